Background: an optimization exercise with open tools, aiming at small area, a short achievable clock period and few clock cycles. Do not read the settings as production practice.
Only simulation tests tie the RTL to the original design; equivalence was not proved.
Runs are listed by start time; runs that overlapped did not see each other's results, and the first one shown may already differ from the original design.
Not every run is shown, and edits may drop behaviour that the tests do not exercise.

==> design.v <==
package lane_isa_pkg;
  typedef enum logic [2:0] {
    VOP_ADD,
    VOP_SUB,
    VOP_AND,
    VOP_OR,
    VOP_XOR,
    VOP_STORE
  } vop_e;
  typedef logic [$clog2(8)-1:0] vreg_t;
  typedef logic [$clog2(8)-1:0]    velem_t;
  typedef logic [$clog2(8):0]      vlen_t;
  typedef logic [3:0]                        vid_t;   
  typedef logic [32-1:0]             elem_t;
  typedef struct packed {
    vop_e  op;
    vreg_t vd;
    vreg_t vs1;
    vreg_t vs2;
    vlen_t vl;
    vid_t  id;
  } vinsn_t;
  typedef logic [$clog2(8 * 8 / 2)-1:0] vaddr_t;
  typedef enum logic {
    OPQ_A,
    OPQ_B
  } opqueue_e;
  typedef struct packed {
    logic     we;
    vaddr_t   addr;
    elem_t    wdata;
    opqueue_e tgt;
  } vrf_req_t;
  typedef struct packed {
    vreg_t  vreg;
    velem_t idx;
    elem_t  data;
  } ldu_wr_t;
  typedef struct packed {
    vop_e  op;
    vlen_t vl;
  } alu_cmd_t;
  localparam int unsigned VidW    = 4;
  localparam int unsigned VinsnW  = 3 + 3 * $clog2(8) + $clog2(8) + 1 + VidW;
  localparam int unsigned VaddrW  = $clog2(8 * 8 / 2);
  localparam int unsigned VrfReqW = 1 + VaddrW + 32 + 1;
  localparam int unsigned LduWrW  = $clog2(8) + $clog2(8) + 32;
endpackage
`timescale 1ns/1ps
module stream_buffer #(
  parameter int unsigned Width = 1,
  parameter int unsigned Depth = 2
) (
  input  logic     clk_i,
  input  logic     rst_ni,
  input  logic [Width-1:0] data_i,
  input  logic     valid_i,
  output logic     ready_o,
  output logic [Width-1:0] data_o,
  output logic     valid_o,
  input  logic     ready_i
);
  localparam int unsigned PtrW = (Depth > 1) ? $clog2(Depth) : 1;
  localparam int unsigned CntW = $clog2(Depth + 1);
  logic     [Width-1:0] mem_q [Depth];
  logic     [PtrW-1:0] wr_ptr_q, rd_ptr_q;
  logic     [CntW-1:0] count_q;
  logic                full, push, pop;
  assign full    = (count_q == CntW'(Depth));
  assign ready_o = (Depth > 1) ? (count_q + 2 <= Depth) : !full;
  assign valid_o = (count_q != '0);
  assign data_o  = mem_q[rd_ptr_q];
  assign push    = valid_i && !full;
  assign pop     = valid_o && ready_i;
  always_ff @(posedge clk_i) begin
    if (push) mem_q[wr_ptr_q] <= data_i;
  end
  always_ff @(posedge clk_i or negedge rst_ni) begin
    if (!rst_ni) begin
      wr_ptr_q <= '0;
      rd_ptr_q <= '0;
      count_q  <= '0;
    end else begin
      if (push) wr_ptr_q <= (wr_ptr_q == PtrW'(Depth - 1)) ? '0 : wr_ptr_q + 1'b1;
      if (pop) rd_ptr_q <= (rd_ptr_q == PtrW'(Depth - 1)) ? '0 : rd_ptr_q + 1'b1;
      count_q <= count_q + CntW'(push) - CntW'(pop);
    end
  end
endmodule
`timescale 1ns/1ps
module vector_regfile (
  input  logic                                          clk_i,
  input  logic                                          rst_ni,
  input  logic [2-1:0][lane_isa_pkg::VrfReqW-1:0] req_i,
  input  logic [2-1:0]                      req_valid_i,
  output logic [1:0][32-1:0]                     rdata_o,
  output logic [1:0]                                     rdata_valid_o
);
  localparam int unsigned NrWords = 8 * 8 / 2;
  logic [2-1:0]                 req_we, req_tgt;
  logic [2-1:0][32-1:0] bank_rdata;
  logic [1:0][32-1:0]                rdata_q;
  logic [1:0]                                rd_hit, rvalid_q;
  logic [2-1:0][lane_isa_pkg::VaddrW-1:0] req_addr;
  logic [2-1:0][32-1:0] req_wdata;
  localparam int unsigned TgtBit   = 0;
  localparam int unsigned WdataLsb = 1;
  localparam int unsigned AddrLsb  = WdataLsb + 32;
  localparam int unsigned WeBit    = AddrLsb + lane_isa_pkg::VaddrW;
  for (genvar b = 0; b < 2; b++) begin : gen_bank
    logic [32-1:0] mem_q [NrWords];
    assign req_we[b]     = req_i[b][WeBit];
    assign req_tgt[b]    = req_i[b][TgtBit];
    assign req_addr[b]   = req_i[b][AddrLsb +: lane_isa_pkg::VaddrW];
    assign req_wdata[b]  = req_i[b][WdataLsb +: 32];
    assign bank_rdata[b] = mem_q[req_addr[b]];
    always_ff @(posedge clk_i) begin
      if (req_valid_i[b] && req_we[b]) mem_q[req_addr[b]] <= req_wdata[b];
    end
  end
  always_comb begin
    rd_hit = '0;
    for (int b = 0; b < 2; b++) begin
      if (req_valid_i[b] && !req_we[b]) rd_hit[req_tgt[b]] = 1'b1;
    end
  end
  always_ff @(posedge clk_i) begin
    for (int b = 0; b < 2; b++) begin
      if (req_valid_i[b] && !req_we[b]) rdata_q[req_tgt[b]] <= bank_rdata[b];
    end
  end
  always_ff @(posedge clk_i or negedge rst_ni) begin
    if (!rst_ni) rvalid_q <= '0;
    else rvalid_q <= rd_hit;
  end
  assign rdata_o       = rdata_q;
  assign rdata_valid_o = rvalid_q;
endmodule
`timescale 1ns/1ps
module vector_alu (
  input  logic     clk_i,
  input  logic     rst_ni,
  input  lane_isa_pkg::alu_cmd_t cmd_i,
  input  logic     cmd_valid_i,
  output logic     cmd_ready_o,
  input  lane_isa_pkg::elem_t    opa_i,
  input  logic     opa_valid_i,
  output logic     opa_ready_o,
  input  lane_isa_pkg::elem_t    opb_i,
  input  logic     opb_valid_i,
  output logic     opb_ready_o,
  output lane_isa_pkg::elem_t    res_o,
  output logic     res_valid_o,
  input  logic     res_ready_i,
  output lane_isa_pkg::elem_t    stu_operand_o,
  output logic     stu_valid_o,
  input  logic     stu_ready_i,
  output logic     idle_o
);
  lane_isa_pkg::alu_cmd_t cmd_q;
  logic     busy_q, out_valid_q;
  lane_isa_pkg::vlen_t    cnt_q;
  lane_isa_pkg::elem_t    out_q, result;
  logic     is_store, out_ready, pop, last;
  assign is_store    = (cmd_q.op == lane_isa_pkg::VOP_STORE);
  assign cmd_ready_o = !busy_q;
  assign idle_o      = !busy_q;
  assign out_ready   = is_store ? stu_ready_i : res_ready_i;
  assign pop = busy_q && (cnt_q < cmd_q.vl) && opb_valid_i && (is_store || opa_valid_i) &&
               (!out_valid_q || out_ready);
  assign opa_ready_o = pop && !is_store;
  assign opb_ready_o = pop;
  assign last        = busy_q && (cnt_q == cmd_q.vl) && (!out_valid_q || out_ready);
  always_comb begin
    case (cmd_q.op)
      lane_isa_pkg::VOP_ADD: result = opa_i + opb_i;
      lane_isa_pkg::VOP_SUB: result = opa_i - opb_i;
      lane_isa_pkg::VOP_AND: result = opa_i & opb_i;
      lane_isa_pkg::VOP_OR:  result = opa_i | opb_i;
      lane_isa_pkg::VOP_XOR: result = opa_i ^ opb_i;
      default: result = opb_i;
    endcase
  end
  always_ff @(posedge clk_i or negedge rst_ni) begin
    if (!rst_ni) begin
      busy_q      <= 1'b0;
      out_valid_q <= 1'b0;
      cnt_q       <= '0;
    end else begin
      if (cmd_valid_i && cmd_ready_o) begin
        busy_q <= 1'b1;
        cnt_q  <= '0;
      end else if (last) begin
        busy_q <= 1'b0;
      end
      if (pop) begin
        cnt_q       <= cnt_q + 1'b1;
        out_valid_q <= 1'b1;
      end else if (out_ready) begin
        out_valid_q <= 1'b0;
      end
    end
  end
  always_ff @(posedge clk_i) begin
    if (cmd_valid_i && cmd_ready_o) cmd_q <= cmd_i;
    if (pop) out_q <= result;
  end
  assign res_o         = out_q;
  assign res_valid_o   = out_valid_q && !is_store;
  assign stu_operand_o = out_q;
  assign stu_valid_o   = out_valid_q && is_store;
endmodule
`timescale 1ns/1ps
module operand_requester (
  input  logic                          clk_i,
  input  logic                          rst_ni,
  input  lane_isa_pkg::vinsn_t                        cmd_i,
  input  logic                          cmd_valid_i,
  output logic                          cmd_ready_o,
  output logic [2-1:0][lane_isa_pkg::VrfReqW-1:0] vrf_req_o,
  output logic     [2-1:0] vrf_req_valid_o,
  input  logic                          qa_ready_i,
  input  logic                          qb_ready_i,
  input  lane_isa_pkg::elem_t                         alu_res_i,
  input  logic                          alu_res_valid_i,
  output logic                          alu_res_ready_o,
  input  lane_isa_pkg::ldu_wr_t                       ldu_wr_i,
  input  logic                          ldu_valid_i,
  output logic                          ldu_ready_o,
  output logic                          wb_done_o
);
  localparam int unsigned NrBanks = 2;
  localparam int unsigned BankW   = (NrBanks > 1) ? $clog2(NrBanks) : 1;
  localparam int unsigned AddrW   = lane_isa_pkg::VaddrW;
  localparam int unsigned IdxW    = $clog2(8);
  localparam int unsigned RegW    = $clog2(8);
  typedef logic [BankW-1:0] bank_t;
  function automatic logic [BankW-1:0] bank_of(logic [RegW-1:0] r, logic [IdxW-1:0] i);
    logic [31:0] s;
    s = 32'(r) + 32'(i);
    bank_of = s[BankW-1:0];
  endfunction
  function automatic logic [AddrW-1:0] addr_of(logic [RegW-1:0] r, logic [IdxW-1:0] i);
    logic [31:0] a;
    a = 32'(r) * (8 / NrBanks) + 32'(i) / NrBanks;
    addr_of = a[AddrW-1:0];
  endfunction
  lane_isa_pkg::vinsn_t                   cmd_q;
  logic                     busy_q, a_done_q, b_done_q;
  lane_isa_pkg::vlen_t                    rd_cnt_q, wr_cnt_q;
  lane_isa_pkg::velem_t                   rd_idx, wr_idx;
  bank_t                    wr_bank, ldu_bank, a_bank, b_bank;
  logic                     is_alu, alu_wr, ldu_wr, rd_active;
  logic                     gnt_a, gnt_b, elem_done;
  logic [NrBanks-1:0]       wr_busy;
  logic [NrBanks-1:0][3:0]  acc;
  lane_isa_pkg::vrf_req_t                 req;
  assign cmd_ready_o = !busy_q;
  assign is_alu      = busy_q && (cmd_q.op != lane_isa_pkg::VOP_STORE);
  assign rd_idx      = rd_cnt_q[IdxW-1:0];
  assign wr_idx      = wr_cnt_q[IdxW-1:0];
  assign wr_bank     = bank_of(cmd_q.vd, wr_idx);
  assign ldu_bank    = bank_of(ldu_wr_i.vreg, ldu_wr_i.idx);
  assign a_bank      = bank_of(cmd_q.vs1, rd_idx);
  assign b_bank      = bank_of(cmd_q.vs2, rd_idx);
  assign alu_res_ready_o = is_alu;
  assign alu_wr          = is_alu && alu_res_valid_i;
  assign ldu_ready_o     = !(alu_wr && (ldu_bank == wr_bank));
  assign ldu_wr          = ldu_valid_i && ldu_ready_o;
  always_comb begin
    for (int b = 0; b < NrBanks; b++) begin
      wr_busy[b] = (alu_wr && (wr_bank == BankW'(b))) || (ldu_wr && (ldu_bank == BankW'(b)));
    end
  end
  assign rd_active = busy_q && (rd_cnt_q < cmd_q.vl);
  assign gnt_a = rd_active && is_alu && !a_done_q && qa_ready_i && !wr_busy[a_bank];
  assign gnt_b = rd_active && !b_done_q && qb_ready_i && !wr_busy[b_bank] &&
                 !(gnt_a && (a_bank == b_bank));
  assign elem_done = rd_active && (a_done_q || gnt_a || !is_alu) && (b_done_q || gnt_b);
  assign wb_done_o = is_alu ? (alu_wr && (wr_cnt_q == cmd_q.vl - 1))
                            : (busy_q && gnt_b && (rd_cnt_q == cmd_q.vl - 1));
  always_comb begin
    for (int b = 0; b < NrBanks; b++) begin
      acc[b] = {gnt_b && (b_bank == BankW'(b)), gnt_a && (a_bank == BankW'(b)),
                ldu_wr && (ldu_bank == BankW'(b)), alu_wr && (wr_bank == BankW'(b))};
      vrf_req_valid_o[b] = |acc[b];
      req            = '0;
      if (acc[b][0]) begin
        req.we    = 1'b1;
        req.addr  = addr_of(cmd_q.vd, wr_idx);
        req.wdata = alu_res_i;
        req.tgt   = lane_isa_pkg::OPQ_A;
      end else if (acc[b][1]) begin
        req.we    = 1'b1;
        req.addr  = addr_of(ldu_wr_i.vreg, ldu_wr_i.idx);
        req.wdata = ldu_wr_i.data;
        req.tgt   = lane_isa_pkg::OPQ_A;
      end else if (acc[b][2]) begin
        req.addr  = addr_of(cmd_q.vs1, rd_idx);
        req.tgt   = lane_isa_pkg::OPQ_A;
      end else if (acc[b][3]) begin
        req.addr  = addr_of(cmd_q.vs2, rd_idx);
        req.tgt   = lane_isa_pkg::OPQ_B;
      end
      vrf_req_o[b] = req;
    end
  end
  always_ff @(posedge clk_i or negedge rst_ni) begin
    if (!rst_ni) begin
      busy_q   <= 1'b0;
      rd_cnt_q <= '0;
      wr_cnt_q <= '0;
      a_done_q <= 1'b0;
      b_done_q <= 1'b0;
    end else if (cmd_valid_i && cmd_ready_o) begin
      busy_q   <= 1'b1;
      rd_cnt_q <= '0;
      wr_cnt_q <= '0;
      a_done_q <= 1'b0;
      b_done_q <= 1'b0;
    end else begin
      if (wb_done_o) busy_q <= 1'b0;
      if (alu_wr) wr_cnt_q <= wr_cnt_q + 1'b1;
      if (elem_done) begin
        rd_cnt_q <= rd_cnt_q + 1'b1;
        a_done_q <= 1'b0;
        b_done_q <= 1'b0;
      end else begin
        a_done_q <= a_done_q || gnt_a;
        b_done_q <= b_done_q || gnt_b;
      end
    end
  end
  always_ff @(posedge clk_i) begin
    if (cmd_valid_i && cmd_ready_o) cmd_q <= cmd_i;
  end
endmodule
`timescale 1ns/1ps
module lane_sequencer (
  input  logic     clk_i,
  input  logic     rst_ni,
  input  lane_isa_pkg::vinsn_t   insn_i,
  input  logic     insn_valid_i,
  output logic     insn_ready_o,
  output lane_isa_pkg::vinsn_t   cmd_o,
  output logic     cmd_valid_o,
  input  logic     cmd_ready_i,
  output lane_isa_pkg::alu_cmd_t alu_cmd_o,
  output logic     alu_cmd_valid_o,
  input  logic     alu_cmd_ready_i,
  input  logic     wb_done_i,
  input  logic     alu_idle_i,
  output logic     done_o,
  output lane_isa_pkg::vid_t     done_id_o
);
  typedef enum logic [1:0] {
    IDLE,
    ISSUE,
    WAIT
  } state_e;
  state_e state_q, state_d;
  lane_isa_pkg::vinsn_t insn_q;
  logic   cmd_sent_q, alu_sent_q, wb_seen_q;
  logic   cmd_fire, alu_fire;
  assign insn_ready_o    = (state_q == IDLE);
  assign cmd_o           = insn_q;
  assign cmd_valid_o     = (state_q == ISSUE) && !cmd_sent_q;
  assign alu_cmd_o       = {insn_q.op, insn_q.vl};
  assign alu_cmd_valid_o = (state_q == ISSUE) && !alu_sent_q;
  assign cmd_fire        = cmd_valid_o && cmd_ready_i;
  assign alu_fire        = alu_cmd_valid_o && alu_cmd_ready_i;
  assign done_o    = (state_q == WAIT) && (wb_seen_q || wb_done_i) && alu_idle_i;
  assign done_id_o = insn_q.id;
  always_comb begin
    state_d = state_q;
    case (state_q)
      IDLE:  if (insn_valid_i) state_d = ISSUE;
      ISSUE: if ((cmd_sent_q || cmd_fire) && (alu_sent_q || alu_fire)) state_d = WAIT;
      WAIT:  if (done_o) state_d = IDLE;
      default: state_d = IDLE;
    endcase
  end
  always_ff @(posedge clk_i or negedge rst_ni) begin
    if (!rst_ni) begin
      state_q    <= IDLE;
      cmd_sent_q <= 1'b0;
      alu_sent_q <= 1'b0;
      wb_seen_q  <= 1'b0;
    end else begin
      state_q <= state_d;
      if (state_q == IDLE) begin
        cmd_sent_q <= 1'b0;
        alu_sent_q <= 1'b0;
        wb_seen_q  <= 1'b0;
      end else begin
        cmd_sent_q <= cmd_sent_q || cmd_fire;
        alu_sent_q <= alu_sent_q || alu_fire;
        wb_seen_q  <= wb_seen_q || wb_done_i;
      end
    end
  end
  always_ff @(posedge clk_i) begin
    if (insn_valid_i && insn_ready_o) insn_q <= insn_i;
  end
endmodule
`timescale 1ns/1ps
module lane (
  input  logic    clk_i,
  input  logic    rst_ni,
  input  logic [lane_isa_pkg::VinsnW-1:0]  insn_i,
  input  logic    insn_valid_i,
  output logic    insn_ready_o,
  input  logic [lane_isa_pkg::LduWrW-1:0] ldu_wr_i,
  input  logic    ldu_valid_i,
  output logic    ldu_ready_o,
  output logic [32-1:0]     stu_operand_o,
  output logic    stu_valid_o,
  input  logic    stu_ready_i,
  output logic    done_o,
  output logic [lane_isa_pkg::VidW-1:0]    done_id_o
);
  lane_isa_pkg::vinsn_t   cmd;
  logic     cmd_valid, cmd_ready;
  lane_isa_pkg::alu_cmd_t alu_cmd;
  logic     alu_cmd_valid, alu_cmd_ready, alu_idle, wb_done;
  lane_sequencer lane_sequencer_inst (
    .clk_i          (clk_i),
    .rst_ni         (rst_ni),
    .insn_i         (insn_i),
    .insn_valid_i   (insn_valid_i),
    .insn_ready_o   (insn_ready_o),
    .cmd_o          (cmd),
    .cmd_valid_o    (cmd_valid),
    .cmd_ready_i    (cmd_ready),
    .alu_cmd_o      (alu_cmd),
    .alu_cmd_valid_o(alu_cmd_valid),
    .alu_cmd_ready_i(alu_cmd_ready),
    .wb_done_i      (wb_done),
    .alu_idle_i     (alu_idle),
    .done_o         (done_o),
    .done_id_o      (done_id_o)
  );
  logic [2-1:0][lane_isa_pkg::VrfReqW-1:0] vrf_req;
  logic     [2-1:0] vrf_req_valid;
  logic [1:0][32-1:0]     vrf_rdata;
  logic     [1:0]                vrf_rdata_valid;
  lane_isa_pkg::ldu_wr_t                       ldu_wr;
  logic                          ldu_valid, ldu_ready;
  logic                          qa_ready, qb_ready;
  lane_isa_pkg::elem_t                         alu_res;
  logic                          alu_res_valid, alu_res_ready;
  stream_buffer #(.Width(lane_isa_pkg::LduWrW), .Depth(1)) ldu_buffer_inst (
    .clk_i  (clk_i),
    .rst_ni (rst_ni),
    .data_i (ldu_wr_i),
    .valid_i(ldu_valid_i),
    .ready_o(ldu_ready_o),
    .data_o (ldu_wr),
    .valid_o(ldu_valid),
    .ready_i(ldu_ready)
  );
  operand_requester operand_requester_inst (
    .clk_i          (clk_i),
    .rst_ni         (rst_ni),
    .cmd_i          (cmd),
    .cmd_valid_i    (cmd_valid),
    .cmd_ready_o    (cmd_ready),
    .vrf_req_o      (vrf_req),
    .vrf_req_valid_o(vrf_req_valid),
    .qa_ready_i     (qa_ready),
    .qb_ready_i     (qb_ready),
    .alu_res_i      (alu_res),
    .alu_res_valid_i(alu_res_valid),
    .alu_res_ready_o(alu_res_ready),
    .ldu_wr_i       (ldu_wr),
    .ldu_valid_i    (ldu_valid),
    .ldu_ready_o    (ldu_ready),
    .wb_done_o      (wb_done)
  );
  vector_regfile vector_regfile_inst (
    .clk_i        (clk_i),
    .rst_ni       (rst_ni),
    .req_i        (vrf_req),
    .req_valid_i  (vrf_req_valid),
    .rdata_o      (vrf_rdata),
    .rdata_valid_o(vrf_rdata_valid)
  );
  lane_isa_pkg::elem_t opa, opb;
  logic  opa_valid, opa_ready, opb_valid, opb_ready;
  stream_buffer #(.Width(32), .Depth(4)) queue_a_inst (
    .clk_i  (clk_i),
    .rst_ni (rst_ni),
    .data_i (vrf_rdata[lane_isa_pkg::OPQ_A]),
    .valid_i(vrf_rdata_valid[lane_isa_pkg::OPQ_A]),
    .ready_o(qa_ready),
    .data_o (opa),
    .valid_o(opa_valid),
    .ready_i(opa_ready)
  );
  stream_buffer #(.Width(32), .Depth(4)) queue_b_inst (
    .clk_i  (clk_i),
    .rst_ni (rst_ni),
    .data_i (vrf_rdata[lane_isa_pkg::OPQ_B]),
    .valid_i(vrf_rdata_valid[lane_isa_pkg::OPQ_B]),
    .ready_o(qb_ready),
    .data_o (opb),
    .valid_o(opb_valid),
    .ready_i(opb_ready)
  );
  vector_alu vector_alu_inst (
    .clk_i        (clk_i),
    .rst_ni       (rst_ni),
    .cmd_i        (alu_cmd),
    .cmd_valid_i  (alu_cmd_valid),
    .cmd_ready_o  (alu_cmd_ready),
    .opa_i        (opa),
    .opa_valid_i  (opa_valid),
    .opa_ready_o  (opa_ready),
    .opb_i        (opb),
    .opb_valid_i  (opb_valid),
    .opb_ready_o  (opb_ready),
    .res_o        (alu_res),
    .res_valid_o  (alu_res_valid),
    .res_ready_i  (alu_res_ready),
    .stu_operand_o(stu_operand_o),
    .stu_valid_o  (stu_valid_o),
    .stu_ready_i  (stu_ready_i),
    .idle_o       (alu_idle)
  );
endmodule
==> run.sh <==
#!/bin/bash
# synth_recipe.tcl (not shown) runs the flow's synth.tcl, then flattens the netlist and writes it again
# the make line also repeats each setting of config.mk as NAME=value (left out here)
make -C /OpenROAD-flow-scripts/flow DESIGN_CONFIG=/design/flow/config.mk WORK_HOME=/design/flow/orfs CLKGATE_MAP_FILE= SYNTH_SCRIPT=/design/flow/synth_recipe.tcl finish
==> config.mk <==
export PLATFORM = sky130hd
export DESIGN_NAME = lane
export DESIGN_NICKNAME = lane
export VERILOG_FILES = /design/flow/design.v
export SDC_FILE = /design/flow/constraint.sdc
export NUM_CORES = 4
export LEC_CHECK = 0
export CAP_MARGIN = 20
export CORE_MARGIN = 2
export CORE_UTILIZATION = 40
export SLEW_MARGIN = 20
==> constraint.sdc <==
create_clock -name core_clock -period 7.0 [get_ports {clk_i}]
set_input_delay 1.4000 -clock core_clock [delete_from_list [all_inputs] [get_ports {clk_i}]]
set_output_delay 1.4000 -clock core_clock [all_outputs]
set_load 0.01 [all_outputs]
==> reports/qor.csv, run 1 <==
stage,metric,value,unit
sta,fin crit period,6620,ps
yosys,Post-synth EDFFs,2417,
clock_network,Longest Clk Path Bufs,3,
global_routing,GRT Total Usage,22.9,%
min_path,Hold Crit Start,lane_sequencer_inst.insn_q[13]$_DFFE_PP_,
routing,Via Count,62343,
min_path,Worst Hold Class,flip-flop to flip-flop,
min_path,WHS Endpoint,operand_requester_inst.cmd_q[13]$_DFFE_PP_,
worst_setup_path,Worst R2R Setup Slack,850,ps
routing,First-pass DRT Iterations,6,
die,Die Wd,511,um
worst_setup_path,Worst EP required,5600,ps
die,number of cell rows,186,
yosys,Post-Synthesis Cells,7131,
worst_setup_path,crit path cell chain,inv_1 > ha_1 > nor2b_1 > o31ai_4 > nand3_2 > a211oi_4 > nor2_1 > o41ai_1 > nor2_1 > nor3_1 > clkdlybuf4s50_1,
die,die height,511,um
die,initial core utilization,40.1,%
worst_setup_path,CP Capture Type,output pin,
routing,# DRC,0,
status,status,"complete, no violations",
routing,Starting DRT DRC Count,7299,
global_routing,grt ovf,0,
global_routing,first-pass GRT wire length,435,mm
yosys,Mean Syn Cell Area,14.4,um^2
yosys,Mapped Area,103000,um^2
job,max cap viols,0,
global_routing,largest net degree at the start of global routing,157,
finish,nets,7511,
worst_setup_path,"slowest stage cell, crit path",o41ai_1,
die,die area,261000,um^2
sta,RSZ-0062 raised after global routing,false,
sta,Final Hold Fails,0,
sta,max-slew violation count,0,
routing,Vias/cell,5.71,
clock_network,Post-CTS Repair Setup Buffers,0,
worst_setup_path,"Max FO, Critical Path",12,
sta,part of the cycle the worst path needs,94.6,%
clock_network,hold_buf cts,0,
sta,Clock Skew,66.8,ps
finish,Util after Layout,45.6,%
worst_setup_path,Crit Path Class,flip-flop to output pin,
clock_network,TritonCTS Sinks,2520,
sta,setup tns final,0,ps
clock_network,Num CTS Buffers,240,
global_routing,initial antenna violation count,7,
yosys,Ys Warns,6,
worst_setup_path,CP Launch Type,flip-flop,
finish,Layout area overhead,13.7,%
die,core area,256000,um^2
worst_setup_path,CP max stage delay,920,ps
sta,final setup vio count,0,
finish,"commonest cells after routing, fill and taps aside","2,417 x edfxtp_1, 1,419 x nand2_1, 529 x mux2i_1",
die,I/O pin count,103,
finish,fraction of layout cells with a size suffix above 1,11.2,%
sta,max_slew headroom,21.1,%
clock_network,"Gates resized, CTS repair",0,
placement,hpwl dp,190,mm
clock_network,CTS H-Tree Depth,4,
sta,Worst Max-Slew Pin Slew,1180,ps
yosys,Yosys reg bits,2520,
min_path,Min-Delay Path Depth,0,
sta,fmax,151,MHz
routing,WL/cell,28.1,um
yosys,share of async-settable or async-resettable flops after synthesis,1.55,%
routing,post-route ant nets,0,
yosys,sequential share of the synthesized area,72.9,%
yosys,post-synth cell types,91,
yosys,Mapped Nets,7321,
clock_network,CTS root buffer,clkbuf_16,
worst_setup_path,most frequent CP cell,nor2_1,
worst_setup_path,R2R Path Start,operand_requester_inst.rd_cnt_q[0]$_DFFE_PN0P_,
clock_network,Clock Latency Late Sink,910,ps
finish,"most common cell after layout, fill and taps aside",edfxtp_1,
worst_setup_path,Crit path arrival time,5220,ps
routing,routed wire length,307,mm
clock_network,TritonCTS clock tree,done,
worst_setup_path,Worst Reg-to-Reg Cells,13,
placement,I/O Buffers,102,
worst_setup_path,Critical R2R Capture,vector_regfile_inst.rdata_q[0]$_DFF_P_,
clock_network,"Reg clk slew, reported paths",60,ps
global_routing,vias in the first global route,59981,
placement,gpl congestion,0.932,
yosys,Most used DFF post-synth,edfxtp_1,
==> cell type report <==
cell class                      count  area [um^2]
Inverter                          114          428
Antenna cell                        5         12.5
Clock buffer                      315         6340
Timing Repair Buffer              349         3240
Sequential cell                  2520        74800
Tap cell                         3384         4230
Fill cell                       22223       139000
Multi-Input combinational cell   4096        26600
Clock inverter                    128         1110
==> worst max path at each step <==
stage                                                   start                                       to  cells after the start
2_1_floorplan            queue_b_inst.rd_ptr_q[1]$_DFFE_PN0P_      vector_alu_inst.out_q[31]$_DFFE_PP_                     21
3_3_place_gp   operand_requester_inst.rd_cnt_q[0]$_DFFE_PN0P_  vector_regfile_inst.rdata_q[19]$_DFF_P_                     12
3_5_place_dp   operand_requester_inst.rd_cnt_q[0]$_DFFE_PN0P_  vector_regfile_inst.rdata_q[30]$_DFF_P_                     15
4_1_cts        operand_requester_inst.rd_cnt_q[0]$_DFFE_PN0P_                                   done_o                     11
5_1_grt        operand_requester_inst.rd_cnt_q[0]$_DFFE_PN0P_                                   done_o                     11
6_report       operand_requester_inst.rd_cnt_q[0]$_DFFE_PN0P_                                   done_o                     11
==> metal layers <==
metal | track usage, % | vias up | routed length [um]
met1 | 30.3 | 31793 | 124000
met4 | 8.52 | 0 | 12600
li1 | - | 27386 | -
met3 | 3.35 | 520 | 21800
met2 | 38.3 | 2644 | 149000
met5 | 0 | - | 0
==> stage by stage <==
stage / instances / cell area [um^2] / hold WS (ps) / setup slack [ps]
floorplan: 7131 / 103000 / 400 / 1640
global placement: 10456 / 109000 / 410 / 764
detailed placement: 10459 / 109000 / 416 / 867
finish: 10911 / 117000 / 433 / 379
global route: 10907 / 117000 / 438 / 152
CTS: 10902 / 117000 / 433 / 407
==> cell usage after synthesis (15+ instances only) <==
| master | n | share of area [%] |
|---|---|---|
| a21o_1 | 25 | 0.18 |
| a21oi_1 | 417 | 2.0 |
| o21ai_0 | 67 | 0.33 |
| a22oi_1 | 30 | 0.22 |
| a221oi_1 | 42 | 0.36 |
| or4_1 | 22 | 0.16 |
| nor2_1 | 264 | 0.97 |
| inv_1 | 112 | 0.41 |
| nand2_1 | 1436 | 5.2 |
| or3_1 | 32 | 0.19 |
| o22ai_1 | 158 | 0.96 |
| xnor2_1 | 59 | 0.50 |
| dfxtp_1 | 64 | 1.2 |
| mux4_2 | 64 | 1.4 |
| and4_1 | 51 | 0.44 |
| nor3_1 | 31 | 0.15 |
| nor4_1 | 93 | 0.57 |
| dfrtp_1 | 39 | 0.95 |
| edfxtp_1 | 2417 | 71 |
| buf_1 | 41 | 0.15 |
| ha_1 | 124 | 1.5 |
| buf_4 | 15 | 0.11 |
| a21boi_0 | 21 | 0.15 |
| a32oi_1 | 77 | 0.66 |
| o221ai_1 | 33 | 0.28 |
| mux2i_1 | 529 | 5.2 |
| nand3_1 | 229 | 1.1 |
| a2111oi_0 | 19 | 0.16 |
| clkbuf_1 | 218 | 0.80 |
| buf_2 | 126 | 0.61 |
| xor2_1 | 19 | 0.16 |
==> critical path: cells and delay by family (launching register included) <==
kind,cells,cell delay (ps)
compound gates,3,1660
simple gates,5,1020
buf+inv,2,880
flops,1,570
fa+ha+maj,1,200
==> state kept, by name, indices dropped and copies added (netlist names), 2 cells and up <==
signal / count
lane_sequencer_inst.insn_q: 20
lane_sequencer_inst.state_q: 2
ldu_buffer_inst.mem_q: 38
operand_requester_inst.cmd_q: 16
operand_requester_inst.rd_cnt_q: 4
operand_requester_inst.wr_cnt_q: 4
queue_a_inst.count_q: 3
queue_a_inst.mem_q: 128
queue_a_inst.rd_ptr_q: 2
queue_a_inst.wr_ptr_q: 2
queue_b_inst.count_q: 3
queue_b_inst.mem_q: 128
queue_b_inst.rd_ptr_q: 2
queue_b_inst.wr_ptr_q: 2
vector_alu_inst.cmd_q: 7
vector_alu_inst.cnt_q: 4
vector_alu_inst.out_q: 32
vector_regfile_inst.gen_bank.mem_q: 2048
vector_regfile_inst.rdata_q: 64
vector_regfile_inst.rvalid_q: 2
==> cell families (layout without fill, tap and decap cells) <==
family	count (synthesis)	count (layout)	synth area share, %
other	0	5	0
muxes	603	603	6.67
DFF	2520	2520	72.9
AOI/OAI and AO/OA	1032	1032	6.57
adders and majority gates	127	127	1.57
xor gates and xnor gates	79	79	0.681
and+or+nand+nor	2255	2255	9.53
buffers and inverters	515	906	2.10
Testbench counts, summed over its fixed seeds: cycles 74,728.
Power of run 1 is not shown: the default activity estimate is doubtful for this run.
==> run 2: changes to the inputs <==
==> design.v (replaced) <==
package lane_isa_pkg;
  typedef enum logic [2:0] {
    VOP_ADD,
    VOP_SUB,
    VOP_AND,
    VOP_OR,
    VOP_XOR,
    VOP_STORE
  } vop_e;
  typedef logic [$clog2(8)-1:0] vreg_t;
  typedef logic [$clog2(8)-1:0]    velem_t;
  typedef logic [$clog2(8):0]      vlen_t;
  typedef logic [3:0]                        vid_t;   
  typedef logic [32-1:0]             elem_t;
  typedef struct packed {
    vop_e  op;
    vreg_t vd;
    vreg_t vs1;
    vreg_t vs2;
    vlen_t vl;
    vid_t  id;
  } vinsn_t;
  typedef logic [$clog2(8 * 8 / 2)-1:0] vaddr_t;
  typedef enum logic {
    OPQ_A,
    OPQ_B
  } opqueue_e;
  typedef struct packed {
    logic     we;
    vaddr_t   addr;
    elem_t    wdata;
    opqueue_e tgt;
  } vrf_req_t;
  typedef struct packed {
    vreg_t  vreg;
    velem_t idx;
    elem_t  data;
  } ldu_wr_t;
  typedef struct packed {
    vop_e  op;
    vlen_t vl;
  } alu_cmd_t;
  localparam int unsigned VidW    = 4;
  localparam int unsigned VinsnW  = 3 + 3 * $clog2(8) + $clog2(8) + 1 + VidW;
  localparam int unsigned VaddrW  = $clog2(8 * 8 / 2);
  localparam int unsigned VrfReqW = 1 + VaddrW + 32 + 1;
  localparam int unsigned LduWrW  = $clog2(8) + $clog2(8) + 32;
endpackage
`timescale 1ns/1ps
module stream_buffer #(
  parameter int unsigned Depth = 2
) (
  input  logic                                   clk_i,
  input  logic                                   rst_ni,
  input  logic [8-1:0][32-1:0] data_i,
  input  lane_isa_pkg::vlen_t                    vl_i,
  input  logic                                   push_i,
  output logic                                   full_o,
  output logic [32-1:0]                  data_o,
  output logic                                   valid_o,
  input  logic                                   ready_i
);
  localparam int unsigned PtrW = (Depth > 1) ? $clog2(Depth) : 1;
  localparam int unsigned CntW = $clog2(Depth + 1);
  localparam int unsigned IdxW = $clog2(8);
  logic [8-1:0][32-1:0] mem_q [Depth];
  logic [IdxW-1:0]   last_q [Depth];
  logic [PtrW-1:0]   wr_ptr_q, rd_ptr_q;
  logic [CntW-1:0]   count_q;
  logic [IdxW-1:0]   idx_q;
  logic              pop, pop_vec;
  assign full_o  = (count_q == CntW'(Depth));
  assign valid_o = (count_q != '0);
  assign data_o  = mem_q[rd_ptr_q][idx_q];
  assign pop     = valid_o && ready_i;
  assign pop_vec = pop && (idx_q == last_q[rd_ptr_q]);
  always_ff @(posedge clk_i) begin
    if (push_i) begin
      mem_q[wr_ptr_q]  <= data_i;
      last_q[wr_ptr_q] <= IdxW'(vl_i - 1'b1);
    end
  end
  always_ff @(posedge clk_i or negedge rst_ni) begin
    if (!rst_ni) begin
      wr_ptr_q <= '0;
      rd_ptr_q <= '0;
      count_q  <= '0;
      idx_q    <= '0;
    end else begin
      if (push_i) wr_ptr_q <= (wr_ptr_q == PtrW'(Depth - 1)) ? '0 : wr_ptr_q + 1'b1;
      if (pop_vec) rd_ptr_q <= (rd_ptr_q == PtrW'(Depth - 1)) ? '0 : rd_ptr_q + 1'b1;
      if (pop) idx_q <= pop_vec ? '0 : idx_q + 1'b1;
      count_q <= count_q + CntW'(push_i) - CntW'(pop_vec);
    end
  end
endmodule
`timescale 1ns/1ps
module vector_regfile (
  input  logic                                    clk_i,
  input  logic [8-1:0]               row_en_i,
  input  logic [8-1:0]                  col_en_i,
  input  logic [8-1:0][32-1:0]  wdata_i,
  input  logic [8-1:0]               ra_sel_i,
  input  logic [8-1:0]               rb_sel_i,
  output logic [8-1:0][32-1:0]  ra_o,
  output logic [8-1:0][32-1:0]  rb_o
);
  logic [8*8*32-1:0] q;
  for (genvar i = 0; i < 8; i++) begin : gen_elem
    for (genvar r = 0; r < 8; r++) begin : gen_reg
      always_ff @(posedge clk_i) begin
        if (row_en_i[r] && col_en_i[i]) q[(r*8+i)*32 +: 32] <= wdata_i[i];
      end
    end
    always_comb begin
      ra_o[i] = '0;
      rb_o[i] = '0;
      for (int r = 0; r < 8; r++) begin
        ra_o[i] = ra_o[i] | ({32{ra_sel_i[r]}} & q[(r*8+i)*32 +: 32]);
        rb_o[i] = rb_o[i] | ({32{rb_sel_i[r]}} & q[(r*8+i)*32 +: 32]);
      end
    end
  end
endmodule
`timescale 1ns/1ps
module vector_alu (
  input  lane_isa_pkg::elem_t opa_i,
  input  lane_isa_pkg::elem_t opb_i,
  input  lane_isa_pkg::elem_t ldata_i,
  input  logic                sub_i,     
  input  logic                f_arith_i,
  input  logic                f_and_i,
  input  logic                f_or_i,
  input  logic                f_xor_i,
  input  logic                f_ld_i,
  output lane_isa_pkg::elem_t res_o
);
  logic [32:0] sum;
  assign sum = {opa_i, 1'b1} + {opb_i ^ {32{sub_i}}, sub_i};
  assign res_o = ({32{f_arith_i}} & sum[32:1]) |
                 ({32{f_and_i}}   & (opa_i & opb_i)) |
                 ({32{f_or_i}}    & (opa_i | opb_i)) |
                 ({32{f_xor_i}}   & (opa_i ^ opb_i)) |
                 ({32{f_ld_i}}    & ldata_i);
endmodule
`timescale 1ns/1ps
`timescale 1ns/1ps
`timescale 1ns/1ps
module lane (
  input  logic    clk_i,
  input  logic    rst_ni,
  input  logic [lane_isa_pkg::VinsnW-1:0]  insn_i,
  input  logic    insn_valid_i,
  output logic    insn_ready_o,
  input  logic [lane_isa_pkg::LduWrW-1:0] ldu_wr_i,
  input  logic    ldu_valid_i,
  output logic    ldu_ready_o,
  output logic [32-1:0]     stu_operand_o,
  output logic    stu_valid_o,
  input  logic    stu_ready_i,
  output logic    done_o,
  output logic [lane_isa_pkg::VidW-1:0]    done_id_o
);
  localparam int unsigned NrRegs = 8;
  localparam int unsigned VlMax  = 8;
  lane_isa_pkg::vinsn_t  insn;
  lane_isa_pkg::ldu_wr_t ldu;
  assign insn = insn_i;
  assign ldu  = ldu_wr_i;
  logic                 i_valid_q, i_store_q, i_alu_q;
  logic                 i_arith_q, i_sub_q, i_and_q, i_or_q, i_xor_q;
  logic [NrRegs-1:0]    i_vd_q, i_vs1_q, i_vs2_q;
  logic [VlMax-1:0]     i_mask_q;
  lane_isa_pkg::vlen_t  i_vl_q;
  lane_isa_pkg::vid_t   i_id_q;
  logic                 l_valid_q;
  logic [NrRegs-1:0]    l_reg_q;
  logic [VlMax-1:0]     l_idx_q;
  lane_isa_pkg::elem_t  l_data_q;
  logic sb_full, sb_push;
  logic i_go, l_go;
  assign i_go = i_valid_q && !(i_store_q && sb_full);
  assign l_go = l_valid_q && !i_alu_q;
  assign insn_ready_o = !(i_store_q && sb_full);
  assign ldu_ready_o  = !(l_valid_q && i_alu_q);
  assign done_o    = i_go;
  assign done_id_o = i_id_q;
  assign sb_push   = i_store_q && !sb_full;
  always_ff @(posedge clk_i or negedge rst_ni) begin
    if (!rst_ni) begin
      i_valid_q <= 1'b0;
      i_store_q <= 1'b0;
      i_alu_q   <= 1'b0;
      i_arith_q <= 1'b0;
      i_sub_q   <= 1'b0;
      i_and_q   <= 1'b0;
      i_or_q    <= 1'b0;
      i_xor_q   <= 1'b0;
      l_valid_q <= 1'b0;
    end else begin
      if (insn_ready_o) begin
        i_valid_q <= insn_valid_i;
        i_store_q <= insn_valid_i && (insn.op == lane_isa_pkg::VOP_STORE);
        i_alu_q   <= insn_valid_i && (insn.op != lane_isa_pkg::VOP_STORE);
        i_arith_q <= insn_valid_i && ((insn.op == lane_isa_pkg::VOP_ADD) ||
                                      (insn.op == lane_isa_pkg::VOP_SUB));
        i_sub_q   <= insn_valid_i && (insn.op == lane_isa_pkg::VOP_SUB);
        i_and_q   <= insn_valid_i && (insn.op == lane_isa_pkg::VOP_AND);
        i_or_q    <= insn_valid_i && (insn.op == lane_isa_pkg::VOP_OR);
        i_xor_q   <= insn_valid_i && (insn.op == lane_isa_pkg::VOP_XOR);
      end
      if (ldu_ready_o) l_valid_q <= ldu_valid_i;
    end
  end
  always_ff @(posedge clk_i) begin
    if (insn_ready_o && insn_valid_i) begin
      for (int r = 0; r < NrRegs; r++) begin
        i_vd_q[r]  <= (insn.vd  == lane_isa_pkg::vreg_t'(r));
        i_vs1_q[r] <= (insn.vs1 == lane_isa_pkg::vreg_t'(r));
        i_vs2_q[r] <= (insn.vs2 == lane_isa_pkg::vreg_t'(r));
      end
      for (int i = 0; i < VlMax; i++) i_mask_q[i] <= (insn.vl > lane_isa_pkg::vlen_t'(i));
      i_vl_q <= insn.vl;
      i_id_q <= insn.id;
    end
    if (ldu_ready_o && ldu_valid_i) begin
      for (int r = 0; r < NrRegs; r++) l_reg_q[r] <= (ldu.vreg == lane_isa_pkg::vreg_t'(r));
      for (int i = 0; i < VlMax; i++) l_idx_q[i] <= (ldu.idx == lane_isa_pkg::velem_t'(i));
      l_data_q <= ldu.data;
    end
  end
  logic [NrRegs-1:0]                  row_en;
  logic [VlMax-1:0]                   col_en;
  logic [VlMax-1:0][32-1:0]   wdata, opa, opb;
  assign row_en = i_alu_q ? i_vd_q   : (l_valid_q ? l_reg_q : '0);
  assign col_en = i_alu_q ? i_mask_q : l_idx_q;
  vector_regfile vector_regfile_inst (
    .clk_i   (clk_i),
    .row_en_i(row_en),
    .col_en_i(col_en),
    .wdata_i (wdata),
    .ra_sel_i(i_vs1_q),
    .rb_sel_i(i_vs2_q),
    .ra_o    (opa),
    .rb_o    (opb)
  );
  for (genvar i = 0; i < VlMax; i++) begin : gen_alu
    vector_alu vector_alu_inst (
      .opa_i    (opa[i]),
      .opb_i    (opb[i]),
      .ldata_i  (l_data_q),
      .sub_i    (i_sub_q),
      .f_arith_i(i_arith_q),
      .f_and_i  (i_and_q),
      .f_or_i   (i_or_q),
      .f_xor_i  (i_xor_q),
      .f_ld_i   (!i_alu_q),
      .res_o    (wdata[i])
    );
  end
  stream_buffer #(.Depth(2)) store_buffer_inst (
    .clk_i  (clk_i),
    .rst_ni (rst_ni),
    .data_i (opb),
    .vl_i   (i_vl_q),
    .push_i (sb_push),
    .full_o (sb_full),
    .data_o (stu_operand_o),
    .valid_o(stu_valid_o),
    .ready_i(stu_ready_i)
  );
endmodule
==> run 2 against run 1 <==
Effect of this change: core utilization shrank 0.13 points; critical path depth grew 3; global-route usage grew 6.8 points; flip-flop and latch count grew 149; first-iteration DRC count grew 120%; hold slack gained 65 ps; synthesized area grew 32%; routed wire length grew 72%; fmax grew 16%; critical path type is now flip-flop to flip-flop.
==> reports/qor.csv, run 2 <==
stage,metric,value,unit,change
routing,WL/cell,34.9,um,was 28.1 um
clock_network,CTS root buffer,clkbuf_16,,unchanged
sta,RSZ-0062 raised after global routing,false,,unchanged
status,status,"complete, no violations",,unchanged
placement,dpl cells,14475,,"was 10,459"
clock_network,"Gates resized, CTS repair",0,,unchanged
routing,Via Count,103884,,"was 62,343"
placement,I/O Buffers,102,,unchanged
sta,max_slew headroom,18.6,%,was 21.1%
die,I/O pin count,103,,unchanged
sta,Clock Skew,61.8,ps,was 66.8 ps
min_path,Worst Hold Class,flip-flop to flip-flop,,unchanged
clock_network,"Reg clk slew, reported paths",60,ps,about the same
min_path,Min-Delay Path Depth,1,,was 0
yosys,"count leader, synth",edfxtp_1,,unchanged
yosys,sequential share of the synthesized area,59.3,%,was 72.9%
clock_network,Longest Clk Path Bufs,4,,was 3
finish,max reg flops,2048,,unchanged
sta,fin crit period,5720,ps,was 6620 ps
routing,routed wire length,526,mm,was 307 mm
sta,setup tns final,0,ps,unchanged
worst_setup_path,Worst Reg-to-Reg Cells,14,,was 13
yosys,Mapped Nets,11043,,"was 7,321"
finish,biggest regs,"vector_regfile_inst.q: 2048 flops, store_buffer_inst.mem_q: 512 flops, l_data_q: 32 flops",,"was vector_regfile_inst.gen_bank.mem_q: 2048 flops, queue_a_inst.mem_q: 128 flops, queue_b_inst.mem_q: 128 flops"
clock_network,Post-CTS Repair Setup Buffers,0,,unchanged
finish,nets,11085,,"was 7,511"
worst_setup_path,Crit path arrival time,6320,ps,was 5220 ps
placement,hpwl dp,315,mm,was 190 mm
clock_network,CTS H-Tree Depth,5,,was 4
placement,Place WS,1400,ps,was 867 ps
global_routing,first-pass GRT wire length,733,mm,was 435 mm
routing,First-pass DRT Iterations,6,,unchanged
yosys,Ys Warns,3,,was 6
die,die area,342000,um^2,"was 261,000 um^2"
clock_network,Clock Latency Late Sink,950,ps,was 910 ps
sta,Worst Max-Slew Pin Slew,1220,ps,was 1180 ps
die,die height,585,um,was 511 um
yosys,Post-synth EDFFs,2653,,"was 2,417"
die,initial core utilization,40.2,%,was 40.1%
yosys,top cell type's share of synthesized area,59.0,%,was 70.7%
routing,# DRC,0,,unchanged
clock_network,TritonCTS clock tree,done,,unchanged
yosys,post-synth cell types,95,,was 91
global_routing,GRT Total Usage,29.7,%,was 22.9%
clock_network,hold_buf cts,0,,unchanged
die,number of cell rows,213,,was 186
yosys,Post-Synthesis Cells,10216,,"was 7,131"
finish,Non-Filler Instances,15063,,"was 10,911"
yosys,Synth area leader,edfxtp_1,,unchanged
die,core area,336000,um^2,"was 256,000 um^2"
yosys,Mapped Area,135000,um^2,"was 103,000 um^2"
yosys,Yosys reg bits,2669,,"was 2,520"
yosys,Mean Syn Cell Area,13.2,um^2,was 14.4 um^2
clock_network,TritonCTS Sinks,2669,,"was 2,520"
worst_setup_path,Worst EP required,7600,ps,was 5600 ps
yosys,commonest cells in the netlist,"2,653 x edfxtp_1, 2,127 x a22oi_1, 764 x ha_1",,"was 2,417 x edfxtp_1, 1,436 x nand2_1, 529 x mux2i_1"
routing,Starting DRT DRC Count,16367,,"was 7,299"
finish,"commonest cells after routing, fill and taps aside","2,653 x edfxtp_1, 2,120 x a22oi_1, 764 x ha_1",,"was 2,417 x edfxtp_1, 1,419 x nand2_1, 529 x mux2i_1"
finish,Layout area overhead,13.2,%,was 13.7%
clock_network,Num CTS Buffers,296,,was 240
finish,Largest Register,vector_regfile_inst.q,,was vector_regfile_inst.gen_bank.mem_q
global_routing,vias in the first global route,100664,,"was 59,981"
yosys,share of async-settable or async-resettable flops after synthesis,0.599,%,was 1.55%
global_routing,grt ovf,0,,unchanged
job,max cap viols,0,,unchanged
finish,fraction of layout cells with a size suffix above 1,10.5,%,was 11.2%
finish,"most common cell after layout, fill and taps aside",edfxtp_1,,unchanged
routing,Vias/cell,6.90,,was 5.71
die,Die Wd,585,um,was 511 um
yosys,Most used DFF post-synth,edfxtp_1,,unchanged
sta,max-slew violation count,0,,unchanged
placement,gpl congestion,0.931,,was 0.932
routing,post-route ant nets,0,,unchanged
worst_setup_path,CP Capture Type,flip-flop,,was output pin
yosys,Area contributors post-synth,"edfxtp_1 59%, a22oi_1 12%, ha_1 7.1%, mux4_2 2.7%, nand4_1 2.6%",,"was edfxtp_1 71%, nand2_1 5.2%, mux2i_1 5.2%, a21oi_1 2.0%, ha_1 1.5%"
sta,PnR worst setup slack,1280,ps,was 379 ps
worst_setup_path,Crit Path Class,flip-flop to flip-flop,,was flip-flop to output pin
sta,final setup vio count,0,,unchanged
sta,part of the cycle the worst path needs,81.7,%,was 94.6%
worst_setup_path,"Max FO, Critical Path",9,,was 12
sta,fmax,175,MHz,was 151 MHz
global_routing,initial antenna violation count,53,,was 7
global_routing,largest net degree at the start of global routing,106,,was 157
sta,Final Hold Fails,0,,unchanged
worst_setup_path,CP Launch Type,flip-flop,,unchanged
## run 2: final cells by class
type	count	area, um^2
antenna	54	135
clock buffer	354	7710
clock inverter	180	1880
fill	29513	183000
inverter	588	2220
multi-input combinational	6256	50800
sequential	2669	80100
tap	4515	5650
timing repair buffer	447	4480
## run 2: final timing paths
path	slack [ps]	end	startpoint
setup reg to reg	1280	vector_regfile_inst.q[1340]$_DFFE_PP_	i_vs2_q[3]$_DFFE_PP_
hold reg to reg	500	store_buffer_inst.count_q[1]$_DFF_PN0_	store_buffer_inst.count_q[1]$_DFF_PN0_
setup / recovery	1280	vector_regfile_inst.q[1340]$_DFFE_PP_	i_vs2_q[3]$_DFFE_PP_
max in group asynchronous	5460	i_arith_q$_DFFE_PN0N_	rst_ni
hold / removal	500	store_buffer_inst.count_q[1]$_DFF_PN0_	store_buffer_inst.count_q[1]$_DFF_PN0_
min in group asynchronous	940	i_xor_q$_DFFE_PN0N_	rst_ni
## run 2: per-stage QoR
step,hold WS [ps],util [%],cell area (um^2)
final,498,45.5,153000
after floorplan,441,-,135000
after detailed placement,462,42.6,143000
after global routing,521,45.5,153000
after CTS,499,45.4,153000
after global placement,465,42.6,143000
## run 2: per-layer routing
metal  vias up  global-route usage, %  routed length, um
li1      41295                      -                  -
met1     52120                   38.3             190000
met2      8702                   43.7             226000
met3      1719                   8.93              74500
met4        48                   18.8              35400
met5         -                      0                342
## run 2: worst max-delay path, stage by stage (launching register included)
cell and delay [ps]:
edfxtp_1 960, buf_4 360, a22oi_1 120, nand4_1 270, xor2_1 180, ha_1 250
a211oi_1 80, o31a_1 350, o31ai_1 430, nand3_1 240, o21ai_1 570, a211oi_1 200
nor3_2 380, o221ai_1 220, o311ai_1 730
## run 2: kinds of logic (layout without fill, tap and decap cells)
kind of cell	Yosys count	in the layout	share of synthesized area, %
other	0	54	0
DFF	2669	2669	59.3
muxes	184	184	2.85
adders and majority gates	764	764	7.07
xor gates and xnor gates	488	488	3.16
AOI/OAI and AO/OA	3313	3313	18.2
buffers and inverters	1291	1569	3.61
and+or+nand+nor	1507	1507	5.86
Testbench counts for the RTL of run 2, summed over its fixed seeds: cycles 7,026.
Power of run 2 is not shown: the default activity estimate is doubtful for this run.
==> run 3: changes to the inputs <==
==> design.v (replaced) <==
package lane_isa_pkg;
  typedef enum logic [2:0] {
    VOP_ADD,
    VOP_SUB,
    VOP_AND,
    VOP_OR,
    VOP_XOR,
    VOP_STORE
  } vop_e;
  typedef logic [$clog2(8)-1:0] vreg_t;
  typedef logic [$clog2(8)-1:0]    velem_t;
  typedef logic [$clog2(8):0]      vlen_t;
  typedef logic [3:0]                        vid_t;   
  typedef logic [32-1:0]             elem_t;
  typedef struct packed {
    vop_e  op;
    vreg_t vd;
    vreg_t vs1;
    vreg_t vs2;
    vlen_t vl;
    vid_t  id;
  } vinsn_t;
  typedef logic [$clog2(8 * 8 / 2)-1:0] vaddr_t;
  typedef enum logic {
    OPQ_A,
    OPQ_B
  } opqueue_e;
  typedef struct packed {
    logic     we;
    vaddr_t   addr;
    elem_t    wdata;
    opqueue_e tgt;
  } vrf_req_t;
  typedef struct packed {
    vreg_t  vreg;
    velem_t idx;
    elem_t  data;
  } ldu_wr_t;
  typedef struct packed {
    vop_e  op;
    vlen_t vl;
  } alu_cmd_t;
  localparam int unsigned VidW    = 4;
  localparam int unsigned VinsnW  = 3 + 3 * $clog2(8) + $clog2(8) + 1 + VidW;
  localparam int unsigned VaddrW  = $clog2(8 * 8 / 2);
  localparam int unsigned VrfReqW = 1 + VaddrW + 32 + 1;
  localparam int unsigned LduWrW  = $clog2(8) + $clog2(8) + 32;
endpackage
`timescale 1ns/1ps
module stream_buffer #(
  parameter int unsigned Depth = 2
) (
  input  logic                                   clk_i,
  input  logic                                   rst_ni,
  input  logic [8-1:0][32-1:0] data_i,
  input  logic [$clog2(8)-1:0]         last_i,    
  input  logic                                   push_i,
  output logic                                   full_o,
  output logic                                   full_next_o,
  output logic [32-1:0]                  data_o,
  output logic                                   valid_o,
  input  logic                                   ready_i
);
  localparam int unsigned PtrW = (Depth > 1) ? $clog2(Depth) : 1;
  localparam int unsigned CntW = $clog2(Depth + 1);
  localparam int unsigned IdxW = $clog2(8);
  logic [8-1:0][32-1:0] mem_q [Depth];
  logic [IdxW-1:0]   last_q [Depth];
  logic [PtrW-1:0]   wr_ptr_q, rd_ptr_q;
  logic [CntW-1:0]   count_q, count_d;
  logic [IdxW-1:0]   idx_q;
  logic              o_valid_q;
  logic [32-1:0] o_data_q;
  logic              pop, load, free;
  assign pop         = o_valid_q && ready_i;
  assign load        = (!o_valid_q || pop) && (count_q != '0);
  assign free        = load && (idx_q == last_q[rd_ptr_q]);
  assign count_d     = count_q + CntW'(push_i) - CntW'(free);
  assign full_o      = (count_q == CntW'(Depth));
  assign full_next_o = (count_d == CntW'(Depth));
  assign data_o      = o_data_q;
  assign valid_o     = o_valid_q;
  always_ff @(posedge clk_i) begin
    if (push_i) begin
      mem_q[wr_ptr_q]  <= data_i;
      last_q[wr_ptr_q] <= last_i;
    end
    if (load) o_data_q <= mem_q[rd_ptr_q][idx_q];
  end
  always_ff @(posedge clk_i or negedge rst_ni) begin
    if (!rst_ni) begin
      wr_ptr_q  <= '0;
      rd_ptr_q  <= '0;
      count_q   <= '0;
      idx_q     <= '0;
      o_valid_q <= 1'b0;
    end else begin
      if (push_i) wr_ptr_q <= (wr_ptr_q == PtrW'(Depth - 1)) ? '0 : wr_ptr_q + 1'b1;
      if (free)   rd_ptr_q <= (rd_ptr_q == PtrW'(Depth - 1)) ? '0 : rd_ptr_q + 1'b1;
      if (load)   idx_q    <= free ? '0 : idx_q + 1'b1;
      count_q <= count_d;
      if (load)     o_valid_q <= 1'b1;
      else if (pop) o_valid_q <= 1'b0;
    end
  end
endmodule
`timescale 1ns/1ps
module vector_regfile (
  input  logic                                        clk_i,
  input  logic [8-1:0]                   row_en_i,
  input  logic [8-1:0]                      col_en_i,
  input  logic [8-1:0][32-1:0]      wdata_i,
  input  logic [8-1:0][8-1:0]  ra_sel_i,
  input  logic [8-1:0][8-1:0]  rb_sel_i,
  output logic [8-1:0][32-1:0]      ra_o,
  output logic [8-1:0][32-1:0]      rb_o
);
  logic [8*8*32-1:0] q;
  for (genvar i = 0; i < 8; i++) begin : gen_elem
    for (genvar r = 0; r < 8; r++) begin : gen_reg
      always_ff @(posedge clk_i) begin
        if (row_en_i[r] && col_en_i[i]) q[(r*8+i)*32 +: 32] <= wdata_i[i];
      end
    end
    always_comb begin
      ra_o[i] = '0;
      rb_o[i] = '0;
      for (int r = 0; r < 8; r++) begin
        ra_o[i] = ra_o[i] | ({32{ra_sel_i[i][r]}} & q[(r*8+i)*32 +: 32]);
        rb_o[i] = rb_o[i] | ({32{rb_sel_i[i][r]}} & q[(r*8+i)*32 +: 32]);
      end
    end
  end
endmodule
`timescale 1ns/1ps
module vector_alu_pg (
  input  lane_isa_pkg::elem_t opa_i,
  input  lane_isa_pkg::elem_t opb_i,
  input  logic                sub_i,
  output lane_isa_pkg::elem_t p_o,
  output lane_isa_pkg::elem_t g_o
);
  lane_isa_pkg::elem_t b;
  assign b   = opb_i ^ {32{sub_i}};
  assign p_o = opa_i ^ b;
  assign g_o = opa_i & b;
endmodule
module vector_alu (
  input  lane_isa_pkg::elem_t p_i,
  input  lane_isa_pkg::elem_t g_i,
  input  logic                cin_i,
  input  lane_isa_pkg::elem_t ldata_i,
  input  logic                f_arith_i,
  input  logic                f_and_i,
  input  logic                f_or_i,
  input  logic                f_xor_i,
  input  logic                f_ld_i,
  output lane_isa_pkg::elem_t res_o
);
  localparam int unsigned W = 32;
  localparam int unsigned L = $clog2(W);
  logic [L:0][W-1:0] gg, pp;
  logic [W-1:0]      c, sum;
  assign gg[0] = {g_i[W-1:1], g_i[0] | (p_i[0] & cin_i)};
  assign pp[0] = p_i;
  for (genvar l = 0; l < L; l++) begin : gen_level
    for (genvar k = 0; k < W; k++) begin : gen_bit
      if (((k >> l) & 1) == 1) begin : gen_node
        localparam int unsigned J = ((k >> l) << l) - 1;
        assign gg[l+1][k] = gg[l][k] | (pp[l][k] & gg[l][J]);
        assign pp[l+1][k] = pp[l][k] & pp[l][J];
      end else begin : gen_pass
        assign gg[l+1][k] = gg[l][k];
        assign pp[l+1][k] = pp[l][k];
      end
    end
  end
  assign c   = {gg[L][W-2:0], cin_i};
  assign sum = p_i ^ c;
  assign res_o = ({W{f_arith_i}} & sum) |
                 ({W{f_and_i}}   & g_i) |
                 ({W{f_or_i}}    & (p_i | g_i)) |
                 ({W{f_xor_i}}   & p_i) |
                 ({W{f_ld_i}}    & ldata_i);
endmodule
`timescale 1ns/1ps
`timescale 1ns/1ps
`timescale 1ns/1ps
module lane (
  input  logic    clk_i,
  input  logic    rst_ni,
  input  logic [lane_isa_pkg::VinsnW-1:0]  insn_i,
  input  logic    insn_valid_i,
  output logic    insn_ready_o,
  input  logic [lane_isa_pkg::LduWrW-1:0] ldu_wr_i,
  input  logic    ldu_valid_i,
  output logic    ldu_ready_o,
  output logic [32-1:0]     stu_operand_o,
  output logic    stu_valid_o,
  input  logic    stu_ready_i,
  output logic    done_o,
  output logic [lane_isa_pkg::VidW-1:0]    done_id_o
);
  localparam int unsigned NrRegs = 8;
  localparam int unsigned VlMax  = 8;
  localparam int unsigned W      = 32;
  localparam int unsigned IdxW   = $clog2(8);
  localparam int unsigned NrF    = 2;
  localparam int unsigned ItemW  = 1 + lane_isa_pkg::LduWrW;
  localparam int unsigned CntW   = $clog2(NrF + 3);
  typedef logic [ItemW-1:0] item_t;
  logic  free1_q, free2_q;    
  logic  ld_acc, in_acc;
  logic  done_q;
  lane_isa_pkg::vid_t done_id_q;
  assign insn_ready_o = free1_q;
  assign ldu_ready_o  = free2_q;
  assign ld_acc       = ldu_valid_i && free2_q;
  assign in_acc       = insn_valid_i && free1_q;
  assign done_o    = done_q;
  assign done_id_o = done_id_q;
  always_ff @(posedge clk_i or negedge rst_ni) begin
    if (!rst_ni) done_q <= 1'b0;
    else         done_q <= in_acc;
  end
  always_ff @(posedge clk_i) begin
    if (in_acc) done_id_q <= insn_i[lane_isa_pkg::VidW-1:0];
  end
  logic [NrF-1:0] f_valid_q;
  item_t          f_item_q [NrF];
  item_t          strm [NrF+2];
  logic [NrF+1:0] strm_v;
  logic [CntW-1:0] f_cnt, cnt_d;
  logic           r_adv, take;
  item_t          r_src;
  logic           r_src_v;
  always_comb begin
    item_t inc0, inc1;
    inc0 = ld_acc ? {1'b1, ldu_wr_i} : {1'b0, (lane_isa_pkg::LduWrW - lane_isa_pkg::VinsnW)'(0), insn_i};
    inc1 = {1'b0, (lane_isa_pkg::LduWrW - lane_isa_pkg::VinsnW)'(0), insn_i};
    f_cnt = '0;
    for (int k = 0; k < NrF; k++) f_cnt = f_cnt + CntW'(f_valid_q[k]);
    for (int k = 0; k < NrF + 2; k++) begin
      if (k < NrF && f_valid_q[k]) begin
        strm[k]   = f_item_q[k];
        strm_v[k] = 1'b1;
      end else if (CntW'(k) == f_cnt) begin
        strm[k]   = inc0;
        strm_v[k] = ld_acc || in_acc;
      end else begin
        strm[k]   = inc1;
        strm_v[k] = (CntW'(k) == f_cnt + 1'b1) && ld_acc && in_acc;
      end
    end
  end
  assign r_src   = strm[0];
  assign r_src_v = strm_v[0];
  assign take    = r_adv && r_src_v;
  always_comb begin
    cnt_d = '0;
    for (int k = 0; k < NrF + 2; k++) cnt_d = cnt_d + CntW'(strm_v[k]);
    cnt_d = cnt_d - CntW'(take);
  end
  always_ff @(posedge clk_i or negedge rst_ni) begin
    if (!rst_ni) begin
      f_valid_q <= '0;
      free1_q   <= 1'b0;
      free2_q   <= 1'b0;
    end else begin
      for (int k = 0; k < NrF; k++) f_valid_q[k] <= take ? strm_v[k+1] : strm_v[k];
      free1_q <= (cnt_d <= CntW'(NrF - 1));
      free2_q <= (cnt_d <= CntW'(NrF - 2));
    end
  end
  always_ff @(posedge clk_i) begin
    for (int k = 0; k < NrF; k++) f_item_q[k] <= take ? strm[k+1] : strm[k];
  end
  typedef struct packed {
    logic                 valid;
    logic                 alu;
    logic                 store;
    logic                 load;
    logic                 sub;
    logic                 arith;
    logic                 f_and;
    logic                 f_or;
    logic                 f_xor;
    logic [NrRegs-1:0]    vd;      
    logic [NrRegs-1:0]    vs1;     
    logic [NrRegs-1:0]    vs2;     
    logic [VlMax-1:0]     mask;    
    logic [IdxW-1:0]      last;    
    logic [NrRegs-1:0]    ldreg;   
    logic [VlMax-1:0]     ldidx;   
    lane_isa_pkg::elem_t  lddata;
  } ritem_t;
  ritem_t dec, r_q, rn;
  always_comb begin
    logic [2:0] op;
    logic       is_ld;
    lane_isa_pkg::vlen_t vl;
    is_ld      = r_src[ItemW-1];
    op         = r_src[19:17];
    vl         = r_src[7:4];
    dec        = '0;
    dec.valid  = r_src_v;
    dec.alu    = r_src_v && !is_ld && (op != 3'd5);
    dec.store  = r_src_v && !is_ld && (op == 3'd5);
    dec.load   = r_src_v && is_ld;
    dec.sub    = dec.alu && (op == 3'd1);
    dec.arith  = dec.alu && ((op == 3'd0) || (op == 3'd1));
    dec.f_and  = dec.alu && (op == 3'd2);
    dec.f_or   = dec.alu && (op == 3'd3);
    dec.f_xor  = dec.alu && (op == 3'd4);
    for (int r = 0; r < NrRegs; r++) begin
      dec.vd[r]    = dec.alu && (r_src[16:14] == 3'(r));
      dec.vs1[r]   = dec.alu && (r_src[13:11] == 3'(r));
      dec.vs2[r]   = (dec.alu || dec.store) && (r_src[10:8] == 3'(r));
      dec.ldreg[r] = dec.load && (r_src[37:35] == 3'(r));
    end
    for (int i = 0; i < VlMax; i++) begin
      dec.mask[i]  = (vl > 4'(i));
      dec.ldidx[i] = (r_src[34:32] == 3'(i));
    end
    dec.last   = IdxW'(vl - 1'b1);
    dec.lddata = r_src[31:0];
  end
  assign rn = r_adv ? dec : r_q;
  always_ff @(posedge clk_i or negedge rst_ni) begin
    if (!rst_ni) begin
      r_q.valid <= 1'b0;
      r_q.alu   <= 1'b0;
      r_q.store <= 1'b0;
      r_q.load  <= 1'b0;
    end else begin
      r_q.valid <= rn.valid;
      r_q.alu   <= rn.alu;
      r_q.store <= rn.store;
      r_q.load  <= rn.load;
    end
  end
  always_ff @(posedge clk_i) begin
    r_q.sub    <= rn.sub;
    r_q.arith  <= rn.arith;
    r_q.f_and  <= rn.f_and;
    r_q.f_or   <= rn.f_or;
    r_q.f_xor  <= rn.f_xor;
    r_q.vd     <= rn.vd;
    r_q.vs1    <= rn.vs1;
    r_q.vs2    <= rn.vs2;
    r_q.mask   <= rn.mask;
    r_q.last   <= rn.last;
    r_q.ldreg  <= rn.ldreg;
    r_q.ldidx  <= rn.ldidx;
    r_q.lddata <= rn.lddata;
  end
  logic                 p_valid_q, p_go_q;
  logic [NrRegs-1:0]    p_vs2_q, p_lock;
  logic [VlMax-1:0]     p_mask_q;
  logic [IdxW-1:0]      p_last_q;
  logic                 sb_full, sb_full_next, sb_push;
  logic [IdxW-1:0]      sb_last;
  logic [NrRegs-1:0]    e_wr_q;
  logic                 hz, go_alu, go_ld, st_direct, p_take, r_go, p_valid_d;
  assign p_lock = p_valid_q ? p_vs2_q : '0;
  assign hz = |((r_q.vs1 | r_q.vs2) & e_wr_q);
  assign go_alu    = r_q.alu && !hz && !p_go_q && !(|(r_q.vd & p_lock));
  assign go_ld     = r_q.load && (p_go_q || !(|(r_q.ldreg & p_lock)));
  assign st_direct = r_q.store && !p_valid_q && !sb_full && !hz;
  assign p_take    = r_q.store && (p_go_q || (!p_valid_q && (sb_full || hz)));
  assign r_go      = go_alu || go_ld || st_direct || p_take;
  assign r_adv     = !r_q.valid || r_go;
  assign sb_push   = p_go_q || st_direct;
  assign sb_last   = p_go_q ? p_last_q : r_q.last;
  assign p_valid_d = p_take || (p_valid_q && !p_go_q);
  always_ff @(posedge clk_i or negedge rst_ni) begin
    if (!rst_ni) begin
      p_valid_q <= 1'b0;
      p_go_q    <= 1'b0;
    end else begin
      p_valid_q <= p_valid_d;
      p_go_q    <= p_valid_d && !sb_full_next;
    end
  end
  always_ff @(posedge clk_i) begin
    if (p_take) begin
      p_vs2_q  <= r_q.vs2;
      p_mask_q <= r_q.mask;
      p_last_q <= r_q.last;
    end
  end
  logic [VlMax-1:0][NrRegs-1:0] a_sel_q, b_sel_q;
  always_ff @(posedge clk_i) begin
    for (int i = 0; i < VlMax; i++) begin
      a_sel_q[i] <= rn.vs1 & {NrRegs{rn.mask[i]}};
      if (p_valid_d && !sb_full_next) begin
        b_sel_q[i] <= p_take ? (r_q.vs2 & {NrRegs{r_q.mask[i]}})
                             : (p_vs2_q & {NrRegs{p_mask_q[i]}});
      end else begin
        b_sel_q[i] <= rn.vs2 & {NrRegs{rn.mask[i]}};
      end
    end
  end
  logic [VlMax-1:0][W-1:0] opa, opb, pg_p, pg_g, wdata;
  logic [VlMax-1:0]        e_col_q;
  logic [VlMax-1:0][W-1:0] e_p_q, e_g_q;
  logic                    e_cin_q, e_arith_q, e_and_q, e_or_q, e_xor_q, e_ld_q;
  lane_isa_pkg::elem_t     e_lddata_q;
  always_ff @(posedge clk_i or negedge rst_ni) begin
    if (!rst_ni) e_wr_q <= '0;
    else         e_wr_q <= go_alu ? r_q.vd : (go_ld ? r_q.ldreg : '0);
  end
  always_ff @(posedge clk_i) begin
    e_col_q    <= r_q.load ? r_q.ldidx : r_q.mask;
    e_p_q      <= pg_p;
    e_g_q      <= pg_g;
    e_cin_q    <= r_q.sub;
    e_arith_q  <= r_q.arith;
    e_and_q    <= r_q.f_and;
    e_or_q     <= r_q.f_or;
    e_xor_q    <= r_q.f_xor;
    e_ld_q     <= r_q.load;
    e_lddata_q <= r_q.lddata;
  end
  vector_regfile vector_regfile_inst (
    .clk_i   (clk_i),
    .row_en_i(e_wr_q),
    .col_en_i(e_col_q),
    .wdata_i (wdata),
    .ra_sel_i(a_sel_q),
    .rb_sel_i(b_sel_q),
    .ra_o    (opa),
    .rb_o    (opb)
  );
  for (genvar i = 0; i < VlMax; i++) begin : gen_alu
    vector_alu_pg vector_alu_pg_inst (
      .opa_i(opa[i]),
      .opb_i(opb[i]),
      .sub_i(r_q.sub),
      .p_o  (pg_p[i]),
      .g_o  (pg_g[i])
    );
    vector_alu vector_alu_inst (
      .p_i      (e_p_q[i]),
      .g_i      (e_g_q[i]),
      .cin_i    (e_cin_q),
      .ldata_i  (e_lddata_q),
      .f_arith_i(e_arith_q),
      .f_and_i  (e_and_q),
      .f_or_i   (e_or_q),
      .f_xor_i  (e_xor_q),
      .f_ld_i   (e_ld_q),
      .res_o    (wdata[i])
    );
  end
  stream_buffer #(.Depth(2)) store_buffer_inst (
    .clk_i      (clk_i),
    .rst_ni     (rst_ni),
    .data_i     (opb),
    .last_i     (sb_last),
    .push_i     (sb_push),
    .full_o     (sb_full),
    .full_next_o(sb_full_next),
    .data_o     (stu_operand_o),
    .valid_o    (stu_valid_o),
    .ready_i    (stu_ready_i)
  );
endmodule
==> run 3 against run 2 <==
Effect of this change: setup slack gained 460 ps; design area grew 7.6%; still clean on timing, DRC and antenna; first-iteration DRC count grew 3.5%; flip-flop and latch count grew 831; global-route usage shrank 1.1 points; via count grew 0.85%; critical path depth shrank 2; fmax grew 8.8%; register-to-register slack gained 460 ps; routed wire length grew 3.6%; core utilization is essentially flat; hold slack lost 160 ps; critical endpoint is now vector_regfile_inst.q[1371]$_DFFE_PP_.
==> reports/qor.csv, run 3 <==
stage,metric,value,unit,change
status,status,"complete, no violations",,unchanged
routing,Via Count,104772,,"was 103,884"
worst_setup_path,"slowest stage cell, crit path",dfxtp_1,,was edfxtp_1
yosys,post-synth cell types,88,,was 95
yosys,Yosys reg bits,3500,,"was 2,669"
yosys,share of async-settable or async-resettable flops after synthesis,0.771,%,was 0.599%
sta,max-slew violation count,0,,unchanged
clock_network,"Reg clk slew, reported paths",60,ps,about the same
sta,RSZ-0062 raised after global routing,false,,unchanged
finish,fraction of layout cells with a size suffix above 1,11.8,%,was 10.5%
worst_setup_path,Crit Path Class,flip-flop to flip-flop,,unchanged
routing,Starting DRT DRC Count,16945,,"was 16,367"
sta,Final Hold Fails,0,,unchanged
finish,max reg flops,2048,,unchanged
finish,biggest regs,"vector_regfile_inst.q: 2048 flops, store_buffer_inst.mem_q: 512 flops",,"was vector_regfile_inst.q: 2048 flops, store_buffer_inst.mem_q: 512 flops, l_data_q: 32 flops"
placement,hpwl dp,303,mm,was 315 mm
yosys,commonest cells in the netlist,"2,685 x edfxtp_1, 2,072 x a22oi_1, 788 x dfxtp_1",,"was 2,653 x edfxtp_1, 2,127 x a22oi_1, 764 x ha_1"
worst_setup_path,"Max FO, Critical Path",8,,was 9
clock_network,hold_buf cts,0,,unchanged
min_path,Hold Crit Start,r_q[86]$_DFFE_PN_,,was store_buffer_inst.count_q[1]$_DFF_PN0_
sta,max_slew headroom,20.6,%,was 18.6%
worst_setup_path,CP Capture Type,flip-flop,,unchanged
finish,Layout area overhead,13.5,%,was 13.2%
worst_setup_path,Worst Reg-to-Reg Cells,12,,was 14
yosys,top cell type's share of synthesized area,55.6,%,was 59.0%
routing,First-pass DRT Iterations,8,,was 6
routing,WL/cell,35.5,um,was 34.9 um
routing,# DRC,0,,unchanged
min_path,WHS Endpoint,e_arith_q$_DFF_P_,,was store_buffer_inst.count_q[1]$_DFF_PN0_
sta,final setup vio count,0,,unchanged
finish,Util after Layout,45.5,%,about the same
yosys,Ys Warns,7,,was 3
clock_network,CTS H-Tree Depth,5,,unchanged
die,number of cell rows,221,,was 213
worst_setup_path,R2R Path Start,e_cin_q$_DFF_P_,,was i_vs2_q[3]$_DFFE_PP_
global_routing,vias in the first global route,101652,,"was 100,664"
finish,Largest Register,vector_regfile_inst.q,,unchanged
worst_setup_path,"CP delay by family, top",compound AO/OA/AOI/OAI gates,,unchanged
worst_setup_path,Worst R2R Setup Slack,1740,ps,was 1280 ps
yosys,Post-synth EDFFs,2685,,"was 2,653"
global_routing,largest net degree at the start of global routing,154,,was 106
die,initial core utilization,40.1,%,was 40.2%
placement,I/O Buffers,102,,unchanged
sta,fmax,190,MHz,was 175 MHz
finish,"most common cell after layout, fill and taps aside",edfxtp_1,,unchanged
sta,fin crit period,5260,ps,was 5720 ps
clock_network,TritonCTS Sinks,3500,,"was 2,669"
die,die height,606,um,was 585 um
yosys,Mean Syn Cell Area,14.3,um^2,was 13.2 um^2
worst_setup_path,CP Launch Type,flip-flop,,unchanged
worst_setup_path,Crit path arrival time,5850,ps,was 6320 ps
clock_network,Post-CTS Repair Setup Buffers,0,,unchanged
yosys,Mapped Area,145000,um^2,"was 135,000 um^2"
clock_network,Num CTS Buffers,367,,was 296
clock_network,Clock Latency Late Sink,960,ps,was 950 ps
yosys,Mapped Nets,10543,,"was 11,043"
placement,gpl congestion,0.864,,was 0.931
routing,post-route ant nets,0,,unchanged
clock_network,CTS root buffer,clkbuf_16,,unchanged
yosys,"count leader, synth",edfxtp_1,,unchanged
yosys,Most used DFF post-synth,edfxtp_1,,unchanged
worst_setup_path,CP max stage delay,1000,ps,was 960 ps
worst_setup_path,crit path cell chain,ha_1 > or2_2 > ha_1 > o211ai_1 > a21oi_1 > o211ai_1 > o31ai_1 > a21oi_1 > o21a_1 > o21ai_0 > xnor2_1 > o21ai_0,,was buf_4 > a22oi_1 > nand4_1 > xor2_1 > ha_1 > a211oi_1 > o31a_1 > o31ai_1 > nand3_1 > o21ai_1 > a211oi_1 > nor3_2 > o221ai_1 > o311ai_1
global_routing,first-pass GRT wire length,754,mm,was 733 mm
sta,Worst Max-Slew Pin Slew,1190,ps,was 1220 ps
job,max cap viols,0,,unchanged
die,Die Wd,606,um,was 585 um
clock_network,Longest Clk Path Bufs,4,,unchanged
min_path,Worst Hold Class,flip-flop to flip-flop,,unchanged
die,die area,367000,um^2,"was 342,000 um^2"
clock_network,"Gates resized, CTS repair",0,,unchanged
finish,nets,10566,,"was 11,085"
min_path,Min-Delay Path Depth,0,,was 1
global_routing,initial antenna violation count,68,,was 53
die,core area,362000,um^2,"was 336,000 um^2"
yosys,Synth area leader,edfxtp_1,,unchanged
routing,Vias/cell,6.81,,was 6.90
worst_setup_path,Critical R2R Capture,vector_regfile_inst.q[1371]$_DFFE_PP_,,was vector_regfile_inst.q[1340]$_DFFE_PP_
global_routing,grt ovf,0,,unchanged
sta,Clock Skew,61.2,ps,was 61.8 ps
yosys,Area contributors post-synth,"edfxtp_1 56%, dfxtp_1 11%, a22oi_1 11%, ha_1 2.7%, mux4_2 2.5%",,"was edfxtp_1 59%, a22oi_1 12%, ha_1 7.1%, mux4_2 2.7%, nand4_1 2.6%"
finish,"commonest cells after routing, fill and taps aside","2,685 x edfxtp_1, 2,072 x a22oi_1, 775 x dfxtp_1",,"was 2,653 x edfxtp_1, 2,120 x a22oi_1, 764 x ha_1"
die,I/O pin count,103,,unchanged
worst_setup_path,worst path buffer plus inverter count,0,,was 1
routing,routed wire length,545,mm,was 526 mm
worst_setup_path,Worst EP required,7600,ps,about the same
yosys,sequential share of the synthesized area,66.9,%,was 59.3%
global_routing,GRT Total Usage,28.7,%,was 29.7%
clock_network,TritonCTS clock tree,done,,unchanged
sta,part of the cycle the worst path needs,75.1,%,was 81.7%
yosys,Post-Synthesis Cells,10163,,"was 10,216"
run 3: worst max path at each step:
stage / slack, ps / cells after the start / start / to
after floorplan: -1440 / 6 / r_q[61]$_DFF_P_ / store_buffer_inst.last_q[0][0]$_DFFE_PP_
after global placement: 900 / 15 / stu_ready_i / b_sel_q[54]$_DFF_P_
after detailed placement: 1100 / 15 / stu_ready_i / b_sel_q[39]$_DFF_P_
after CTS: 1900 / 12 / e_cin_q$_DFF_P_ / vector_regfile_inst.q[1115]$_DFFE_PP_
after global routing: 1540 / 14 / r_q[66]$_DFF_P_ / b_sel_q[39]$_DFF_P_
final: 1740 / 12 / e_cin_q$_DFF_P_ / vector_regfile_inst.q[1371]$_DFFE_PP_
run 3: layer usage:
metal	vias up	wire length, um	track usage [%]
li1	41814	-	-
met1	52465	196000	36.7
met2	8795	238000	42.8
met4	36	34900	17.7
met3	1662	76800	8.58
met5	-	249	0
run 3: logic make-up after synthesis:
group / count (synthesis) / share of synthesized area (%)
multiplexers: 246 / 3.11
flip-flops: 3500 / 66.9
AO/OA/AOI/OAI: 3363 / 17.0
buffers and inverters: 798 / 2.15
adder cells (fa/ha/maj): 317 / 2.74
XOR/XNOR: 432 / 2.61
AND/OR/NAND/NOR: 1507 / 5.49
run 3: area by class of cell:
type / instances / area (um^2)
diodes: 84 / 210
clock buffers: 520 / 10700
clock inverters: 169 / 2120
fillers: 31292 / 197000
inverters: 73 / 283
multi-input cells: 5865 / 45000
flip-flops and latches: 3500 / 97100
well taps: 4794 / 6000
repair buffers: 379 / 3310
run 3: worst register-to-register path: cells and delay by family (launching register included):
family	cells	cell delay (ps)
AO/OA/AOI/OAI	8	3110
AND/OR/NAND/NOR	1	190
adder cells (fa/ha/maj)	2	510
flip-flops	1	1000
XOR/XNOR	1	130
run 3: per-stage QoR:
| stage | setup slack, ps | instances | setup TNS [ps] | hold WS (ps) | instance area (um^2) |
|---|---|---|---|---|---|
| 6_report | 1740 | 15384 | 0 | 336 | 165000 |
| 4_1_cts | 1900 | 15299 | 0 | 332 | 164000 |
| 2_1_floorplan | -1440 | 10163 | -746750 | 323 | 145000 |
| 5_1_grt | 1540 | 15333 | 0 | 345 | 165000 |
| 3_3_place_gp | 900 | 14607 | 0 | 323 | 152000 |
| 3_5_place_dp | 1100 | 14610 | 0 | 327 | 152000 |
Testbench counts for the RTL of run 3, summed over its fixed seeds: cycles 7,212.
Power of run 3 is not shown: the default activity estimate is doubtful for this run.
==> run 4: changes to the inputs <==
--- a/design.v
+++ b/design.v
@@ -71,21 +71,24 @@
   logic [IdxW-1:0]   idx_q;
   logic              o_valid_q;
   logic [32-1:0] o_data_q;
-  logic              pop, load, free;
+  logic              pop, load, free, bypass, keep;
   assign pop         = o_valid_q && ready_i;
   assign load        = (!o_valid_q || pop) && (count_q != '0);
   assign free        = load && (idx_q == last_q[rd_ptr_q]);
-  assign count_d     = count_q + CntW'(push_i) - CntW'(free);
+  assign bypass      = push_i && (!o_valid_q || pop) && (count_q == '0);
+  assign keep        = push_i && !(bypass && (last_i == '0));
+  assign count_d     = count_q + CntW'(keep) - CntW'(free);
   assign full_o      = (count_q == CntW'(Depth));
   assign full_next_o = (count_d == CntW'(Depth));
   assign data_o      = o_data_q;
   assign valid_o     = o_valid_q;
   always_ff @(posedge clk_i) begin
-    if (push_i) begin
+    if (keep) begin
       mem_q[wr_ptr_q]  <= data_i;
       last_q[wr_ptr_q] <= last_i;
     end
-    if (load) o_data_q <= mem_q[rd_ptr_q][idx_q];
+    if (load)        o_data_q <= mem_q[rd_ptr_q][idx_q];
+    else if (bypass) o_data_q <= data_i[0];
   end
   always_ff @(posedge clk_i or negedge rst_ni) begin
     if (!rst_ni) begin
@@ -95,12 +98,13 @@
       idx_q     <= '0;
       o_valid_q <= 1'b0;
     end else begin
-      if (push_i) wr_ptr_q <= (wr_ptr_q == PtrW'(Depth - 1)) ? '0 : wr_ptr_q + 1'b1;
-      if (free)   rd_ptr_q <= (rd_ptr_q == PtrW'(Depth - 1)) ? '0 : rd_ptr_q + 1'b1;
-      if (load)   idx_q    <= free ? '0 : idx_q + 1'b1;
+      if (keep) wr_ptr_q <= (wr_ptr_q == PtrW'(Depth - 1)) ? '0 : wr_ptr_q + 1'b1;
+      if (free) rd_ptr_q <= (rd_ptr_q == PtrW'(Depth - 1)) ? '0 : rd_ptr_q + 1'b1;
+      if (load)        idx_q <= free ? '0 : idx_q + 1'b1;
+      else if (keep && bypass) idx_q <= IdxW'(1);
       count_q <= count_d;
-      if (load)     o_valid_q <= 1'b1;
-      else if (pop) o_valid_q <= 1'b0;
+      if (load || bypass) o_valid_q <= 1'b1;
+      else if (pop)       o_valid_q <= 1'b0;
     end
   end
 endmodule
@@ -138,44 +142,64 @@
   input  lane_isa_pkg::elem_t opb_i,
   input  logic                sub_i,
   output lane_isa_pkg::elem_t p_o,
-  output lane_isa_pkg::elem_t g_o
+  output lane_isa_pkg::elem_t g_o,     
+  output logic [32/4-1:0] gg_o,  
+  output logic [32/4-1:0] gp_o   
 );
+  localparam int unsigned W = 32;
   lane_isa_pkg::elem_t b;
-  assign b   = opb_i ^ {32{sub_i}};
+  assign b   = opb_i ^ {W{sub_i}};
   assign p_o = opa_i ^ b;
-  assign g_o = opa_i & b;
+  assign g_o = {opa_i[W-1:1] & b[W-1:1], (opa_i[0] & b[0]) | (p_o[0] & sub_i)};
+  for (genvar j = 0; j < W / 4; j++) begin : gen_group
+    assign gg_o[j] = g_o[4*j+3] | (p_o[4*j+3] & g_o[4*j+2]) |
+                     (p_o[4*j+3] & p_o[4*j+2] & g_o[4*j+1]) |
+                     (p_o[4*j+3] & p_o[4*j+2] & p_o[4*j+1] & g_o[4*j]);
+    assign gp_o[j] = &p_o[4*j +: 4];
+  end
 endmodule
 module vector_alu (
-  input  lane_isa_pkg::elem_t p_i,
-  input  lane_isa_pkg::elem_t g_i,
-  input  logic                cin_i,
-  input  lane_isa_pkg::elem_t ldata_i,
-  input  logic                f_arith_i,
-  input  logic                f_and_i,
-  input  logic                f_or_i,
-  input  logic                f_xor_i,
-  input  logic                f_ld_i,
-  output lane_isa_pkg::elem_t res_o
+  input  lane_isa_pkg::elem_t     p_i,
+  input  lane_isa_pkg::elem_t     g_i,
+  input  logic [32/4-1:0] gg_i,
+  input  logic [32/4-1:0] gp_i,
+  input  logic                    cin_i,
+  input  lane_isa_pkg::elem_t     ldata_i,
+  input  logic                    f_arith_i,
+  input  logic                    f_and_i,
+  input  logic                    f_or_i,
+  input  logic                    f_xor_i,
+  input  logic                    f_ld_i,
+  output lane_isa_pkg::elem_t     res_o
 );
-  localparam int unsigned W = 32;
-  localparam int unsigned L = $clog2(W);
-  logic [L:0][W-1:0] gg, pp;
-  logic [W-1:0]      c, sum;
-  assign gg[0] = {g_i[W-1:1], g_i[0] | (p_i[0] & cin_i)};
-  assign pp[0] = p_i;
+  localparam int unsigned W  = 32;
+  localparam int unsigned NG = W / 4;
+  localparam int unsigned L  = $clog2(NG);
+  logic [L:0][NG-1:0] cg, cp;
+  logic [NG-1:0]      gc;      
+  logic [W-1:0]       c, sum;
+  assign cg[0] = gg_i;
+  assign cp[0] = gp_i;
   for (genvar l = 0; l < L; l++) begin : gen_level
-    for (genvar k = 0; k < W; k++) begin : gen_bit
-      if (((k >> l) & 1) == 1) begin : gen_node
-        localparam int unsigned J = ((k >> l) << l) - 1;
-        assign gg[l+1][k] = gg[l][k] | (pp[l][k] & gg[l][J]);
-        assign pp[l+1][k] = pp[l][k] & pp[l][J];
+    for (genvar j = 0; j < NG; j++) begin : gen_grp
+      if (((j >> l) & 1) == 1) begin : gen_node
+        localparam int unsigned J = ((j >> l) << l) - 1;
+        assign cg[l+1][j] = cg[l][j] | (cp[l][j] & cg[l][J]);
+        assign cp[l+1][j] = cp[l][j] & cp[l][J];
       end else begin : gen_pass
-        assign gg[l+1][k] = gg[l][k];
-        assign pp[l+1][k] = pp[l][k];
+        assign cg[l+1][j] = cg[l][j];
+        assign cp[l+1][j] = cp[l][j];
       end
     end
   end
-  assign c   = {gg[L][W-2:0], cin_i};
+  assign gc = {cg[L][NG-2:0], 1'b0};
+  for (genvar j = 0; j < NG; j++) begin : gen_carry
+    assign c[4*j]   = (j == 0) ? cin_i : gc[j];
+    assign c[4*j+1] = g_i[4*j] | (p_i[4*j] & gc[j]);
+    assign c[4*j+2] = g_i[4*j+1] | (p_i[4*j+1] & g_i[4*j]) | (p_i[4*j+1] & p_i[4*j] & gc[j]);
+    assign c[4*j+3] = g_i[4*j+2] | (p_i[4*j+2] & g_i[4*j+1]) | (p_i[4*j+2] & p_i[4*j+1] & g_i[4*j]) |
+                      (p_i[4*j+2] & p_i[4*j+1] & p_i[4*j] & gc[j]);
+  end
   assign sum = p_i ^ c;
   assign res_o = ({W{f_arith_i}} & sum) |
                  ({W{f_and_i}}   & g_i) |
@@ -230,7 +254,7 @@
   item_t          f_item_q [NrF];
   item_t          strm [NrF+2];
   logic [NrF+1:0] strm_v;
-  logic [CntW-1:0] f_cnt, cnt_d;
+  logic [CntW-1:0] f_cnt_q, cnt_d;
   logic           r_adv, take;
   item_t          r_src;
   logic           r_src_v;
@@ -238,36 +262,32 @@
     item_t inc0, inc1;
     inc0 = ld_acc ? {1'b1, ldu_wr_i} : {1'b0, (lane_isa_pkg::LduWrW - lane_isa_pkg::VinsnW)'(0), insn_i};
     inc1 = {1'b0, (lane_isa_pkg::LduWrW - lane_isa_pkg::VinsnW)'(0), insn_i};
-    f_cnt = '0;
-    for (int k = 0; k < NrF; k++) f_cnt = f_cnt + CntW'(f_valid_q[k]);
     for (int k = 0; k < NrF + 2; k++) begin
       if (k < NrF && f_valid_q[k]) begin
         strm[k]   = f_item_q[k];
         strm_v[k] = 1'b1;
-      end else if (CntW'(k) == f_cnt) begin
+      end else if (CntW'(k) == f_cnt_q) begin
         strm[k]   = inc0;
         strm_v[k] = ld_acc || in_acc;
       end else begin
         strm[k]   = inc1;
-        strm_v[k] = (CntW'(k) == f_cnt + 1'b1) && ld_acc && in_acc;
+        strm_v[k] = (CntW'(k) == f_cnt_q + 1'b1) && ld_acc && in_acc;
       end
     end
   end
   assign r_src   = strm[0];
   assign r_src_v = strm_v[0];
   assign take    = r_adv && r_src_v;
-  always_comb begin
-    cnt_d = '0;
-    for (int k = 0; k < NrF + 2; k++) cnt_d = cnt_d + CntW'(strm_v[k]);
-    cnt_d = cnt_d - CntW'(take);
-  end
+  assign cnt_d   = f_cnt_q + CntW'(ld_acc) + CntW'(in_acc) - CntW'(take);
   always_ff @(posedge clk_i or negedge rst_ni) begin
     if (!rst_ni) begin
       f_valid_q <= '0;
+      f_cnt_q   <= '0;
       free1_q   <= 1'b0;
       free2_q   <= 1'b0;
     end else begin
       for (int k = 0; k < NrF; k++) f_valid_q[k] <= take ? strm_v[k+1] : strm_v[k];
+      f_cnt_q <= cnt_d;
       free1_q <= (cnt_d <= CntW'(NrF - 1));
       free2_q <= (cnt_d <= CntW'(NrF - 2));
     end
@@ -355,17 +375,18 @@
     r_q.lddata <= rn.lddata;
   end
   logic                 p_valid_q, p_go_q;
-  logic [NrRegs-1:0]    p_vs2_q, p_lock;
+  logic [NrRegs-1:0]    p_vs2_q;
   logic [VlMax-1:0]     p_mask_q;
   logic [IdxW-1:0]      p_last_q;
   logic                 sb_full, sb_full_next, sb_push;
   logic [IdxW-1:0]      sb_last;
   logic [NrRegs-1:0]    e_wr_q;
   logic                 hz, go_alu, go_ld, st_direct, p_take, r_go, p_valid_d;
-  assign p_lock = p_valid_q ? p_vs2_q : '0;
-  assign hz = |((r_q.vs1 | r_q.vs2) & e_wr_q);
-  assign go_alu    = r_q.alu && !hz && !p_go_q && !(|(r_q.vd & p_lock));
-  assign go_ld     = r_q.load && (p_go_q || !(|(r_q.ldreg & p_lock)));
+  logic hz_q, lk_q, hz_d, lk_d;
+  logic [NrRegs-1:0] p_vs2_d;
+  assign hz = hz_q;
+  assign go_alu    = r_q.alu && !hz && !p_go_q && !(lk_q && p_valid_q);
+  assign go_ld     = r_q.load && (p_go_q || !(lk_q && p_valid_q));
   assign st_direct = r_q.store && !p_valid_q && !sb_full && !hz;
   assign p_take    = r_q.store && (p_go_q || (!p_valid_q && (sb_full || hz)));
   assign r_go      = go_alu || go_ld || st_direct || p_take;
@@ -373,6 +394,18 @@
   assign sb_push   = p_go_q || st_direct;
   assign sb_last   = p_go_q ? p_last_q : r_q.last;
   assign p_valid_d = p_take || (p_valid_q && !p_go_q);
+  assign p_vs2_d = p_take ? r_q.vs2 : p_vs2_q;
+  assign hz_d    = (go_alu || go_ld) && |((dec.vs1 | dec.vs2) & (r_q.vd | r_q.ldreg));
+  assign lk_d    = |((rn.vd | rn.ldreg) & p_vs2_d);
+  always_ff @(posedge clk_i or negedge rst_ni) begin
+    if (!rst_ni) begin
+      hz_q <= 1'b0;
+      lk_q <= 1'b0;
+    end else begin
+      hz_q <= hz_d;
+      lk_q <= lk_d;
+    end
+  end
   always_ff @(posedge clk_i or negedge rst_ni) begin
     if (!rst_ni) begin
       p_valid_q <= 1'b0;
@@ -402,8 +435,10 @@
     end
   end
   logic [VlMax-1:0][W-1:0] opa, opb, pg_p, pg_g, wdata;
+  logic [VlMax-1:0][W/4-1:0] pg_gg, pg_gp;
   logic [VlMax-1:0]        e_col_q;
   logic [VlMax-1:0][W-1:0] e_p_q, e_g_q;
+  logic [VlMax-1:0][W/4-1:0] e_gg_q, e_gp_q;
   logic                    e_cin_q, e_arith_q, e_and_q, e_or_q, e_xor_q, e_ld_q;
   lane_isa_pkg::elem_t     e_lddata_q;
   always_ff @(posedge clk_i or negedge rst_ni) begin
@@ -414,6 +449,8 @@
     e_col_q    <= r_q.load ? r_q.ldidx : r_q.mask;
     e_p_q      <= pg_p;
     e_g_q      <= pg_g;
+    e_gg_q     <= pg_gg;
+    e_gp_q     <= pg_gp;
     e_cin_q    <= r_q.sub;
     e_arith_q  <= r_q.arith;
     e_and_q    <= r_q.f_and;
@@ -438,11 +475,15 @@
       .opb_i(opb[i]),
       .sub_i(r_q.sub),
       .p_o  (pg_p[i]),
-      .g_o  (pg_g[i])
+      .g_o  (pg_g[i]),
+      .gg_o (pg_gg[i]),
+      .gp_o (pg_gp[i])
     );
     vector_alu vector_alu_inst (
       .p_i      (e_p_q[i]),
       .g_i      (e_g_q[i]),
+      .gg_i     (e_gg_q[i]),
+      .gp_i     (e_gp_q[i]),
       .cin_i    (e_cin_q),
       .ldata_i  (e_lddata_q),
       .f_arith_i(e_arith_q),
--- a/config.mk
+++ b/config.mk
@@ -7,5 +7,6 @@
 export LEC_CHECK = 0
 export CAP_MARGIN = 20
 export CORE_MARGIN = 2
-export CORE_UTILIZATION = 40
+export CORE_UTILIZATION = 55
+export SETUP_SLACK_MARGIN = 4.0
 export SLEW_MARGIN = 20
==> run 4 against run 3 <==
Effect of this change: setup slack better by 2000 ps; critical path depth is 11 lower; first-iteration DRC count is 6.3% higher; hold slack worse by 0.69 ps; routed wire length is 0.71% higher; register-to-register slack better by 2100 ps; via count is 0.59% higher; core utilization is 17 points higher; still clean; largest cell class unchanged; synthesized area is 1.1% higher; sequential share of layout area is 0.53 points higher; synthesized cell count is 0.83% higher; non-clock buffer count is 125 higher.
==> reports/qor.csv, run 4 <==
stage,metric,value,unit,change
die,I/O pin count,103,,unchanged
global_routing,first-pass GRT wire length,751,mm,was 754 mm
sta,final setup vio count,0,,unchanged
worst_setup_path,"CP delay by family, top",flip-flops,,was compound AO/OA/AOI/OAI gates
finish,fill cell count,19515,,"was 31,292"
finish,Non-Filler Instances,14359,,"was 15,384"
routing,post-route ant nets,0,,unchanged
die,initial core utilization,55.3,%,was 40.1%
global_routing,Top Usage Layer GRT,met2,,unchanged
routing,First-pass DRT Iterations,10,,was 8
clock_network,CTS root buffer,clkbuf_16,,unchanged
job,max cap viols,0,,unchanged
sta,fin crit period,3220,ps,was 5260 ps
sta,RSZ-0062 raised after global routing,true,,was false
min_path,Hold Crit Start,r_q[25]$_DFFE_PN_,,was r_q[86]$_DFFE_PN_
finish,Layout area overhead,13.5,%,about the same
yosys,Post-synth EDFFs,2661,,"was 2,685"
yosys,"count leader, synth",edfxtp_1,,unchanged
worst_setup_path,Worst EP required,5600,ps,was 7600 ps
worst_setup_path,CP Launch Type,flip-flop,,unchanged
worst_setup_path,worst path buffer plus inverter count,1,,was 0
yosys,Area contributors post-synth,"edfxtp_1 54%, dfxtp_1 13%, a22oi_1 11%, ha_1 2.7%, mux4_2 2.5%",,"was edfxtp_1 56%, dfxtp_1 11%, a22oi_1 11%, ha_1 2.7%, mux4_2 2.5%"
global_routing,grt ovf,0,,unchanged
worst_setup_path,CP Capture Type,output pin,,was flip-flop
sta,Final Hold Fails,0,,unchanged
yosys,Most used DFF post-synth,edfxtp_1,,unchanged
finish,"commonest cells after routing, fill and taps aside","2,661 x edfxtp_1, 2,062 x a22oi_1, 895 x dfxtp_1",,"was 2,685 x edfxtp_1, 2,072 x a22oi_1, 775 x dfxtp_1"
placement,I/O Buffers,102,,unchanged
worst_setup_path,"slowest stage cell, crit path",edfxtp_1,,was dfxtp_1
yosys,commonest cells in the netlist,"2,661 x edfxtp_1, 2,062 x a22oi_1, 916 x dfxtp_1",,"was 2,685 x edfxtp_1, 2,072 x a22oi_1, 788 x dfxtp_1"
clock_network,hold_buf cts,0,,unchanged
sta,fmax,311,MHz,was 190 MHz
clock_network,Clock Latency Late Sink,970,ps,was 960 ps
global_routing,GRT Total Usage,39.3,%,was 28.7%
placement,hpwl dp,311,mm,was 303 mm
yosys,Mean Syn Cell Area,14.3,um^2,about the same
worst_setup_path,Worst Reg-to-Reg Cells,15,,was 12
clock_network,TritonCTS Sinks,3609,,"was 3,500"
placement,dpl cells,13458,,"was 14,610"
clock_network,TritonCTS clock tree,done,,unchanged
worst_setup_path,CP max stage delay,640,ps,was 1000 ps
sta,setup tns final,0,ps,unchanged
clock_network,Longest Clk Path Bufs,4,,unchanged
die,die height,520,um,was 606 um
routing,Vias/cell,7.34,,was 6.81
routing,WL/cell,38.3,um,was 35.5 um
routing,Starting DRT DRC Count,18009,,"was 16,945"
worst_setup_path,R2R Path Start,store_buffer_inst.rd_ptr_q$_DFFE_PN0P_,,was e_cin_q$_DFF_P_
clock_network,CTS H-Tree Depth,5,,unchanged
global_routing,vias in the first global route,100553,,"was 101,652"
yosys,sequential share of the synthesized area,67.5,%,was 66.9%
placement,gpl congestion,0.900,,was 0.864
sta,Worst Max-Slew Pin Slew,1340,ps,was 1190 ps
yosys,share of async-settable or async-resettable flops after synthesis,0.887,%,was 0.771%
clock_network,"Reg clk slew, reported paths",60,ps,about the same
global_routing,initial antenna violation count,70,,was 68
finish,fraction of layout cells with a size suffix above 1,14.0,%,was 11.8%
finish,max reg flops,2048,,unchanged
global_routing,M1 GR Usage,52.6,%,was 36.7%
worst_setup_path,crit path cell chain,buf_2,,was ha_1 > or2_2 > ha_1 > o211ai_1 > a21oi_1 > o211ai_1 > o31ai_1 > a21oi_1 > o21a_1 > o21ai_0 > xnor2_1 > o21ai_0
die,core area,265000,um^2,"was 362,000 um^2"
min_path,Min-Delay Path Depth,0,,unchanged
finish,Largest Register,vector_regfile_inst.q,,unchanged
routing,Via Count,105390,,"was 104,772"
finish,multi-input logic area,45500,um^2,"was 45,000 um^2"
yosys,Synth area leader,edfxtp_1,,unchanged
clock_network,Num CTS Buffers,369,,was 367
yosys,Mapped Area,147000,um^2,"was 145,000 um^2"
sta,part of the cycle the worst path needs,45.9,%,was 75.1%
yosys,Mapped Nets,10632,,"was 10,543"
worst_setup_path,"Max FO, Critical Path",1,,was 8
min_path,WHS Endpoint,e_lddata_q[25]$_DFF_P_,,was e_arith_q$_DFF_P_
yosys,post-synth cell types,83,,was 88
sta,max-slew violation count,0,,unchanged
routing,# DRC,0,,unchanged
die,die area,271000,um^2,"was 367,000 um^2"
finish,nets,10806,,"was 10,566"
finish,biggest regs,"vector_regfile_inst.q: 2048 flops, store_buffer_inst.mem_q: 512 flops",,unchanged
yosys,Ys Warns,7,,unchanged
yosys,Post-Synthesis Cells,10247,,"was 10,163"
finish,Util after Layout,62.8,%,was 45.5%
min_path,Worst Hold Class,flip-flop to flip-flop,,unchanged
die,Die Wd,520,um,was 606 um
worst_setup_path,Crit path arrival time,1820,ps,was 5850 ps
global_routing,largest net degree at the start of global routing,105,,was 154
sta,Clock Skew,45.0,ps,was 61.2 ps
sta,max_slew headroom,10.7,%,was 20.6%
global_routing,met3 usage,12.4,%,was 8.58%
yosys,top cell type's share of synthesized area,54.5,%,was 55.6%
status,status,"complete, no violations",,unchanged
global_routing,met2 usage,56.5,%,was 42.8%
routing,routed wire length,549,mm,was 545 mm
finish,register area,99100,um^2,"was 97,100 um^2"
yosys,Yosys reg bits,3609,,"was 3,500"
worst_setup_path,Crit Path Class,flip-flop to output pin,,was flip-flop to flip-flop
die,number of cell rows,189,,was 221
worst_setup_path,Critical R2R Capture,b_sel_q[43]$_DFF_P_,,was vector_regfile_inst.q[1371]$_DFFE_PP_
worst_setup_path,Worst R2R Setup Slack,3830,ps,was 1740 ps
finish,"most common cell after layout, fill and taps aside",edfxtp_1,,unchanged
## run 4: logic make-up (layout without fill, tap and decap cells)
kind of cell | count (synthesis) | after routing | synth area share, %
buffers and inverters | 807 | 1294 | 2.12
flip-flops | 3609 | 3609 | 67.5
AND/OR/NAND/NOR | 1574 | 1582 | 5.75
other | 0 | 83 | 0
XOR/XNOR | 463 | 463 | 2.76
multiplexers | 271 | 271 | 3.27
adder cells (fa/ha/maj) | 322 | 322 | 2.76
AO/OA/AOI/OAI | 3201 | 3202 | 15.8
## run 4: timing repair
item / 4_1_cts / 5_1_grt
gates cloned: 12 / 7
gates resized for setup: 290 / 115
setup endpoints to repair: 2479 / 933
setup buffers: 55 / 49
pin swaps: 36 / 39
## run 4: cell type report
cell class,instances,share of cell area [%]
Clock buffer,544,6.51
Timing Repair Buffer,504,2.78
Sequential cell,3609,59.5
Antenna cell,83,0.125
Multi-Input combinational cell,5840,27.3
Clock inverter,149,0.849
Tap cell,3533,2.65
Inverter,97,0.237
## run 4: worst max path at each step
stage                                                        start                                  endpoint  slack [ps]  depth (start not counted)
after floorplan                                        stu_ready_i  store_buffer_inst.last_q[0][0]$_DFFE_PP_         830                          4
after global placement                                 stu_ready_i                       b_sel_q[23]$_DFF_P_        2080                         13
after detailed placement                               ldu_valid_i                       b_sel_q[55]$_DFF_P_        2020                         10
after CTS                 store_buffer_inst.o_data_q[31]$_DFFE_PP_                         stu_operand_o[31]        3730                          1
after global routing        store_buffer_inst.rd_ptr_q$_DFFE_PN0P_                       b_sel_q[45]$_DFF_P_        3760                         15
final                      store_buffer_inst.o_data_q[1]$_DFFE_PP_                          stu_operand_o[1]        3780                          1
## run 4: stage by stage
stage	cell area [um^2]	setup slack, ps	hold WS, ps
after floorplan	147000	829	323
after global placement	152000	2080	325
after detailed placement	152000	2020	327
after CTS	165000	3730	337
after global routing	166000	3760	345
final	167000	3780	336
## run 4: metal layers
layer  routed length [um]  up-vias
met5                  232        -
met4                34300       34
met3                81500     1658
met2               234000     8789
met1               199000    52806
li1                     -    42103
Testbench counts for the RTL of run 4, summed over its fixed seeds: cycles 7,145.
Power of run 4 is not shown: the default activity estimate is doubtful for this run.
==> run 5: changes to the inputs <==
--- a/design.v
+++ b/design.v
@@ -87,8 +87,9 @@
       mem_q[wr_ptr_q]  <= data_i;
       last_q[wr_ptr_q] <= last_i;
     end
-    if (load)        o_data_q <= mem_q[rd_ptr_q][idx_q];
-    else if (bypass) o_data_q <= data_i[0];
+    o_data_q <= ({32{load}} & mem_q[rd_ptr_q][idx_q]) |
+                ({32{bypass}} & data_i[0]) |
+                ({32{!load && !bypass}} & o_data_q);
   end
   always_ff @(posedge clk_i or negedge rst_ni) begin
     if (!rst_ni) begin
--- a/config.mk
+++ b/config.mk
@@ -8,5 +8,7 @@
 export CAP_MARGIN = 20
 export CORE_MARGIN = 2
 export CORE_UTILIZATION = 55
+export CTS_CLUSTER_DIAMETER = 80
+export CTS_CLUSTER_SIZE = 24
 export SETUP_SLACK_MARGIN = 4.0
 export SLEW_MARGIN = 20
==> run 5 against run 4 <==
Effect of this change: still clean on timing, DRC and antenna; hold slack improved by 6.3 ps; fmax increased by 7.5%; cell count decreased by 2.3%; critical path type is now flip-flop to flip-flop.
==> reports/qor.csv, run 5 <==
stage,metric,value,unit,change
routing,First-pass DRT Iterations,9,,was 10
placement,hpwl dp,300,mm,was 311 mm
sta,RSZ-0062 raised after global routing,true,,unchanged
worst_setup_path,CP Launch Type,flip-flop,,unchanged
yosys,sequential share of the synthesized area,67.4,%,was 67.5%
yosys,commonest cells in the netlist,"2,629 x edfxtp_1, 2,098 x a22oi_1, 948 x dfxtp_1",,"was 2,661 x edfxtp_1, 2,062 x a22oi_1, 916 x dfxtp_1"
sta,fin crit period,2990,ps,was 3220 ps
finish,fill cell count,20076,,"was 19,515"
clock_network,CTS H-Tree Depth,4,,was 5
finish,"most common cell after layout, fill and taps aside",edfxtp_1,,unchanged
finish,Largest Register,vector_regfile_inst.q,,unchanged
yosys,Ys Warns,7,,unchanged
placement,I/O Buffers,102,,unchanged
finish,Non-Filler Instances,14031,,"was 14,359"
yosys,Mapped Nets,10718,,"was 10,632"
die,die height,520,um,about the same
finish,"commonest cells after routing, fill and taps aside","2,629 x edfxtp_1, 2,098 x a22oi_1, 897 x dfxtp_1",,"was 2,661 x edfxtp_1, 2,062 x a22oi_1, 895 x dfxtp_1"
yosys,Mean Syn Cell Area,14.2,um^2,was 14.3 um^2
yosys,Area contributors post-synth,"edfxtp_1 54%, dfxtp_1 13%, a22oi_1 11%, ha_1 2.7%, mux4_2 2.5%",,unchanged
yosys,"count leader, synth",edfxtp_1,,unchanged
routing,# DRC,0,,unchanged
finish,final instance area,160000,um^2,"was 167,000 um^2"
finish,nets,10671,,"was 10,806"
clock_network,Num CTS Buffers,176,,was 369
die,initial core utilization,55.3,%,about the same
sta,max-slew violation count,0,,unchanged
routing,post-route ant nets,0,,unchanged
sta,fmax,334,MHz,was 311 MHz
placement,placed instance area,152000,um^2,about the same
min_path,Worst Hold Class,flip-flop to flip-flop,,unchanged
yosys,Mapped Area,147000,um^2,about the same
global_routing,GRT Total Usage,38.2,%,was 39.3%
finish,Layout area overhead,8.94,%,was 13.5%
global_routing,first-pass GRT wire length,734,mm,was 751 mm
job,max cap viols,0,,unchanged
die,I/O pin count,103,,unchanged
clock_network,hold_buf cts,0,,unchanged
yosys,share of async-settable or async-resettable flops after synthesis,0.887,%,unchanged
placement,dpl cells,13541,,"was 13,458"
die,Die Wd,520,um,about the same
die,number of cell rows,189,,unchanged
sta,hold_ws,342,ps,was 336 ps
worst_setup_path,Crit Path Class,flip-flop to flip-flop,,was flip-flop to output pin
yosys,Yosys reg bits,3609,,unchanged
yosys,post-synth cell types,80,,was 83
routing,Vias/cell,7.39,,was 7.34
sta,final setup vio count,0,,unchanged
worst_setup_path,"Max FO, Critical Path",26,,was 1
finish,max reg flops,2048,,unchanged
sta,max_slew headroom,14.8,%,was 10.7%
routing,Via Count,103745,,"was 105,390"
worst_setup_path,Worst EP required,7670,ps,was 5600 ps
worst_setup_path,Crit path arrival time,3660,ps,was 1820 ps
global_routing,initial antenna violation count,64,,was 70
sta,Clock Skew,50.1,ps,was 45.0 ps
routing,routed wire length,534,mm,was 549 mm
finish,biggest regs,"vector_regfile_inst.q: 2048 flops, store_buffer_inst.mem_q: 512 flops",,unchanged
yosys,Most used DFF post-synth,edfxtp_1,,unchanged
worst_setup_path,CP Capture Type,flip-flop,,was output pin
clock_network,Clock Latency Late Sink,890,ps,was 970 ps
clock_network,TritonCTS clock tree,done,,unchanged
clock_network,TritonCTS Sinks,3609,,unchanged
clock_network,"Reg clk slew, reported paths",90,ps,was 60 ps
yosys,top cell type's share of synthesized area,53.9,%,was 54.5%
global_routing,vias in the first global route,99179,,"was 100,553"
die,die area,271000,um^2,about the same
global_routing,largest net degree at the start of global routing,141,,was 105
yosys,Post-synth EDFFs,2629,,"was 2,661"
global_routing,grt ovf,0,,unchanged
routing,Starting DRT DRC Count,17932,,"was 18,009"
sta,part of the cycle the worst path needs,42.7,%,was 45.9%
yosys,Post-Synthesis Cells,10334,,"was 10,247"
die,core area,265000,um^2,unchanged
placement,gpl congestion,0.913,,was 0.900
status,status,"complete, no violations",,unchanged
sta,Worst Max-Slew Pin Slew,1280,ps,was 1340 ps
clock_network,Longest Clk Path Bufs,3,,was 4
routing,WL/cell,38.1,um,was 38.3 um
clock_network,CTS root buffer,clkbuf_16,,unchanged
sta,setup tns final,0,ps,unchanged
sta,Final Hold Fails,0,,unchanged
yosys,Synth area leader,edfxtp_1,,unchanged
worst_setup_path,Worst R2R Setup Slack,4010,ps,was 3830 ps
finish,fraction of layout cells with a size suffix above 1,10.9,%,was 14.0%
## run 5: cell count changes after synthesis, sizes merged, moves of 17 or more
cell    previous run  this run
mux2              57        27
nand3             34        71
o22ai             67        28
a22oi           2070      2098
o21ai            343       375
nor3              35        18
edfxtp          2661      2629
dfxtp            916       948
nand2            382       453
## run 5: area by class of cell
type                       instances  area, um^2  area share, %
antenna                           59         148         0.0925
inverter                          93         387          0.242
clock buffer                     298        5180           3.25
multi-input combinational       5926       45700           28.6
tap                             3533        4420           2.77
clock inverter                    32         309          0.194
sequential                      3609       98900           61.9
timing repair buffer             481        4660           2.92
## run 5: routing by layer
| metal | share of wire [%] | routed length, um | vias up | global-route usage (%) |
|---|---|---|---|---|
| met1 | 37 | 196000 | 51980 | 52.3 |
| met2 | 43 | 230000 | 8530 | 55.5 |
| li1 | - | - | 41651 | - |
| met3 | 14 | 76200 | 1544 | 11.0 |
| met4 | 5.8 | 31200 | 40 | 19.9 |
| met5 | 0.069 | 367 | - | 0 |
## run 5: critical path, stage by stage, from the launching register on
cell      delay (ps)
dfxtp_4          710
buf_4            580
and2_2           530
buf_4            480
a221oi_1          90
nand2_1          300
## run 5: per-stage QoR
stage	util [%]	setup WS (ps)
after floorplan	-	859
after global placement	57.2	1470
after detailed placement	57.3	1500
after CTS	59.8	4000
after global routing	60.2	3860
final	60.2	4010
## run 5: final timing paths
check,startpoint,cells after the start,end
worst min-delay path,r_q[15]$_DFFE_PN_,0,e_lddata_q[15]$_DFF_P_
worst max-delay path,e_ld_q$_DFF_P_,5,vector_regfile_inst.q[868]$_DFFE_PP_
worst min register to register,r_q[15]$_DFFE_PN_,0,e_lddata_q[15]$_DFF_P_
max in group asynchronous,rst_ni,1,f_valid_q[0]$_DFF_PN0_
worst max register to register,e_ld_q$_DFF_P_,5,vector_regfile_inst.q[868]$_DFFE_PP_
min in group asynchronous,rst_ni,1,done_q$_DFF_PN0_
## run 5: cells by family after synthesis
kind of cell | share of synthesized area (%)
DFF | 67.4
buffers and inverters | 2.12
xor gates and xnor gates | 2.77
adders and majority gates | 2.75
muxes | 3.08
and+or+nand+nor | 5.93
AOI/OAI and AO/OA | 16.0
## run 5: repair_timing
action / CTS / global route
setup endpoints to repair: 1546 / 874
resized for setup: 266 / 159
pin swaps: 25 / 34
gates cloned: 11 / 9
setup buffers: 55 / 25
Testbench counts for the RTL of run 5, summed over its fixed seeds: cycles 7,145.
Power of run 5 is not shown: the default activity estimate is doubtful for this run.
==> run 6: changes to the inputs <==
--- a/design.v
+++ b/design.v
@@ -72,14 +72,22 @@
   logic              o_valid_q;
   logic [32-1:0] o_data_q;
   logic              pop, load, free, bypass, keep;
+  logic              head_last_q, head_last_d;
+  logic [PtrW-1:0]   rd_ptr_d;
+  logic [IdxW-1:0]   idx_d, head_last_idx;
   assign pop         = o_valid_q && ready_i;
   assign load        = (!o_valid_q || pop) && (count_q != '0);
-  assign free        = load && (idx_q == last_q[rd_ptr_q]);
+  assign free        = load && head_last_q;
   assign bypass      = push_i && (!o_valid_q || pop) && (count_q == '0);
   assign keep        = push_i && !(bypass && (last_i == '0));
   assign count_d     = count_q + CntW'(keep) - CntW'(free);
   assign full_o      = (count_q == CntW'(Depth));
-  assign full_next_o = (count_d == CntW'(Depth));
+  assign full_next_o = (keep && !free) ? (count_q == CntW'(Depth - 1)) :
+                       (!keep && free) ? 1'b0 : full_o;
+  assign rd_ptr_d = !free ? rd_ptr_q : (rd_ptr_q == PtrW'(Depth - 1)) ? '0 : rd_ptr_q + 1'b1;
+  assign idx_d    = load ? (free ? '0 : idx_q + 1'b1) : ((keep && bypass) ? IdxW'(1) : idx_q);
+  assign head_last_idx = (keep && (wr_ptr_q == rd_ptr_d)) ? last_i : last_q[rd_ptr_d];
+  assign head_last_d   = (idx_d == head_last_idx);
   assign data_o      = o_data_q;
   assign valid_o     = o_valid_q;
   always_ff @(posedge clk_i) begin
@@ -97,12 +105,13 @@
       rd_ptr_q  <= '0;
       count_q   <= '0;
       idx_q     <= '0;
+      head_last_q <= 1'b0;
       o_valid_q <= 1'b0;
     end else begin
       if (keep) wr_ptr_q <= (wr_ptr_q == PtrW'(Depth - 1)) ? '0 : wr_ptr_q + 1'b1;
-      if (free) rd_ptr_q <= (rd_ptr_q == PtrW'(Depth - 1)) ? '0 : rd_ptr_q + 1'b1;
-      if (load)        idx_q <= free ? '0 : idx_q + 1'b1;
-      else if (keep && bypass) idx_q <= IdxW'(1);
+      rd_ptr_q    <= rd_ptr_d;
+      idx_q       <= idx_d;
+      head_last_q <= head_last_d;
       count_q <= count_d;
       if (load || bypass) o_valid_q <= 1'b1;
       else if (pop)       o_valid_q <= 1'b0;
==> run 6 against run 5 <==
Effect of this change: via count about the same; largest cell class unchanged; sequential share of layout area increased by 0.12 points; still clean on timing, DRC and antenna; global-route usage up 0.21 points.
==> reports/qor.csv, run 6 <==
stage,metric,value,unit,change
yosys,Mean Syn Cell Area,14.2,um^2,about the same
routing,WL/cell,38.3,um,was 38.1 um
routing,First-pass DRT Iterations,10,,was 9
routing,Starting DRT DRC Count,17841,,"was 17,932"
sta,setup tns final,0,ps,unchanged
finish,max reg flops,2048,,unchanged
sta,Worst Max-Slew Pin Slew,1280,ps,about the same
global_routing,vias in the first global route,99550,,"was 99,179"
global_routing,initial antenna violation count,74,,was 64
clock_network,Num CTS Buffers,177,,was 176
yosys,Area contributors post-synth,"edfxtp_1 54%, dfxtp_1 13%, a22oi_1 11%, ha_1 2.7%, xor2_1 2.5%",,"was edfxtp_1 54%, dfxtp_1 13%, a22oi_1 11%, ha_1 2.7%, mux4_2 2.5%"
sta,Clock Skew,32.9,ps,was 50.1 ps
yosys,top cell type's share of synthesized area,53.8,%,was 53.9%
worst_setup_path,Crit Path Class,flip-flop to flip-flop,,unchanged
yosys,"count leader, synth",edfxtp_1,,unchanged
worst_setup_path,Worst EP required,7680,ps,was 7670 ps
finish,fraction of layout cells with a size suffix above 1,10.6,%,was 10.9%
sta,Final Hold Fails,0,,unchanged
die,die height,521,um,was 520 um
yosys,share of async-settable or async-resettable flops after synthesis,0.914,%,was 0.887%
routing,Vias/cell,7.40,,was 7.39
placement,I/O Buffers,102,,unchanged
min_path,Hold Crit Start,r_q[84]$_DFFE_PN_,,was r_q[15]$_DFFE_PN_
yosys,commonest cells in the netlist,"2,629 x edfxtp_1, 2,100 x a22oi_1, 948 x dfxtp_1",,"was 2,629 x edfxtp_1, 2,098 x a22oi_1, 948 x dfxtp_1"
die,die area,271000,um^2,about the same
yosys,sequential share of the synthesized area,67.3,%,was 67.4%
sta,fin crit period,3000,ps,was 2990 ps
worst_setup_path,CP Launch Type,flip-flop,,unchanged
yosys,post-synth cell types,89,,was 80
yosys,Synth area leader,edfxtp_1,,unchanged
routing,# DRC,0,,unchanged
min_path,WHS Endpoint,e_or_q$_DFF_P_,,was e_lddata_q[15]$_DFF_P_
worst_setup_path,Crit path arrival time,3680,ps,was 3660 ps
sta,fmax,333,MHz,was 334 MHz
global_routing,grt ovf,0,,unchanged
min_path,Worst Hold Class,flip-flop to flip-flop,,unchanged
sta,max-slew violation count,0,,unchanged
clock_network,"Reg clk slew, reported paths",90,ps,about the same
yosys,Ys Warns,7,,unchanged
die,core area,265000,um^2,about the same
placement,hpwl dp,301,mm,was 300 mm
sta,part of the cycle the worst path needs,42.8,%,was 42.7%
worst_setup_path,CP Capture Type,flip-flop,,unchanged
finish,fill cell count,20180,,"was 20,076"
worst_setup_path,R2R Path Start,b_sel_q[22]$_DFF_P_,,was e_ld_q$_DFF_P_
finish,Largest Register,vector_regfile_inst.q,,unchanged
min_path,Min-Delay Path Depth,0,,unchanged
die,I/O pin count,103,,unchanged
sta,RSZ-0062 raised after global routing,true,,unchanged
clock_network,Longest Clk Path Bufs,3,,unchanged
die,initial core utilization,55.3,%,about the same
worst_setup_path,Critical R2R Capture,e_gg_q[16]$_DFF_P_,,was vector_regfile_inst.q[868]$_DFFE_PP_
status,status,"complete, no violations",,unchanged
yosys,Mapped Nets,10733,,"was 10,718"
yosys,Post-Synthesis Cells,10349,,"was 10,334"
worst_setup_path,"Max FO, Critical Path",32,,was 26
die,number of cell rows,189,,unchanged
clock_network,TritonCTS clock tree,done,,unchanged
finish,biggest regs,"vector_regfile_inst.q: 2048 flops, store_buffer_inst.mem_q: 512 flops",,unchanged
placement,gpl congestion,0.900,,was 0.913
sta,max_slew headroom,14.9,%,was 14.8%
finish,nets,10663,,"was 10,671"
yosys,Yosys reg bits,3610,,"was 3,609"
sta,final setup vio count,0,,unchanged
global_routing,first-pass GRT wire length,738,mm,was 734 mm
routing,Via Count,103814,,"was 103,745"
global_routing,largest net degree at the start of global routing,118,,was 141
global_routing,GRT Total Usage,38.4,%,was 38.2%
routing,post-route ant nets,0,,unchanged
clock_network,TritonCTS Sinks,3610,,"was 3,609"
finish,"commonest cells after routing, fill and taps aside","2,629 x edfxtp_1, 2,100 x a22oi_1, 899 x dfxtp_1",,"was 2,629 x edfxtp_1, 2,098 x a22oi_1, 897 x dfxtp_1"
routing,routed wire length,537,mm,was 534 mm
worst_setup_path,Worst Reg-to-Reg Cells,8,,was 5
yosys,Post-synth EDFFs,2629,,unchanged
finish,Layout area overhead,8.56,%,was 8.94%
finish,"most common cell after layout, fill and taps aside",edfxtp_1,,unchanged
finish,Non-Filler Instances,14029,,"was 14,031"
clock_network,Clock Latency Late Sink,870,ps,was 890 ps
clock_network,hold_buf cts,0,,unchanged
yosys,Mapped Area,147000,um^2,about the same
die,Die Wd,521,um,was 520 um
clock_network,CTS root buffer,clkbuf_16,,unchanged
job,max cap viols,0,,unchanged
clock_network,CTS H-Tree Depth,4,,unchanged
yosys,Most used DFF post-synth,edfxtp_1,,unchanged
worst_setup_path,Worst R2R Setup Slack,4000,ps,was 4010 ps
placement,dpl cells,13550,,"was 13,541"
finish,Util after Layout,60.1,%,was 60.2%
run 6: per-stage QoR:
stage,setup slack [ps],hold WS [ps],area (um^2)
floorplan,917,323,147000
global placement,1840,325,152000
detailed placement,1800,327,152000
CTS,3900,348,159000
global route,3940,357,159000
finish,4000,341,159000
run 6: cells by family after synthesis:
group | share of synthesized area, %
compound gates | 16.3
xor+xnor | 2.77
fa+ha+maj | 2.75
buf+inv | 2.18
flops | 67.3
mux | 2.97
simple gates | 5.80
run 6: area by class of cell:
| type | count | area [um^2] | area share [%] |
|---|---|---|---|
| Clock buffer | 292 | 5130 | 3.22 |
| Antenna cell | 68 | 170 | 0.107 |
| Tap cell | 3533 | 4420 | 2.77 |
| Timing Repair Buffer | 453 | 4220 | 2.65 |
| Inverter | 117 | 503 | 0.316 |
| Clock inverter | 36 | 377 | 0.236 |
| Multi-Input combinational cell | 5918 | 45600 | 28.6 |
| Timing Repair inverter | 2 | 32.5 | 0.0204 |
| Sequential cell | 3610 | 98900 | 62.0 |
run 6: worst max-delay path by stage:
stage	startpoint	depth (start not counted)	end
2_1_floorplan	stu_ready_i	4	store_buffer_inst.last_q[0][0]$_DFFE_PP_
3_3_place_gp	ldu_valid_i	12	free2_q$_DFF_PN0_
3_5_place_dp	ldu_valid_i	14	b_sel_q[12]$_DFF_P_
4_1_cts	p_go_q$_DFF_PN0_	11	free2_q$_DFF_PN0_
5_1_grt	f_cnt_q[0]$_DFF_PN0_	13	free2_q$_DFF_PN0_
6_report	b_sel_q[22]$_DFF_P_	8	e_gg_q[16]$_DFF_P_
run 6: worst max-delay path, stage by stage (launching register included):
cell and delay, ps:
dfxtp_1 440, buf_4 690, a22oi_1 180, nand4_1 460
xor2_1 150, ha_1 370, nor2b_1 150, o21ai_0 170
nand2b_1 210
run 6: routing by layer:
| metal | GRT usage, % | wire [um] | vias to the layer above |
|---|---|---|---|
| li1 | - | - | 41767 |
| met1 | 51.4 | 198000 | 52180 |
| met2 | 56.7 | 234000 | 8210 |
| met3 | 10.3 | 70400 | 1603 |
| met4 | 22.3 | 34600 | 54 |
| met5 | 0 | 356 | - |
run 6: repair_timing:
action	4_1_cts	5_1_grt
cloned	9	3
pin swaps	19	20
endpoints found under the setup margin	2042	799
gates resized for setup	270	88
setup buffers	43	28
endpoints found under the hold margin	0	0
Testbench counts for the RTL of run 6, summed over its fixed seeds: cycles 7,145.
Power of run 6 is not shown: the default activity estimate is doubtful for this run.
==> run 7: changes to the inputs <==
--- a/config.mk
+++ b/config.mk
@@ -10,5 +10,5 @@
 export CORE_UTILIZATION = 55
 export CTS_CLUSTER_DIAMETER = 80
 export CTS_CLUSTER_SIZE = 24
-export SETUP_SLACK_MARGIN = 4.0
+export SETUP_SLACK_MARGIN = 4.3
 export SLEW_MARGIN = 20
==> run 7 against run 6 <==
Effect of this change: register-to-register slack better by 50 ps; setup slack gained 38 ps; critical path type is now input pin to flip-flop; largest cell class unchanged; fmax increased by 1.3%; still clean; count of clock-buffer cells in the layout did not move; hold slack hardly changed.
==> reports/qor.csv, run 7 <==
stage,metric,value,unit,change
placement,Place WS,1800,ps,unchanged
yosys,Mean Syn Cell Area,14.2,um^2,unchanged
sta,fin crit period,2960,ps,was 3000 ps
sta,Final Hold Fails,0,,unchanged
global_routing,largest net degree at the start of global routing,118,,unchanged
die,core area,265000,um^2,unchanged
worst_setup_path,crit path cell chain,buf_6 > and2_4 > clkinv_8 > nor2_4 > buf_6 > buf_6 > mux2i_2 > o21a_4 > inv_6 > ha_4 > o211ai_1 > buf_4 > o21ai_4 > o22ai_2,,was buf_4 > a22oi_1 > nand4_1 > xor2_1 > ha_1 > nor2b_1 > o21ai_0 > nand2b_1
die,I/O pin count,103,,unchanged
finish,nets,10821,,"was 10,663"
worst_setup_path,Crit path arrival time,3750,ps,was 3680 ps
worst_setup_path,worst path buffer plus inverter count,6,,was 1
placement,hpwl dp,301,mm,unchanged
finish,fraction of layout cells with a size suffix above 1,14.0,%,was 10.6%
yosys,Ys Warns,7,,unchanged
routing,# DRC,0,,unchanged
worst_setup_path,Worst R2R Setup Slack,4050,ps,was 4000 ps
worst_setup_path,Worst Reg-to-Reg Cells,11,,was 8
routing,Starting DRT DRC Count,17594,,"was 17,841"
sta,hold_ws,342,ps,was 341 ps
yosys,xor/xnor share of the synthesized area,2.77,%,unchanged
worst_setup_path,most frequent CP cell,buf_6,,
sta,fmax,338,MHz,was 333 MHz
clock_network,TritonCTS clock tree,done,,unchanged
finish,final instance area,163000,um^2,"was 159,000 um^2"
die,number of cell rows,189,,unchanged
min_path,Min-Delay Path Depth,0,,unchanged
yosys,commonest cells in the netlist,"2,629 x edfxtp_1, 2,100 x a22oi_1, 948 x dfxtp_1",,unchanged
worst_setup_path,Crit Path Class,input pin to flip-flop,,was flip-flop to flip-flop
placement,placed instance area,152000,um^2,unchanged
sta,final setup vio count,0,,unchanged
yosys,post-synth cell types,89,,unchanged
worst_setup_path,CP Launch Type,input pin,,was flip-flop
worst_setup_path,"slowest stage cell, crit path",o21a_4,,was buf_4
die,die area,271000,um^2,unchanged
clock_network,Clock Latency Late Sink,880,ps,was 870 ps
yosys,Post-synth EDFFs,2629,,unchanged
sta,max_slew headroom,15.2,%,was 14.9%
yosys,Simple-Gate Fraction of Synth Area,5.80,%,unchanged
finish,max reg flops,2048,,unchanged
finish,biggest regs,"vector_regfile_inst.q: 2048 flops, store_buffer_inst.mem_q: 512 flops",,unchanged
routing,post-route ant nets,0,,unchanged
clock_network,Num CTS Buffers,177,,unchanged
die,Die Wd,521,um,unchanged
yosys,Yosys reg bits,3610,,unchanged
yosys,Mapped Nets,10733,,unchanged
sta,RSZ-0062 raised after global routing,true,,unchanged
global_routing,initial antenna violation count,68,,was 74
finish,multi-input logic area,47000,um^2,"was 45,600 um^2"
worst_setup_path,"Max FO, Critical Path",12,,was 32
die,initial core utilization,55.3,%,unchanged
global_routing,GRT Total Usage,38.8,%,was 38.4%
yosys,Synth area leader,edfxtp_1,,unchanged
finish,"most common cell after layout, fill and taps aside",edfxtp_1,,unchanged
finish,Largest Register,vector_regfile_inst.q,,unchanged
clock_network,hold_buf cts,0,,unchanged
finish,"commonest cells after routing, fill and taps aside","2,629 x edfxtp_1, 2,099 x a22oi_1, 887 x dfxtp_1",,"was 2,629 x edfxtp_1, 2,100 x a22oi_1, 899 x dfxtp_1"
routing,Vias/cell,7.42,,was 7.40
yosys,Post-Synthesis Cells,10349,,unchanged
sta,PnR worst setup slack,4040,ps,was 4000 ps
sta,max-slew violation count,0,,unchanged
sta,setup tns final,0,ps,unchanged
clock_network,CTS root buffer,clkbuf_16,,unchanged
routing,Via Count,105214,,"was 103,814"
die,die height,521,um,unchanged
worst_setup_path,Worst EP required,7780,ps,was 7680 ps
yosys,multiplexer share of the synthesized area,2.97,%,unchanged
status,status,"complete, no violations",,unchanged
yosys,largest family of logic cells by synthesized area,compound AO/OA/AOI/OAI gates,,unchanged
worst_setup_path,number of cells on the critical path,14,,was 8
yosys,"count leader, synth",edfxtp_1,,unchanged
yosys,Compound-Gate Fraction of Synth Area,16.3,%,unchanged
yosys,Most used DFF post-synth,edfxtp_1,,unchanged
placement,I/O Buffers,102,,unchanged
finish,Layout area overhead,10.7,%,was 8.56%
min_path,Worst Hold Class,flip-flop to flip-flop,,unchanged
sta,part of the cycle the worst path needs,42.3,%,was 42.8%
global_routing,first-pass GRT wire length,746,mm,was 738 mm
finish,register area,98900,um^2,about the same
global_routing,grt ovf,0,,unchanged
yosys,Area contributors post-synth,"edfxtp_1 54%, dfxtp_1 13%, a22oi_1 11%, ha_1 2.7%, xor2_1 2.5%",,unchanged
job,max cap viols,0,,unchanged
sta,Worst Max-Slew Pin Slew,1270,ps,was 1280 ps
clock_network,"Reg clk slew, reported paths",90,ps,about the same
yosys,share of async-settable or async-resettable flops after synthesis,0.914,%,unchanged
yosys,sequential share of the synthesized area,67.3,%,unchanged
clock_network,CTS H-Tree Depth,4,,unchanged
finish,fill cell count,19856,,"was 20,180"
yosys,Mapped Area,147000,um^2,unchanged
routing,First-pass DRT Iterations,18,,was 10
placement,gpl congestion,0.900,,unchanged
worst_setup_path,"CP delay by family, top",compound AO/OA/AOI/OAI gates,,was simple AND/OR/NAND/NOR gates
global_routing,vias in the first global route,100522,,"was 99,550"
routing,routed wire length,548,mm,was 537 mm
yosys,top cell type's share of synthesized area,53.8,%,unchanged
sta,Clock Skew,36.7,ps,was 32.9 ps
worst_setup_path,CP max stage delay,300,ps,was 690 ps
routing,WL/cell,38.6,um,was 38.3 um
clock_network,Longest Clk Path Bufs,3,,unchanged
worst_setup_path,CP Capture Type,flip-flop,,unchanged
clock_network,TritonCTS Sinks,3610,,unchanged
yosys,fraction of the mapped netlist area in adder cells,2.75,%,unchanged
[run 7: cell counts after synthesis]
Identical to the previous run, type by type.
[run 7: final cells by class]
cell class	instances	share of cell area, %
Clock buffer	292	3.16
Timing Repair Buffer	606	3.73
Tap cell	3533	2.72
Antenna cell	57	0.0877
Inverter	117	0.331
Timing Repair inverter	3	0.0254
Multi-Input combinational cell	5922	28.9
Clock inverter	36	0.232
Sequential cell	3610	60.8
[run 7: final timing paths]
check,from,to
max,ldu_valid_i,b_sel_q[23]$_DFF_P_
min,r_q[84]$_DFFE_PN_,e_or_q$_DFF_P_
max reg2reg,f_cnt_q[1]$_DFF_PN0_,free2_q$_DFF_PN0_
min reg2reg,r_q[84]$_DFFE_PN_,e_or_q$_DFF_P_
max in group asynchronous,rst_ni,store_buffer_inst.idx_q[0]$_DFF_PN0_
min in group asynchronous,rst_ni,f_cnt_q[1]$_DFF_PN0_
[run 7: what timing repair did]
action                                   CTS  global route
endpoints found under the hold margin      0             0
setup buffers                            147            67
gates resized for setup                  607           323
cloned                                    23             4
endpoints found under the setup margin  2854          1481
pin swaps                                116           166
[run 7: kinds of logic after synthesis]
family,after synthesis
and+or+nand+nor,1595
buffers and inverters,824
DFF,3610
AOI/OAI and AO/OA,3303
muxes,232
xor gates and xnor gates,464
adders and majority gates,321
[run 7: worst reg2reg max path, cell delays in order, from the launching register on]
cell and delay [ps]:
dfrtp_2 430, or3_4 420, o21a_1 210, and2_4 170, or2_4 240, buf_12 140, clkinv_16 50, ha_4 180
fa_2 330, inv_2 60, fa_2 450, nor3_2 180
[run 7: stage by stage]
step | utilization [%] | std cells
3_5_place_dp | 57.3 | 13550
4_1_cts | 60.6 | 14048
3_3_place_gp | 57.3 | 13549
2_1_floorplan | - | 10349
5_1_grt | 61.2 | 14121
6_report | 61.3 | 14176
[run 7: routing by layer]
| layer | vias up | routed length, um | GRT usage, % |
|---|---|---|---|
| met5 | - | 371 | 0 |
| met4 | 56 | 37800 | 23.7 |
| met3 | 1721 | 74100 | 10.6 |
| met2 | 8467 | 237000 | 56.9 |
| met1 | 52892 | 199000 | 51.8 |
| li1 | 42078 | - | - |
Power of run 7 is not shown: the default activity estimate is doubtful for this run.

[port drivers added, routing unchanged]
No port has a modelled driver above. Below, the same layouts with a new extraction and two added sets of constraints.
Step 1 (the two cells are an assumption about what drives the block):
set clk [get_ports {clk_i}]
set_driving_cell -lib_cell sky130_fd_sc_hd__clkbuf_16 $clk
set_driving_cell -lib_cell sky130_fd_sc_hd__buf_2 [delete_from_list [all_inputs] $clk]
Step 2 moves the port delays by t, midway between the first and last clock arrival at a register: inputs arrive t later, outputs are due t later. That takes back most of the time a late clock gives input paths.
Three values: ideal, step 1, step 2; two values: the first two.
run | t (ns) | slack for setup (ns) | hold WS [ns]
run 1 | 0.965 | 0.379 / 0.284 / 0.850 | 0.433 / 0.433 / 0.433
run 2 | 1.018 | 1.280 / 1.214 / 1.280 | 0.498 / 0.498 / 0.498
run 3 | 1.030 | 1.743 / 1.743 / 0.897 | 0.336 / 0.336 / 0.336
run 4 | 1.048 | 3.784 / 3.679 / 2.969 | 0.336 / 0.289 / 0.336
run 5 | 0.974 | 4.009 / 3.921 / 3.110 | 0.342 / 0.342 / 0.342
run 6 | 0.962 | 4.001 / 3.925 / 3.143 | 0.341 / 0.341 / 0.341
run 7 | 0.955 | 4.038 / 4.031 / 3.144 | 0.342 / 0.342 / 0.342
After both steps setup and hold are still met in every run listed. The setup slack of run 5, which loses most, moves by -0.088 ns with the drivers and by -0.899 ns with both steps.
